This design comes from an exercise in tuning for small area on the open sky130 flow, not from production work.
Where RTL was checked, it was by simulation tests only, not by an equivalence proof against the original.
Runs are listed by start time; runs that overlapped did not see each other's results, and the first one shown may already differ from the original design.
Not every run is shown, and edits may drop behaviour that the tests do not exercise.
Function not checked in run 2: the RTL went through the layout flow alone. The flow treats the clock pin as an ideal source, which a real chip does not have.

File: config.mk
export PLATFORM = sky130hd
export DESIGN_NAME = id_stage
export DESIGN_NICKNAME = id_stage
export VERILOG_FILES = /design/flow/design.v
export SDC_FILE = /design/flow/constraint.sdc
export NUM_CORES = 4
export LEC_CHECK = 0
export CAP_MARGIN = 20
export CORE_MARGIN = 2
export CORE_UTILIZATION = 40
export SLEW_MARGIN = 20
File: run.sh
#!/bin/bash
# synth_recipe.tcl (not shown) runs the flow's synth.tcl, then flattens the netlist and writes it again
# the make line also repeats each setting of config.mk as NAME=value (left out here)
make -C /OpenROAD-flow-scripts/flow DESIGN_CONFIG=/design/flow/config.mk WORK_HOME=/design/flow/orfs CLKGATE_MAP_FILE= SYNTH_SCRIPT=/design/flow/synth_recipe.tcl finish
File: constraint.sdc
create_clock -name core_clock -period 6.0 [get_ports {CLK}]
set_input_delay 1.2000 -clock core_clock [delete_from_list [all_inputs] [get_ports {CLK}]]
set_output_delay 1.2000 -clock core_clock [all_outputs]
set_load 0.01 [all_outputs]
File: design.v
package mips_pkg;
  localparam int unsigned REG_AW = 5;
  localparam logic [5:0] OP_RTYPE = 6'h00;
  localparam logic [5:0] OP_BEQ   = 6'h04;
  localparam logic [5:0] OP_ANDI  = 6'h0C;
  localparam logic [5:0] OP_ORI   = 6'h0D;
  localparam logic [5:0] OP_XORI  = 6'h0E;
  localparam logic [5:0] OP_LW    = 6'h23;
  localparam logic [31:0] MIPS_NOP = 32'h0000_0000;
  function automatic logic [31:0] imm_ext(input logic [31:0] ins);
    logic [5:0] op;
    op = ins[31:26];
    if (op == OP_ANDI || op == OP_ORI || op == OP_XORI)
      imm_ext = {16'h0000, ins[15:0]};
    else
      imm_ext = {{16{ins[15]}}, ins[15:0]};
  endfunction
endpackage
import mips_pkg::*;
module id_regfile
(
  input  logic              CLK,
  input  logic              RST,
  input  logic [REG_AW-1:0] ra1,
  input  logic [REG_AW-1:0] ra2,
  output logic [31:0]       rd1,
  output logic [31:0]       rd2,
  input  logic              we,
  input  logic [REG_AW-1:0] wa,
  input  logic [31:0]       wd
);
  logic [31:0] regs [0:31];
  always_ff @(posedge CLK) begin
    if (RST) begin
      for (int i = 0; i < 32; i++) regs[i] <= 32'h0;
    end else if (we && wa != '0) begin
      regs[wa] <= wd;
    end
  end
  assign rd1 = (ra1 == '0) ? 32'h0 : regs[ra1];
  assign rd2 = (ra2 == '0) ? 32'h0 : regs[ra2];
endmodule
import mips_pkg::*;
module id_stage
#(
  parameter logic [31:0] NOP_INS  = MIPS_NOP,
  parameter logic [31:0] RESET_PC = 32'h0000_0000
)(
  input  logic              CLK,
  input  logic              RST,
  input  logic [31:0]       Ins,
  input  logic [31:0]       nextPC,
  input  logic              flush,
  input  logic              ex_memread,
  input  logic [REG_AW-1:0] ex_rt,
  input  logic              wb_we,
  input  logic [REG_AW-1:0] wb_addr,
  input  logic [31:0]       wb_data,
  output logic              stall,
  output logic              id_valid,
  output logic [31:0]       id_pc,
  output logic [5:0]        id_opcode,
  output logic [5:0]        id_funct,
  output logic [REG_AW-1:0] id_rs,
  output logic [REG_AW-1:0] id_rt,
  output logic [REG_AW-1:0] id_rd,
  output logic [31:0]       id_rs_data,
  output logic [31:0]       id_rt_data,
  output logic [31:0]       id_imm,
  output logic [31:0]       id_br_target
);
  logic [31:0]       ins_q;
  logic [31:0]       pc_q;
  logic              valid_q;
  logic              stall_w;
  logic [REG_AW-1:0] rs;
  logic [REG_AW-1:0] rt;
  logic [31:0]       imm;
  always_ff @(posedge CLK) begin
    if (RST || flush) begin
      ins_q   <= NOP_INS;
      pc_q    <= RESET_PC;
      valid_q <= 1'b0;
    end else if (!stall_w) begin
      ins_q   <= Ins;
      pc_q    <= nextPC;
      valid_q <= 1'b1;
    end
  end
  assign rs  = ins_q[25:21];
  assign rt  = ins_q[20:16];
  assign imm = mips_pkg::imm_ext(ins_q);
  assign stall_w = valid_q && ex_memread && (ex_rt != '0) &&
                   ((ex_rt == rs) || (ex_rt == rt));
  assign stall        = stall_w;
  assign id_valid     = valid_q;
  assign id_pc        = pc_q;
  assign id_opcode    = ins_q[31:26];
  assign id_rs        = rs;
  assign id_rt        = rt;
  assign id_rd        = ins_q[15:11];
  assign id_funct     = ins_q[5:0];
  assign id_imm       = imm;
  assign id_br_target = pc_q + (imm << 2);
  id_regfile u_regfile (
    .CLK (CLK),
    .RST (RST),
    .ra1 (rs),
    .ra2 (rt),
    .rd1 (id_rs_data),
    .rd2 (id_rt_data),
    .we  (wb_we),
    .wa  (wb_addr),
    .wd  (wb_data)
  );
endmodule
==> summary.txt, run 1 <==
CTS Hold Bufs=0; core area=0.146 mm²; HP Start=ins_q[26]$_SDFFE_PP0N_; register area share after synthesis=55.1%; EDFF count, synth=1024; post-CTS sizing=0; CTS tree=done; synthesized area=0.0586 mm²; Clock Path Buffers=3; Max-cap violations=0; die outline width=387 µm; # port buffers=299; CTS H-Tree Depth=3; Peak Freq=177 MHz; R2R cell count=9; RR Endpoint=ins_q[30]$_SDFFE_PP0N_; initial antenna violation count=32; area delta synth->final=16.2%; Die Ht=387 µm; worst min-delay path category=flop to flop; flop-to-flop setup slack=3140 ps; antenna viol nets, final=0; gr usage total=27.2%; Inserted Clock Buffers=116; Rows=140; Syn Inst Count=3718; Setup Skew=17.8 ps; final hold vios=0; worst r2r src=ins_q[19]$_SDFFE_PP0N_; DRT Wirelength=204 mm; average cell area after synthesis=15.8 µm²; Post-synth ARST share=0%; Starting Density=40.2%; outcome=finished clean; drt drc=0; number of synthesized register bits=1099; DR vias=36400; path type of the worst setup path=flop to primary output; Filler Cells Inserted=12400; total die area=0.149 mm²; vias per cell=6.11; fraction of layout cells with a size suffix above 1=26.2%; Final period util=94.4%; total grt overflow=0; arrival time at the worst endpoint=4460 ps; Tmin final=5660 ps; latest clock arrival within the worst-skew pair=750 ps; Slew Limit Fails=0; Worst Max-Slew Pin Slew=1230 ps; # setup viols final=0; CTS clk-pin slew, worst paths=60 ps; crit path capture type=primary output; DP Wirelength=125 mm; Ys Warns=2; Non-Filler Cell Area, Final=0.0681 mm²; Slew HR=18.2%; ys flop type=edfxtp_1; vias in the first global route=36400; number of clock sinks=1099; drt first pass iters=6; post-CTS setup buffer count=0; hold path cells=2; IO Pins=300; Post-DP Area=0.0642 mm²; drt wl/cell=34.3 µm; CP Max Fanout=11; setup TNS=0 ps; largest net degree at the start of global routing=69; unique cell type count in the Yosys netlist=53; Critical Path Start Type=flop; post-layout net count=4063; RSZ-0062 raised after global routing=false; initial detailed-routing violation count=5026; first-pass GRT wire length=285 mm; Final Wtd Congestion=0.870; CTS Root Cell=clkbuf_16; CP required=4800 ps; Worst Hold End=ins_q[26]$_SDFFE_PP0N_
-- registers in the layout (all words and copies together), names as in the netlist, named ones only --
register and cells:
u_regfile.regs 1024, ins_q 32, pc_q 32, valid_q 1
-- routing by layer --
layer  wire length [µm]  GRT usage, %
met3              21600          6.22
met5                 14             0
met2              94800          42.6
met1              78800          36.6
met4               9110          11.3
-- placed cells by master, fill, tap and decap left out, drive strengths merged, types with 9 or more instances in the layout --
cell,n
a21oi,23
and2,995
buf,157
bufinv,13
clkbuf,147
clkdlybuf4s50,298
clkinv,49
conb,32
dfxtp,75
diode,14
edfxtp,1024
ha,29
inv,11
mux2i,130
mux4,640
nand2,26
nand3,13
nand4,9
nor2,182
nor3,10
o21ai,18
or2,32
xnor2,20
xor2,16
-- how the worst max path moves through the flow --
stage,startpoint,endpoint,slack (ps),depth (start not counted)
after floorplan,ins_q[26]$_SDFFE_PP0N_,id_br_target[31],1210,10
after global placement,ins_q[29]$_SDFFE_PP0N_,id_br_target[31],1020,12
after detailed placement,ins_q[29]$_SDFFE_PP0N_,id_br_target[31],1050,12
after CTS,ins_q[29]$_SDFFE_PP0N_,id_br_target[31],220,12
after global routing,ins_q[29]$_SDFFE_PP0N_,id_br_target[31],0.5,12
final,ins_q[29]$_SDFFE_PP0N_,id_br_target[31],340,12
-- Yosys cell counts, types with 27 or more instances --
cell type | instances | area share, %
and2_1 | 995 | 11
nor2_1 | 182 | 1.2
ha_1 | 29 | 0.62
buf_1 | 27 | 0.17
dfxtp_1 | 75 | 2.6
edfxtp_1 | 1024 | 53
buf_4 | 42 | 0.54
or2_2 | 32 | 0.34
clkbuf_1 | 276 | 1.8
mux4_2 | 640 | 25
buf_2 | 49 | 0.42
mux2i_1 | 130 | 2.2
-- worst max-delay path: stages, from the launching register on --
cell             delay, ps
dfxtp_1                350
nand2_1                 70
a2111oi_1              410
nor2b_2                230
ha_1                   430
a21oi_1                250
o21ai_1                170
a211o_1                330
a221oi_1               320
a21boi_0               200
a21boi_1               230
xnor2_1                160
clkdlybuf4s50_1        560
-- area by class of cell --
| class | count | area (µm²) | area share (%) |
|---|---|---|---|
| antenna | 14 | 35.0 | 0.0515 |
| inverter | 8 | 30.0 | 0.0441 |
| tap | 1917 | 2400 | 3.52 |
| sequential | 1099 | 32300 | 47.4 |
| timing repair buffer | 455 | 4600 | 6.76 |
| clock inverter | 69 | 686 | 1.01 |
| multi-input combinational | 2242 | 24900 | 36.6 |
| clock buffer | 147 | 3150 | 4.63 |
-- cell families after synthesis --
group | after synthesis | synth area share [%]
fa+ha+maj | 30 | 0.654
flops | 1099 | 55.1
simple gates | 1288 | 12.9
xor+xnor | 36 | 0.538
buf+inv | 408 | 3.07
mux | 770 | 26.8
other cells | 1 | 0.00640
compound gates | 86 | 0.970
-- per-stage QoR --
stage / hold WS (ps) / setup slack [ps] / std cells / utilization [%]
after floorplan: 541 / 1210 / 3749 / -
after global placement: 496 / 1020 / 5721 / 44.1
after detailed placement: 502 / 1050 / 5721 / 44.1
after CTS: 518 / 219 / 5937 / 46.7
after global routing: 548 / 0.545 / 5944 / 46.8
final: 526 / 337 / 5951 / 46.8
Power of run 1 is not shown: the default activity estimate is doubtful for this run.
==> run 2: changes to the inputs <==
--- a/design.v
+++ b/design.v
@@ -30,14 +30,35 @@
   input  logic [31:0]       wd
 );
-  logic [31:0] regs [0:31];
-  always_ff @(posedge CLK) begin
-    if (RST) begin
-      for (int i = 0; i < 32; i++) regs[i] <= 32'h0;
-    end else if (we && wa != '0) begin
-      regs[wa] <= wd;
+  logic [31:0] regs [1:31];
+  logic [31:0] vld;
+  logic [31:1] wen;
+  logic [31:1] nsel1, nsel2;
+  logic        ok1, ok2;
+  always_comb begin
+    for (int i = 1; i < 32; i++) begin
+      wen[i]   = we && (wa == 5'(i));
+      nsel1[i] = (ra1 != 5'(i));
+      nsel2[i] = (ra2 != 5'(i));
     end
   end
-  assign rd1 = (ra1 == '0) ? 32'h0 : regs[ra1];
-  assign rd2 = (ra2 == '0) ? 32'h0 : regs[ra2];
+  always_ff @(posedge CLK) begin
+    for (int i = 1; i < 32; i++)
+      if (wen[i]) regs[i] <= wd;
+  end
+  always_ff @(posedge CLK) begin
+    if (RST) vld[31:1] <= '0;
+    else     vld[31:1] <= vld[31:1] | wen;
+  end
+  assign vld[0] = 1'b0;
+  assign ok1 = vld[ra1];
+  assign ok2 = vld[ra2];
+  always_comb begin
+    rd1 = {32{ok1}};
+    rd2 = {32{ok2}};
+    for (int i = 1; i < 32; i++) begin
+      rd1 = rd1 & (regs[i] | {32{nsel1[i]}});
+      rd2 = rd2 & (regs[i] | {32{nsel2[i]}});
+    end
+  end
 endmodule
 import mips_pkg::*;
==> flow/run.sh (new file) <==
#!/bin/bash
# Standard ORFS layout with two changes: port buffers use the smallest buffer
# cell, and CTS uses small clock buffers without dummy loads.
set -euo pipefail
export BUFFER_PORTS_ARGS="-buffer_cell sky130_fd_sc_hd__buf_1"
export CTS_ARGS="-sink_clustering_enable -repair_clock_nets -dont_use_dummy_load -buf_list sky130_fd_sc_hd__clkbuf_8 -sink_clustering_size 30"
bash standard.sh > standard.log 2>&1
==> standard.sh (new file) <==
#!/bin/bash
# synth_recipe.tcl (not shown) runs the flow's synth.tcl, then flattens the netlist and writes it again
# the make line also repeats each setting of config.mk as NAME=value (left out here)
make -C /OpenROAD-flow-scripts/flow DESIGN_CONFIG=/design/flow/config.mk WORK_HOME=/design/flow/orfs CLKGATE_MAP_FILE= SYNTH_SCRIPT=/design/flow/synth_recipe.tcl "${@:-finish}"
--- a/config.mk
+++ b/config.mk
@@ -8,4 +8,4 @@
 export CAP_MARGIN = 20
 export CORE_MARGIN = 2
-export CORE_UTILIZATION = 40
+export CORE_UTILIZATION = 60
 export SLEW_MARGIN = 20
removed: run.sh
==> run 2 against run 1 <==
Now fails the layout checks on negative setup slack. Flip-flop and latch count decreased by 11. Maximum frequency decreased by 5.8%. Die area decreased by 48%. Final cell count decreased by 18%. Synthesized area decreased by 22%. Routed wire length increased by 5.3%. Critical path depth decreased by 4. Register-to-register slack improved by 120 ps. Non-clock buffer count increased by 8. Via count increased by 14%.
==> summary.txt, run 2 <==
outcome=complete, but fails checks (was finished clean); Failed Checks=negative setup slack; simple-gate area share of the yosys netlist=9.74% (was 12.9%); register area share after synthesis=69.7% (was 55.1%); Slew Limit Fails=0 (unchanged); IO Pins=300 (unchanged); worst-path cell chain=nor3b_1, nand2_2, buf_4, o22ai_1, nor4_1, nand3_1, nor3_1, buf_1 (was nand2_1, a2111oi_1, nor2b_2, ha_1, a21oi_1, o21ai_1, a211o_1, a221oi_1, a21boi_0, a21boi_1, xnor2_1, clkdlybuf4s50_1); Largest regs=u_regfile.regs: 992 flops, ins_q: 32 flops, pc_q: 32 flops (was u_regfile.regs: 1024 flops, ins_q: 32 flops, pc_q: 32 flops); antenna viol nets, final=0 (unchanged); drt wl/cell=44.0 µm (was 34.3 µm); Critical Path Start Type=flop (unchanged); synthesized area=0.0455 mm² (was 0.0586 mm²); Filler Cells Inserted=5372 (was 12400); Reg with most FFs=u_regfile.regs (unchanged); Final period util=100% (was 94.4%); most frequent cell after synthesis=edfxtp_1 (unchanged); final hold vios=0 (unchanged); post-layout net count=4052 (was 4063); Setup Skew=50.8 ps (was 17.8 ps); CTS Hold Bufs=0 (unchanged); CP max stage cell=dfxtp_1 (was clkdlybuf4s50_1); fraction of layout cells with a size suffix above 1=12.5% (was 26.2%); # port buffers=299 (unchanged); Rows=100 (was 140); Worst Max-Slew Pin Slew=1280 ps (was 1230 ps); Tmin final=6010 ps (was 5660 ps); number of flip-flops under the largest register name=992 (was 1024); initial antenna violation count=13 (was 32); Starting Density=60.9% (was 40.2%); RSZ-0062 raised after global routing=false (unchanged); DRT Wirelength=215 mm (was 204 mm); drt drc=0 (unchanged); CTS Root Cell=clkbuf_8 (was clkbuf_16); total die area=0.0780 mm² (was 0.149 mm²); die outline width=279 µm (was 387 µm); post-CTS setup buffer count=0 (unchanged); drt first pass iters=12 (was 6); worst min-delay path category=flop to flop (unchanged); commonest non-fill, non-tap cell in the layout=edfxtp_1 (unchanged); Syn Inst Count=3542 (was 3718); commonest non-fill, non-tap cells in the layout=edfxtp_1 (992), o22ai_1 (944), nor2_1 (330) (was edfxtp_1 (1024), and2_1 (995), mux4_2 (640)); dpl ws=800 ps (was 1050 ps); adder-cell area share of the yosys netlist=0.842% (was 0.654%); number of clock sinks=1088 (was 1099); Synth top area share=65.5% (was 52.5%); area leader, netlist=edfxtp_1 (unchanged); post-CTS sizing=1 (was 0); CTS tree=done (unchanged); worst path bufs/invs=2 (was 1); gr usage total=54.1% (was 27.2%); Ys Warns=4 (was 2); Peak Freq=166 MHz (was 177 MHz); Die Ht=279 µm (was 387 µm); vias per cell=8.50 (was 6.11); largest net degree at the start of global routing=65 (was 69); delay-heaviest family, CP=simple AND/OR/NAND/NOR gates (was compound AO/OA/AOI/OAI gates); EDFF count, synth=992 (was 1024); # setup viols final=1 (was 0); mux contribution to synthesized area=1.06% (was 26.8%); most instantiated cells after synthesis=edfxtp_1 (992), o22ai_1 (944), nor2_1 (361) (was edfxtp_1 (1024), and2_1 (995), mux4_2 (640)); CTS clk-pin slew, worst paths=60 ps (about the same); Max-cap violations=0 (unchanged); combinational family with the most area after synthesis=compound AO/OA/AOI/OAI gates (was multiplexers); CP Max Fanout=20 (was 11); unique cell type count in the Yosys netlist=54 (was 53); path type of the worst setup path=flop to primary output (unchanged); Post-synth ARST share=0% (unchanged); average cell area after synthesis=12.8 µm² (was 15.8 µm²); ys flop type=edfxtp_1 (unchanged); number of synthesized register bits=1088 (was 1099); Clock Path Buffers=3 (unchanged); vias in the first global route=38200 (was 36400); DR vias=41600 (was 36400); area delta synth->final=12.1% (was 16.2%); CP required=4800 ps (about the same); worst stage delay on the critical path=820 ps (was 560 ps); post-synthesis compound-gate area fraction=15.2% (was 0.970%); Final Wtd Congestion=1.03 (was 0.870); CTS H-Tree Depth=4 (was 3); arrival time at the worst endpoint=4810 ps (was 4460 ps); Slew HR=14.1% (was 18.2%); crit path capture type=primary output (unchanged); first-pass GRT wire length=289 mm (was 285 mm); initial detailed-routing violation count=11300 (was 5026); top cells by area, synth=edfxtp_1 (66%), o22ai_1 (13%), dfxtp_1 (4.2%), nor2_1 (3.0%), nor4_1 (2.1%) (was edfxtp_1 (53%), mux4_2 (25%), and2_1 (11%), dfxtp_1 (2.6%), mux2i_1 (2.2%)); latest clock arrival within the worst-skew pair=820 ps (was 750 ps); DP Wirelength=119 mm (was 125 mm); Inserted Clock Buffers=169 (was 116); post-synthesis xor/xnor area fraction=0.693% (was 0.538%); final worst slack=-14.5 ps (was 337 ps); total grt overflow=0 (unchanged); core area=0.0747 mm² (was 0.146 mm²)
## run 2: area by class of cell
type,instances,area [µm²],share of cell area (%)
flip-flops and latches,1088,31700,62.2
multi-input cells,2177,13000,25.5
repair buffers,463,2650,5.19
clock buffers,169,2330,4.56
well taps,969,1210,2.38
inverters,12,45.0,0.0884
diodes,14,35.0,0.0687
## run 2: cell families (layout without fill, tap and decap cells)
kind of cell | after synthesis | in the layout
compound gates | 1112 | 1112
flops | 1088 | 1088
simple gates | 976 | 976
buf+inv | 277 | 644
xor+xnor | 36 | 36
fa+ha+maj | 30 | 30
mux | 23 | 23
other cells | 0 | 14
## run 2: tightest hold or removal path: cells and delay by family, from the launching register on
| family | cells | cell delay, ps |
|---|---|---|
| flip-flops | 1 | 320 |
| AO/OA/AOI/OAI | 1 | 50 |
| AND/OR/NAND/NOR | 1 | 60 |
## run 2: metal layers
metal	routed length, µm	vias up	global-route usage [%]
li1	-	14900	-
met1	64700	19300	66.4
met2	84000	5703	73.8
met3	46700	1673	30.7
met4	19300	24	33.0
met5	279	-	0.750
## run 2: path summary, 6_finish.rpt
path / startpoint / end / slack, ps / cells past startpoint
setup / recovery: ins_q[25]$_SDFFE_PP0N_ / id_rs_data[24] / -10 / 8
hold / removal: pc_q[2]$_SDFFE_PP0N_ / pc_q[2]$_SDFFE_PP0N_ / 480 / 2
setup reg to reg: ins_q[25]$_SDFFE_PP0N_ / ins_q[17]$_SDFFE_PP0N_ / 3260 / 8
hold reg to reg: pc_q[2]$_SDFFE_PP0N_ / pc_q[2]$_SDFFE_PP0N_ / 480 / 2
## run 2: metrics by stage
step	TNS, ps	instances	utilization, %	hold WS [ps]	area [µm²]
finish	-14.5	4892	68.2	481	51000
global route	0	4880	68.2	497	50900
CTS	0	4874	68.0	477	50800
detailed placement	0	4705	64.9	467	48500
global placement	0	4699	64.7	460	48300
floorplan	0	3542	-	451	45500
Power of run 2 is not shown: the default activity estimate is doubtful for this run.
==> run 3: changes to the inputs <==
--- a/design.v
+++ b/design.v
@@ -38,6 +38,6 @@
     for (int i = 1; i < 32; i++) begin
       wen[i]   = we && (wa == 5'(i));
-      nsel1[i] = (ra1 != 5'(i));
-      nsel2[i] = (ra2 != 5'(i));
+      nsel1[i] = !(vld[i] && ra1 == 5'(i));
+      nsel2[i] = !(vld[i] && ra2 == 5'(i));
     end
   end
@@ -51,6 +51,6 @@
   end
   assign vld[0] = 1'b0;
-  assign ok1 = vld[ra1];
-  assign ok2 = vld[ra2];
+  assign ok1 = !(&nsel1);
+  assign ok2 = !(&nsel2);
   always_comb begin
     rd1 = {32{ok1}};
==> flow/run.sh (replaced) <==
#!/bin/bash
# Standard ORFS layout with two changes: port buffers use the smallest buffer
# cell, and CTS uses large sink clusters without dummy loads.
set -euo pipefail
export BUFFER_PORTS_ARGS="-buffer_cell sky130_fd_sc_hd__buf_1"
export CTS_ARGS="-sink_clustering_enable -repair_clock_nets -dont_use_dummy_load -root_buf sky130_fd_sc_hd__clkbuf_16 -buf_list sky130_fd_sc_hd__clkbuf_8 -sink_clustering_size 14 -sink_clustering_max_diameter 80"
bash standard.sh > standard.log 2>&1
--- a/config.mk
+++ b/config.mk
@@ -8,4 +8,5 @@
 export CAP_MARGIN = 20
 export CORE_MARGIN = 2
-export CORE_UTILIZATION = 60
+export CORE_UTILIZATION = 50
+export SETUP_SLACK_MARGIN = 0.2
 export SLEW_MARGIN = 20
==> run 3 against run 2 <==
Register-to-register slack better by 100 ps. Cell area decreased by 2.7%. Utilization down 13 points. Critical path type unchanged. Now clean on timing, DRC and antenna. Critical path depth grew 1.
==> summary.txt, run 3 <==
outcome=finished clean (was complete, but fails checks); Crit. Startpoint=ins_q[25]$_SDFFE_PP0N_ (unchanged); total die area=0.0927 mm² (was 0.0780 mm²); final hold vios=0 (unchanged); Non-Filler Instances=4855 (was 4892); number of clock sinks=1088 (unchanged); # setup viols final=0 (was 1); average cell area after synthesis=13.2 µm² (was 12.8 µm²); DR vias=39700 (was 41600); die outline width=304 µm (was 279 µm); drt first pass iters=14 (was 12); CTS Root Cell=clkbuf_16 (was clkbuf_8); post-CTS setup buffer count=0 (unchanged); worst-path cell chain=nor3b_1, nand3_2, buf_4, nand4_1, or4_4, nor4_4, buf_4, nor3_1, buf_1 (was nor3b_1, nand2_2, buf_4, o22ai_1, nor4_1, nand3_1, nor3_1, buf_1); synthesized area=0.0451 mm² (was 0.0455 mm²); initial detailed-routing violation count=9806 (was 11300); Setup Skew=17.5 ps (was 50.8 ps); first-pass GRT wire length=298 mm (was 289 mm); worst r2r src=ins_q[20]$_SDFFE_PP0N_ (was ins_q[25]$_SDFFE_PP0N_); commonest non-fill, non-tap cells in the layout=edfxtp_1 (992), o22ai_1 (938), nor2_1 (297) (was edfxtp_1 (992), o22ai_1 (944), nor2_1 (330)); unique cell type count in the Yosys netlist=53 (was 54); Post-synth ARST share=0% (unchanged); R2R cell count=7 (was 8); CP required=4800 ps (about the same); core area=0.0897 mm² (was 0.0747 mm²); Peak Freq=181 MHz (was 166 MHz); initial antenna violation count=11 (was 13); Syn Inst Count=3410 (was 3542); commonest non-fill, non-tap cell in the layout=edfxtp_1 (unchanged); area leader, netlist=edfxtp_1 (unchanged); post-CTS sizing=0 (was 1); DRT Wirelength=223 mm (was 215 mm); Reg with most FFs=u_regfile.regs (unchanged); total grt overflow=0 (unchanged); CTS Hold Bufs=0 (unchanged); Inserted Clock Buffers=88 (was 169); register area share after synthesis=70.3% (was 69.7%); most frequent cell after synthesis=edfxtp_1 (unchanged); latest clock arrival within the worst-skew pair=650 ps (was 820 ps); Clock Path Buffers=3 (unchanged); gr usage total=46.7% (was 54.1%); CP max stage cell=buf_4 (was dfxtp_1); Rows=110 (was 100); EDFF count, synth=992 (unchanged); Die Ht=304 µm (was 279 µm); Largest regs=u_regfile.regs: 992 flops, ins_q: 32 flops, pc_q: 32 flops (unchanged); worst stage delay on the critical path=840 ps (was 820 ps); CP Max Fanout=33 (was 20); number of flip-flops under the largest register name=992 (unchanged); CTS H-Tree Depth=3 (was 4); setup TNS=0 ps (was -14.5 ps); number of synthesized register bits=1088 (unchanged); vias per cell=8.18 (was 8.50); hold path cells=2 (unchanged); largest net degree at the start of global routing=66 (was 65); Synth top area share=66.0% (was 65.5%); post-layout net count=3817 (was 4052); CTS clk-pin slew, worst paths=90 ps (was 60 ps); arrival time at the worst endpoint=4320 ps (was 4810 ps); # port buffers=299 (unchanged); most instantiated cells after synthesis=edfxtp_1 (992), o22ai_1 (938), nor2_1 (328) (was edfxtp_1 (992), o22ai_1 (944), nor2_1 (361)); Critical Path Start Type=flop (unchanged); Tmin final=5520 ps (was 6010 ps); Final Wtd Congestion=0.936 (was 1.03); fraction of layout cells with a size suffix above 1=9.44% (was 12.5%); antenna viol nets, final=0 (unchanged); Slew HR=12.2% (was 14.1%); Ys Warns=4 (unchanged); placed insts=4760 (was 4705); Final period util=92.1% (was 100%); IO Pins=300 (unchanged); RSZ-0062 raised after global routing=false (unchanged); vias in the first global route=36700 (was 38200); Starting Density=50.3% (was 60.9%); area delta synth->final=9.96% (was 12.1%); Max-cap violations=0 (unchanged); drt wl/cell=46.0 µm (was 44.0 µm); HP Start=pc_q[0]$_SDFFE_PP0N_ (was pc_q[2]$_SDFFE_PP0N_); ys flop type=edfxtp_1 (unchanged); path type of the worst setup path=flop to primary output (unchanged); top cells by area, synth=edfxtp_1 (66%), o22ai_1 (13%), dfxtp_1 (4.3%), nor4_1 (2.9%), nor2_1 (2.7%) (was edfxtp_1 (66%), o22ai_1 (13%), dfxtp_1 (4.2%), nor2_1 (3.0%), nor4_1 (2.1%)); fin util=55.3% (was 68.2%); cell mode on critical path=buf_4; crit path capture type=primary output (unchanged); worst min-delay path category=flop to flop (unchanged); Worst Max-Slew Pin Slew=1310 ps (was 1280 ps); drt drc=0 (unchanged); Slew Limit Fails=0 (unchanged); DP Wirelength=113 mm (was 119 mm); CTS tree=done (unchanged)
[run 3: changes by cell type after synthesis, sizes merged, moves of 33 or more]
cell    previous run  this run
clkbuf           119       205
nor2             361       328
a21oi             93        25
nand2            239        91
nor4             156       211
buf              146        48
mux2i              3        64
[run 3: through the flow]
step	hold slack (ps)	cell area, µm²	setup WS (ps)
final	540	49600	476
after global routing	567	49600	430
after CTS	542	49500	643
after detailed placement	523	48200	1340
after global placement	499	48100	1410
after floorplan	462	45100	942
[run 3: path summary, 6_finish.rpt]
kind	to	slack [ps]
worst min register to register	pc_q[0]$_SDFFE_PP0N_	540
worst min-delay path	pc_q[0]$_SDFFE_PP0N_	540
worst max-delay path	id_rs_data[11]	480
worst max register to register	ins_q[5]$_SDFFE_PP0N_	3360
[run 3: metal layers]
| layer | wire length, µm | vias up | global-route usage (%) |
|---|---|---|---|
| li1 | - | 14400 | - |
| met1 | 72900 | 18800 | 60.3 |
| met2 | 89000 | 5112 | 64.9 |
| met3 | 43900 | 1333 | 21.6 |
| met4 | 17200 | 12 | 25.7 |
| met5 | 138 | - | 0.517 |
[run 3: kinds of logic (layout without fill, tap and decap cells)]
kind of cell | Yosys count | in the layout | share of synthesized area [%]
DFF | 1088 | 1088 | 70.3
buffers and inverters | 262 | 526 | 2.55
other | 0 | 5 | 0
xor gates and xnor gates | 34 | 34 | 0.660
muxes | 64 | 64 | 1.42
and+or+nand+nor | 893 | 893 | 9.67
adders and majority gates | 30 | 30 | 0.848
AOI/OAI and AO/OA | 1039 | 1039 | 14.6
[run 3: critical path: cells and delay by family, from the launching register on]
| kind | cells | cell delay (ps) |
|---|---|---|
| simple gates | 6 | 1590 |
| flops | 1 | 560 |
| buf+inv | 3 | 1510 |
[run 3: layout make-up]
| class | instances | area, µm² |
|---|---|---|
| Tap cell | 1176 | 1470 |
| Timing Repair Buffer | 429 | 2250 |
| Antenna cell | 5 | 12.5 |
| Sequential cell | 1088 | 31700 |
| Multi-Input combinational cell | 2060 | 12800 |
| Fill cell | 7452 | 40100 |
| Inverter | 9 | 33.8 |
| Clock buffer | 88 | 1310 |
Power of run 3 is not shown: the default activity estimate is doubtful for this run.
==> run 4: changes to the inputs <==
==> flow/run.sh (replaced) <==
#!/bin/bash
# Standard ORFS layout with two changes: port buffers use the smallest buffer
# cell, and CTS uses large sink clusters without dummy loads.
set -euo pipefail
export BUFFER_PORTS_ARGS="-buffer_cell sky130_fd_sc_hd__buf_1"
export CTS_ARGS="-sink_clustering_enable -repair_clock_nets -dont_use_dummy_load -root_buf sky130_fd_sc_hd__clkbuf_16 -buf_list sky130_fd_sc_hd__clkbuf_16 -sink_clustering_size 24 -sink_clustering_max_diameter 120"
bash standard.sh > standard.log 2>&1
==> run 4 against run 3 <==
Sequential share of layout area barely moved. Non-clock buffer count is the same. Critical endpoint is now id_rs_data[8]. First-iteration DRC count up 2.7%. Setup slack worse by 39 ps. Count of clock-buffer cells in the layout down 37.
==> summary.txt, run 4 <==
Slew Limit Fails=0 (unchanged); Clock Path Buffers=3 (unchanged); unique cell type count in the Yosys netlist=53 (unchanged); die outline width=304 µm (unchanged); CTS Root Cell=clkbuf_16 (unchanged); largest net degree at the start of global routing=66 (unchanged); CTS Hold Bufs=0 (unchanged); most frequent cell after synthesis=edfxtp_1 (unchanged); HP Start=pc_q[0]$_SDFFE_PP0N_ (unchanged); setup TNS=0 ps (unchanged); Slew HR=8.97% (was 12.2%); post-CTS setup buffer count=0 (unchanged); Rows=110 (unchanged); post-layout net count=3780 (was 3817); Final period util=92.7% (was 92.1%); arrival time at the worst endpoint=4360 ps (was 4320 ps); most instantiated cells after synthesis=edfxtp_1 (992), o22ai_1 (938), nor2_1 (328) (unchanged); final hold vios=0 (unchanged); CTS tree=done (unchanged); area leader, netlist=edfxtp_1 (unchanged); Inserted Clock Buffers=51 (was 88); initial antenna violation count=7 (was 11); number of clock sinks=1088 (unchanged); R2R cell count=8 (was 7); Tmin final=5560 ps (was 5520 ps); register area share after synthesis=70.3% (unchanged); CTS clk-pin slew, worst paths=100 ps (was 90 ps); Post-DP Area=0.0482 mm² (unchanged); drt drc=0 (unchanged); worst stage delay on the critical path=830 ps (was 840 ps); CP max stage cell=buf_4 (unchanged); CTS H-Tree Depth=2 (was 3); final worst slack=437 ps (was 476 ps); worst min-delay path category=flop to flop (unchanged); worst path bufs/invs=3 (unchanged); # setup viols final=0 (unchanged); Largest regs=u_regfile.regs: 992 flops, ins_q: 32 flops, pc_q: 32 flops (unchanged); drt wl/cell=46.1 µm (was 46.0 µm); Synth top area share=66.0% (unchanged); EDFF count, synth=992 (unchanged); area delta synth->final=9.89% (was 9.96%); synthesized area=0.0451 mm² (unchanged); dpl ws=1340 ps (unchanged); outcome=finished clean (unchanged); hold path cells=2 (unchanged); flop-to-flop setup slack=3330 ps (was 3360 ps); Final Wtd Congestion=0.936 (unchanged); top cells by area, synth=edfxtp_1 (66%), o22ai_1 (13%), dfxtp_1 (4.3%), nor4_1 (2.9%), nor2_1 (2.7%) (unchanged); IO Pins=300 (unchanged); Peak Freq=180 MHz (was 181 MHz); fraction of layout cells with a size suffix above 1=8.52% (was 9.44%); vias in the first global route=36400 (was 36700); CP required=4800 ps (about the same); total die area=0.0927 mm² (unchanged); Filler Cells Inserted=7439 (was 7452); commonest non-fill, non-tap cells in the layout=edfxtp_1 (992), o22ai_1 (938), nor2_1 (297) (unchanged); commonest non-fill, non-tap cell in the layout=edfxtp_1 (unchanged); post-CTS sizing=0 (unchanged); # port buffers=299 (unchanged); worst r2r src=ins_q[22]$_SDFFE_PP0N_ (was ins_q[20]$_SDFFE_PP0N_); Ys Warns=4 (unchanged); DP Wirelength=113 mm (unchanged); Post-synth ARST share=0% (unchanged); initial detailed-routing violation count=10100 (was 9806); vias per cell=8.21 (was 8.18); Die Ht=304 µm (unchanged); total grt overflow=0 (unchanged); cell mode on critical path=buf_4 (unchanged); DR vias=39600 (was 39700); antenna viol nets, final=0 (unchanged); gr usage total=46.4% (was 46.7%); latest clock arrival within the worst-skew pair=660 ps (was 650 ps); Setup Skew=28.2 ps (was 17.5 ps); delay-heaviest family, CP=simple AND/OR/NAND/NOR gates (unchanged); Syn Inst Count=3410 (unchanged); RSZ-0062 raised after global routing=false (unchanged); Worst Max-Slew Pin Slew=1360 ps (was 1310 ps); worst hold slack=540 ps (about the same); worst-path cell chain=nor3b_1, nand3_2, buf_4, nand4_1, or4_4, nor4_4, buf_4, nor3_1, buf_1 (unchanged); number of synthesized register bits=1088 (unchanged); crit path capture type=primary output (unchanged); Reg with most FFs=u_regfile.regs (unchanged); RR Endpoint=pc_q[9]$_SDFFE_PP0N_ (was ins_q[5]$_SDFFE_PP0N_); first-pass GRT wire length=296 mm (was 298 mm); Critical Path Start Type=flop (unchanged); ys flop type=edfxtp_1 (unchanged); average cell area after synthesis=13.2 µm² (unchanged); CP Max Fanout=33 (unchanged); drt first pass iters=12 (was 14); number of flip-flops under the largest register name=992 (unchanged); Worst Hold End=pc_q[0]$_SDFFE_PP0N_ (unchanged); DRT Wirelength=222 mm (was 223 mm); Max-cap violations=0 (unchanged); Starting Density=50.3% (unchanged); Non-Filler Cell Area, Final=0.0496 mm² (about the same); path type of the worst setup path=flop to primary output (unchanged); core area=0.0897 mm² (unchanged)
==> run 4: worst register-to-register path, stage by stage, from the launching register on <==
cell and delay, ps:
dfxtp_1 560, xor2_1 190, nor3_1 70, nand3_1 70
o31ai_1 100, o2111ai_4 270, buf_4 770, mux2i_1 420
nor2_1 70
==> run 4: worst max path at each step <==
| stage | from | end | depth (start not counted) |
|---|---|---|---|
| finish | ins_q[25]$_SDFFE_PP0N_ | id_rs_data[8] | 9 |
| global route | ins_q[29]$_SDFFE_PP0N_ | id_br_target[27] | 12 |
| CTS | ins_q[25]$_SDFFE_PP0N_ | id_rs_data[11] | 9 |
| detailed placement | ins_q[25]$_SDFFE_PP0N_ | id_rs_data[11] | 9 |
| global placement | ins_q[21]$_SDFFE_PP0N_ | id_rs_data[11] | 9 |
| floorplan | ins_q[26]$_SDFFE_PP0N_ | id_br_target[27] | 10 |
==> run 4: logic make-up after synthesis <==
logic type	synth area share, %
AND/OR/NAND/NOR	9.67
adder cells (fa/ha/maj)	0.848
AO/OA/AOI/OAI	14.6
XOR/XNOR	0.660
flip-flops	70.3
buffers and inverters	2.55
multiplexers	1.42
==> run 4: layout make-up <==
type	count	area, µm²	area share (%)
Antenna cell	6	15.0	0.0303
Clock buffer	51	1280	2.57
Inverter	9	33.8	0.0681
Multi-Input combinational cell	2060	12800	25.9
Sequential cell	1088	31700	63.9
Tap cell	1176	1470	2.97
Timing Repair Buffer	429	2250	4.54
==> run 4: per-stage QoR <==
stage | util [%] | std cells
after floorplan | - | 3410
after global placement | 53.6 | 4756
after detailed placement | 53.7 | 4760
after CTS | 55.2 | 4811
after global routing | 55.2 | 4814
final | 55.3 | 4819
==> run 4: layer usage <==
| layer | wire length [µm] | vias to the layer above | GRT usage, % |
|---|---|---|---|
| li1 | - | 14400 | - |
| met1 | 73300 | 18900 | 61.0 |
| met2 | 89200 | 5008 | 64.9 |
| met3 | 43300 | 1246 | 19.9 |
| met4 | 16400 | 4 | 24.9 |
| met5 | 26 | - | 0 |
Power of run 4 is not shown: the default activity estimate is doubtful for this run.
==> run 5: changes to the inputs <==
==> flow/run.sh (replaced) <==
#!/bin/bash
# Standard ORFS layout with two changes: port buffers use the smallest buffer
# cell, and CTS uses large sink clusters without dummy loads.
set -euo pipefail
export BUFFER_PORTS_ARGS="-buffer_cell sky130_fd_sc_hd__buf_1"
export CTS_ARGS="-sink_clustering_enable -repair_clock_nets -dont_use_dummy_load -root_buf sky130_fd_sc_hd__clkbuf_16 -buf_list sky130_fd_sc_hd__clkbuf_16 -sink_clustering_size 30 -sink_clustering_max_diameter 150"
bash standard.sh > standard.log 2>&1
--- a/config.mk
+++ b/config.mk
@@ -8,5 +8,5 @@
 export CAP_MARGIN = 20
 export CORE_MARGIN = 2
-export CORE_UTILIZATION = 50
-export SETUP_SLACK_MARGIN = 0.2
+export CORE_UTILIZATION = 60
+export SETUP_SLACK_MARGIN = 0.1
 export SLEW_MARGIN = 20
==> run 5 against run 4 <==
Non-clock buffer count down 11. First-iteration DRC count up 6.5%. Hold slack better by 0.56 ps. Utilization up 11 points. Synthesized area unchanged. Final cell count down 4.6%. Maximum frequency up 2.1%.
==> summary.txt, run 5 <==
total grt overflow=0 (unchanged); Peak Freq=184 MHz (was 180 MHz); crit path capture type=primary output (unchanged); CP max stage cell=buf_4 (unchanged); Worst Hold End=ins_q[29]$_SDFFE_PP0N_ (was pc_q[0]$_SDFFE_PP0N_); worst path bufs/invs=3 (unchanged); Levels on crit path=9 (unchanged); IO Pins=300 (unchanged); hold path cells=2 (unchanged); DR vias=40100 (was 39600); most instantiated cells after synthesis=edfxtp_1 (992), o22ai_1 (938), nor2_1 (328) (unchanged); drt drc=0 (unchanged); top cells by area, synth=edfxtp_1 (66%), o22ai_1 (13%), dfxtp_1 (4.3%), nor4_1 (2.9%), nor2_1 (2.7%) (unchanged); Filler Cells Inserted=5417 (was 7439); worst r2r src=ins_q[17]$_SDFFE_PP0N_ (was ins_q[22]$_SDFFE_PP0N_); final hold vios=0 (unchanged); antenna viol nets, final=0 (unchanged); DRT Wirelength=209 mm (was 222 mm); Non-Filler Instances=4597 (was 4819); initial detailed-routing violation count=10700 (was 10100); initial antenna violation count=7 (unchanged); Final period util=90.8% (was 92.7%); CTS clk-pin slew, worst paths=110 ps (was 100 ps); Worst Max-Slew Pin Slew=1270 ps (was 1360 ps); post-layout net count=3760 (was 3780); commonest non-fill, non-tap cells in the layout=edfxtp_1 (992), o22ai_1 (938), nor2_1 (297) (unchanged); most frequent cell after synthesis=edfxtp_1 (unchanged); Ys Warns=4 (unchanged); gr usage total=52.5% (was 46.4%); Synth top area share=66.0% (unchanged); average cell area after synthesis=13.2 µm² (unchanged); DP Wirelength=103 mm (was 113 mm); number of flip-flops under the largest register name=992 (unchanged); drt wl/cell=45.5 µm (was 46.1 µm); EDFF count, synth=992 (unchanged); total die area=0.0774 mm² (was 0.0927 mm²); dpl ws=1500 ps (was 1340 ps); worst stage delay on the critical path=800 ps (was 830 ps); number of clock sinks=1088 (unchanged); vias per cell=8.72 (was 8.21); Syn Inst Count=3410 (unchanged); Inserted Clock Buffers=42 (was 51); Non-Filler Cell Area, Final=0.0491 mm² (was 0.0496 mm²); worst-path cell chain=nor2b_1, nand3_2, buf_4, nand4_1, or4_1, nor4_4, buf_4, nor3_1, buf_1 (was nor3b_1, nand3_2, buf_4, nand4_1, or4_4, nor4_4, buf_4, nor3_1, buf_1); R2R cell count=7 (was 8); register area share after synthesis=70.3% (unchanged); Post-DP Area=0.0479 mm² (was 0.0482 mm²); Final Wtd Congestion=0.997 (was 0.936); Largest regs=u_regfile.regs: 992 flops, ins_q: 32 flops, pc_q: 32 flops (unchanged); RR Endpoint=ins_q[6]$_SDFFE_PP0N_ (was pc_q[9]$_SDFFE_PP0N_); post-CTS setup buffer count=0 (unchanged); arrival time at the worst endpoint=4250 ps (was 4360 ps); setup TNS=0 ps (unchanged); # port buffers=299 (unchanged); Critical Path Start Type=flop (unchanged); RSZ-0062 raised after global routing=false (unchanged); area delta synth->final=8.72% (was 9.89%); post-CTS sizing=0 (unchanged); Rows=100 (was 110); CP Max Fanout=33 (unchanged); Clock Path Buffers=3 (unchanged); Starting Density=60.6% (was 50.3%); Seq. cell area=0.0317 mm² (unchanged); number of synthesized register bits=1088 (unchanged); Slew Limit Fails=0 (unchanged); Setup Skew=26.6 ps (was 28.2 ps); outcome=finished clean (unchanged); flop-to-flop setup slack=3330 ps (about the same); delay-heaviest family, CP=simple AND/OR/NAND/NOR gates (unchanged); CTS tree=done (unchanged); core area=0.0744 mm² (was 0.0897 mm²); Reg with most FFs=u_regfile.regs (unchanged); Slew HR=14.9% (was 8.97%); # setup viols final=0 (unchanged); die outline width=278 µm (was 304 µm); final worst slack=551 ps (was 437 ps); commonest non-fill, non-tap cell in the layout=edfxtp_1 (unchanged); Multi-input gate area=0.0128 mm² (about the same); ys flop type=edfxtp_1 (unchanged); placed insts=4542 (was 4760); first-pass GRT wire length=282 mm (was 296 mm); HP Start=ins_q[29]$_SDFFE_PP0N_ (was pc_q[0]$_SDFFE_PP0N_); Post-synth ARST share=0% (unchanged); Max-cap violations=0 (unchanged); Tmin final=5450 ps (was 5560 ps); path type of the worst setup path=flop to primary output (unchanged); CTS Hold Bufs=0 (unchanged); worst min-delay path category=flop to flop (unchanged); synthesized area=0.0451 mm² (unchanged); drt first pass iters=16 (was 12); CTS H-Tree Depth=2 (unchanged); largest net degree at the start of global routing=66 (unchanged); vias in the first global route=36900 (was 36400); latest clock arrival within the worst-skew pair=640 ps (was 660 ps); CTS Root Cell=clkbuf_16 (unchanged); area leader, netlist=edfxtp_1 (unchanged); unique cell type count in the Yosys netlist=53 (unchanged); fraction of layout cells with a size suffix above 1=8.07% (was 8.52%); CP required=4800 ps (about the same); cell mode on critical path=buf_4 (unchanged); Die Ht=278 µm (was 304 µm)
-- run 5: area by class of cell --
type / instances / area share [%]
Timing Repair Buffer: 418 / 4.48
Inverter: 9 / 0.0689
Antenna cell: 11 / 0.0561
Sequential cell: 1088 / 64.6
Tap cell: 969 / 2.47
Multi-Input combinational cell: 2060 / 26.2
Clock buffer: 42 / 2.14
-- run 5: cells by family after synthesis --
family          after synthesis  synth area share, %
flops                      1088                 70.3
compound gates             1039                 14.6
simple gates                893                 9.67
buf+inv                     262                 2.55
mux                          64                 1.42
xor+xnor                     34                0.660
fa+ha+maj                    30                0.848
-- run 5: metal layers --
metal	wire, µm	GRT usage (%)
met1	64000	66.7
met2	81000	71.6
met3	43800	26.6
met4	20300	32.5
met5	181	0
-- run 5: how the worst max path moves through the flow --
stage	slack (ps)	startpoint	to
floorplan	940	ins_q[26]$_SDFFE_PP0N_	id_br_target[27]
global placement	1260	ins_q[21]$_SDFFE_PP0N_	id_rs_data[19]
detailed placement	1500	ins_q[18]$_SDFFE_PP0N_	id_rt_data[22]
CTS	810	ins_q[18]$_SDFFE_PP0N_	id_rt_data[22]
global route	560	ins_q[29]$_SDFFE_PP0N_	id_br_target[27]
finish	550	ins_q[18]$_SDFFE_PP0N_	id_rt_data[22]
-- run 5: metrics by stage --
| step | hold slack, ps | utilization [%] |
|---|---|---|
| CTS | 541 | 65.8 |
| global route | 561 | 65.9 |
| finish | 541 | 65.9 |
| detailed placement | 518 | 64.4 |
| global placement | 499 | 64.1 |
| floorplan | 462 | - |
-- run 5: worst register-to-register path: cells and delay by family, from the launching register on --
family	cells	cell delay, ps
flops	1	560
simple gates	2	140
mux	1	320
buf+inv	1	530
compound gates	2	810
xor+xnor	1	170
Power of run 5 is not shown: the default activity estimate is doubtful for this run.
==> run 6: changes to the inputs <==
==> flow/run.sh (replaced) <==
#!/bin/bash
# Standard ORFS layout with two changes: port buffers use the smallest buffer
# cell, and CTS uses large sink clusters without dummy loads.
set -euo pipefail
export BUFFER_PORTS_ARGS="-buffer_cell sky130_fd_sc_hd__buf_1"
export CTS_ARGS="-sink_clustering_enable -repair_clock_nets -dont_use_dummy_load -root_buf sky130_fd_sc_hd__clkbuf_16 -buf_list sky130_fd_sc_hd__clkbuf_16 -sink_clustering_size 24 -sink_clustering_max_diameter 120"
bash standard.sh > standard.log 2>&1
--- a/config.mk
+++ b/config.mk
@@ -6,7 +6,7 @@
 export NUM_CORES = 4
 export LEC_CHECK = 0
-export CAP_MARGIN = 20
+export CAP_MARGIN = 0
 export CORE_MARGIN = 2
-export CORE_UTILIZATION = 60
-export SETUP_SLACK_MARGIN = 0.1
-export SLEW_MARGIN = 20
+export CORE_UTILIZATION = 50
+export SETUP_SLACK_MARGIN = 0.2
+export SLEW_MARGIN = 0
==> run 6 against run 5 <==
The layout now fails its checks (max-capacitance violations, max-slew violations). Sequential share of layout area down 0.45 points. Final cell count up 4.7%. First-iteration DRC count down 8.2%. Register-to-register slack worse by 20 ps. Flip-flop and latch count unchanged. Non-clock buffer count up 5. Clock skew up 12 ps. Maximum frequency down 1.5%. Global-route usage down 6.2 points. Utilization down 11 points. Largest cell class unchanged.
==> summary.txt, run 6 <==
outcome=complete, but fails checks (was finished clean); Failed Checks=max-capacitance violations, max-slew violations; CP max stage cell=buf_4 (unchanged); area leader, netlist=edfxtp_1 (unchanged); final hold vios=0 (unchanged); path type of the worst setup path=flop to primary output (unchanged); initial detailed-routing violation count=9840 (was 10700); worst min-delay path category=flop to flop (unchanged); HP Start=ins_q[10]$_SDFFE_PP0N_ (was ins_q[29]$_SDFFE_PP0N_); Synth top area share=66.0% (unchanged); die outline width=304 µm (was 278 µm); drt drc=0 (unchanged); Peak Freq=181 MHz (was 184 MHz); hold path cells=2 (unchanged); Tmin final=5530 ps (was 5450 ps); worst stage delay on the critical path=770 ps (was 800 ps); Slew Limit Fails=22 (was 0); DP Wirelength=112 mm (was 103 mm); post-CTS setup buffer count=0 (unchanged); number of synthesized register bits=1088 (unchanged); DRT Wirelength=222 mm (was 209 mm); largest net degree at the start of global routing=66 (unchanged); first-pass GRT wire length=296 mm (was 282 mm); EDFF count, synth=992 (unchanged); DR vias=39500 (was 40100); Worst Hold End=ins_q[10]$_SDFFE_PP0N_ (was ins_q[29]$_SDFFE_PP0N_); Syn Inst Count=3410 (unchanged); most instantiated cells after synthesis=edfxtp_1 (992), o22ai_1 (938), nor2_1 (328) (unchanged); ys flop type=edfxtp_1 (unchanged); flop-to-flop setup slack=3310 ps (was 3330 ps); fraction of layout cells with a size suffix above 1=7.57% (was 8.07%); number of flip-flops under the largest register name=992 (unchanged); Rows=110 (was 100); commonest non-fill, non-tap cell in the layout=edfxtp_1 (unchanged); initial antenna violation count=6 (was 7); total grt overflow=0 (unchanged); total die area=0.0927 mm² (was 0.0774 mm²); commonest non-fill, non-tap cells in the layout=edfxtp_1 (992), o22ai_1 (938), buf_1 (299) (was edfxtp_1 (992), o22ai_1 (938), nor2_1 (297)); delay-heaviest family, CP=simple AND/OR/NAND/NOR gates (unchanged); Die Ht=304 µm (was 278 µm); arrival time at the worst endpoint=4330 ps (was 4250 ps); vias in the first global route=36400 (was 36900); number of clock sinks=1088 (unchanged); latest clock arrival within the worst-skew pair=660 ps (was 640 ps); average cell area after synthesis=13.2 µm² (unchanged); antenna viol nets, final=0 (unchanged); # setup viols final=0 (unchanged); Setup Skew=38.5 ps (was 26.6 ps); area delta synth->final=9.48% (was 8.72%); Largest regs=u_regfile.regs: 992 flops, ins_q: 32 flops, pc_q: 32 flops (unchanged); R2R cell count=8 (was 7); CTS clk-pin slew, worst paths=100 ps (was 110 ps); RSZ-0062 raised after global routing=false (unchanged); Levels on crit path=9 (unchanged); synthesized area=0.0451 mm² (unchanged); worst hold slack=545 ps (was 541 ps); IO Pins=300 (unchanged); drt first pass iters=14 (was 16); cell mode on critical path=buf_4 (unchanged); worst r2r src=ins_q[22]$_SDFFE_PP0N_ (was ins_q[17]$_SDFFE_PP0N_); CTS Hold Bufs=0 (unchanged); Ys Warns=4 (unchanged); setup TNS=0 ps (unchanged); CP required=4800 ps (about the same); Final period util=92.2% (was 90.8%); gr usage total=46.4% (was 52.5%); Post-synth ARST share=0% (unchanged); Inserted Clock Buffers=51 (was 42); crit path capture type=primary output (unchanged); Critical Path Start Type=flop (unchanged); vias per cell=8.20 (was 8.72); Slew HR=-1.64% (was 14.9%); Clock Path Buffers=3 (unchanged); drt wl/cell=46.1 µm (was 45.5 µm); top cells by area, synth=edfxtp_1 (66%), o22ai_1 (13%), dfxtp_1 (4.3%), nor4_1 (2.9%), nor2_1 (2.7%) (unchanged); unique cell type count in the Yosys netlist=53 (unchanged); Starting Density=50.3% (was 60.6%); register area share after synthesis=70.3% (unchanged); Final Wtd Congestion=0.936 (was 0.997); most frequent cell after synthesis=edfxtp_1 (unchanged); core area=0.0897 mm² (was 0.0744 mm²); CTS H-Tree Depth=2 (unchanged); post-layout net count=3774 (was 3760); CTS Root Cell=clkbuf_16 (unchanged); Max-cap violations=1 (was 0); RR Endpoint=ins_q[6]$_SDFFE_PP0N_ (unchanged); Filler Cells Inserted=7412 (was 5417); # port buffers=299 (unchanged); worst-path cell chain=nor3b_1, nand3_2, buf_4, nand4_1, or4_4, nor4_4, buf_4, nor3_1, buf_1 (was nor2b_1, nand3_2, buf_4, nand4_1, or4_1, nor4_4, buf_4, nor3_1, buf_1); post-CTS sizing=0 (unchanged); Reg with most FFs=u_regfile.regs (unchanged); CP Max Fanout=33 (unchanged); Worst Max-Slew Pin Slew=1520 ps (was 1270 ps); CTS tree=done (unchanged); worst path bufs/invs=3 (unchanged)
[run 6: cell counts after synthesis]
Identical to the previous run, type by type.
[run 6: how the worst max path moves through the flow]
| stage | startpoint | end |
|---|---|---|
| 2_1_floorplan | ins_q[26]$_SDFFE_PP0N_ | id_br_target[27] |
| 3_3_place_gp | ins_q[21]$_SDFFE_PP0N_ | id_rs_data[11] |
| 3_5_place_dp | ins_q[21]$_SDFFE_PP0N_ | id_rs_data[11] |
| 4_1_cts | ins_q[21]$_SDFFE_PP0N_ | id_rs_data[11] |
| 5_1_grt | ins_q[29]$_SDFFE_PP0N_ | id_br_target[27] |
| 6_report | ins_q[25]$_SDFFE_PP0N_ | id_rs_data[30] |
[run 6: per-layer routing]
| metal | up-vias | global-route usage [%] | part of all wire (%) |
|---|---|---|---|
| li1 | 14300 | - | - |
| met1 | 18900 | 60.4 | 33 |
| met2 | 5027 | 64.4 | 40 |
| met3 | 1233 | 21.5 | 20 |
| met4 | 4 | 24.5 | 7.3 |
| met5 | - | 0 | 0.0099 |
[run 6: cell type report]
class / instances / area (µm²) / share of cell area [%]
Sequential cell: 1088 / 31700 / 64.2
Multi-Input combinational cell: 2060 / 12800 / 26.0
Timing Repair Buffer: 423 / 2070 / 4.18
Tap cell: 1176 / 1470 / 2.98
Clock buffer: 51 / 1280 / 2.58
Inverter: 9 / 33.8 / 0.0684
Antenna cell: 6 / 15.0 / 0.0304
[run 6: per-stage QoR]
stage          setup slack, ps  util (%)  cells  instance area (µm²)
4_1_cts                    625      55.0   4807                49400
3_5_place_dp              1320      53.6   4756                48100
3_3_place_gp              1410      53.6   4756                48100
2_1_floorplan              942         -   3410                45100
6_report                   467      55.1   4813                49400
5_1_grt                    441      55.0   4808                49400
[run 6: tightest hold or removal path: cells and delay by family, from the launching register on]
| family | cells | cell delay [ps] |
|---|---|---|
| flops | 1 | 370 |
| mux | 1 | 80 |
| simple gates | 1 | 70 |
[run 6: cell families (layout without fill, tap and decap cells)]
logic type | Yosys count | after routing | synth area share [%]
flops | 1088 | 1088 | 70.3
compound gates | 1039 | 1039 | 14.6
simple gates | 893 | 893 | 9.67
buf+inv | 262 | 483 | 2.55
mux | 64 | 64 | 1.42
xor+xnor | 34 | 34 | 0.660
fa+ha+maj | 30 | 30 | 0.848
other cells | 0 | 6 | 0
Power of run 6 is not shown: the default activity estimate is doubtful for this run.
==> run 7: changes to the inputs <==
==> flow/run.sh (replaced) <==
#!/bin/bash
# Standard ORFS layout with two changes: port buffers use the smallest buffer
# cell, and CTS uses large sink clusters without dummy loads.
set -euo pipefail
export BUFFER_PORTS_ARGS="-buffer_cell sky130_fd_sc_hd__buf_1"
export CTS_ARGS="-sink_clustering_enable -repair_clock_nets -dont_use_dummy_load -root_buf sky130_fd_sc_hd__clkbuf_16 -buf_list sky130_fd_sc_hd__clkbuf_16 -sink_clustering_size 26 -sink_clustering_max_diameter 120"
bash standard.sh > standard.log 2>&1
--- a/config.mk
+++ b/config.mk
@@ -6,7 +6,7 @@
 export NUM_CORES = 4
 export LEC_CHECK = 0
-export CAP_MARGIN = 0
+export CAP_MARGIN = 20
 export CORE_MARGIN = 2
-export CORE_UTILIZATION = 50
-export SETUP_SLACK_MARGIN = 0.2
-export SLEW_MARGIN = 0
+export CORE_UTILIZATION = 60
+export SETUP_SLACK_MARGIN = 0.1
+export SLEW_MARGIN = 20
==> run 7 against run 6 <==
Now clean on timing, DRC and antenna. Die area is 16% lower. Synthesized area stayed put. Clock skew is 12 ps lower. Final cell count is 4.5% lower. Via count is 1.2% higher. Highest routed layer unchanged. Setup slack better by 180 ps. Critical path depth stayed put.
==> summary.txt, run 7 <==
antenna viol nets, final=0 (unchanged); CTS clk-pin slew, worst paths=100 ps (about the same); commonest non-fill, non-tap cells in the layout=edfxtp_1 (992), o22ai_1 (938), nor2_1 (297) (was edfxtp_1 (992), o22ai_1 (938), buf_1 (299)); DR top layer=met5 (unchanged); drt drc=0 (unchanged); Setup Skew=26.5 ps (was 38.5 ps); Rows=100 (was 110); Non-Filler Cell Area, Final=0.0492 mm² (was 0.0494 mm²); most frequent cell after synthesis=edfxtp_1 (unchanged); final hold vios=0 (unchanged); path type of the worst setup path=flop to primary output (unchanged); average cell area after synthesis=13.2 µm² (unchanged); IO Pins=300 (unchanged); most instantiated cells after synthesis=edfxtp_1 (992), o22ai_1 (938), nor2_1 (328) (unchanged); core area=0.0744 mm² (was 0.0897 mm²); # port buffers=299 (unchanged); largest net degree at the start of global routing=66 (unchanged); number of flip-flops under the largest register name=992 (unchanged); Inserted Clock Buffers=47 (was 51); CTS tree=done (unchanged); area delta synth->final=8.94% (was 9.48%); CP required=4800 ps (about the same); CP Max Fanout=33 (unchanged); Post-DP Area=0.0479 mm² (was 0.0481 mm²); # setup viols final=0 (unchanged); DP Wirelength=103 mm (was 112 mm); final worst slack=648 ps (was 467 ps); crit path capture type=primary output (unchanged); fraction of layout cells with a size suffix above 1=8.17% (was 7.57%); worst r2r src=ins_q[17]$_SDFFE_PP0N_ (was ins_q[22]$_SDFFE_PP0N_); RSZ-0062 raised after global routing=false (unchanged); total die area=0.0774 mm² (was 0.0927 mm²); number of clock sinks=1088 (unchanged); ys flop type=edfxtp_1 (unchanged); initial detailed-routing violation count=10500 (was 9840); CTS H-Tree Depth=2 (unchanged); post-layout net count=3764 (was 3774); Slew Limit Fails=0 (was 22); total grt overflow=0 (unchanged); Clock Path Buffers=3 (unchanged); first-pass GRT wire length=282 mm (was 296 mm); Synth top area share=66.0% (unchanged); arrival time at the worst endpoint=4150 ps (was 4330 ps); latest clock arrival within the worst-skew pair=650 ps (was 660 ps); gr usage total=52.6% (was 46.4%); CTS Root Cell=clkbuf_16 (unchanged); top cells by area, synth=edfxtp_1 (66%), o22ai_1 (13%), dfxtp_1 (4.3%), nor4_1 (2.9%), nor2_1 (2.7%) (unchanged); Post-synth ARST share=0% (unchanged); metal2 WL=81.0 mm (was 88.7 mm); initial antenna violation count=5 (was 6); die outline width=278 µm (was 304 µm); Syn Inst Count=3410 (unchanged); Crit. Startpoint=ins_q[18]$_SDFFE_PP0N_ (was ins_q[25]$_SDFFE_PP0N_); drt wl/cell=45.6 µm (was 46.1 µm); worst min-delay path category=flop to flop (unchanged); Max-cap violations=0 (was 1); number of synthesized register bits=1088 (unchanged); Met1 Wirelength=64.8 mm (was 73.6 mm); commonest non-fill, non-tap cell in the layout=edfxtp_1 (unchanged); Worst Max-Slew Pin Slew=1350 ps (was 1520 ps); CTS Hold Bufs=0 (unchanged); HP Start=ins_q[29]$_SDFFE_PP0N_ (was ins_q[10]$_SDFFE_PP0N_); post-CTS setup buffer count=0 (unchanged); vias per cell=8.69 (was 8.20); EDFF count, synth=992 (unchanged); DR vias=39900 (was 39500); Critical Path Start Type=flop (unchanged); drt first pass iters=15 (was 14); setup TNS=0 ps (unchanged); area leader, netlist=edfxtp_1 (unchanged); unique cell type count in the Yosys netlist=53 (unchanged); Largest regs=u_regfile.regs: 992 flops, ins_q: 32 flops, pc_q: 32 flops (unchanged); register area share after synthesis=70.3% (unchanged); Reg with most FFs=u_regfile.regs (unchanged); outcome=finished clean (was complete, but fails checks); vias in the first global route=36900 (was 36400); Die Ht=278 µm (was 304 µm); Slew HR=10.0% (was -1.64%); synthesized area=0.0451 mm² (unchanged); dpl ws=1500 ps (was 1320 ps); Ys Warns=4 (unchanged); post-CTS sizing=0 (unchanged); Tmin final=5350 ps (was 5530 ps); Starting Density=60.6% (was 50.3%); Peak Freq=187 MHz (was 181 MHz); length of routed met3 wiring=43.5 mm (was 43.6 mm); Final period util=89.2% (was 92.2%); Final Wtd Congestion=0.997 (was 0.936); DRT Wirelength=210 mm (was 222 mm)
## run 7: worst paths after layout
check / slack (ps) / cells past startpoint / endpoint
max: 650 / 9 / id_rt_data[22]
min: 540 / 2 / ins_q[29]$_SDFFE_PP0N_
max reg2reg: 3330 / 7 / pc_q[13]$_SDFFE_PP0N_
min reg2reg: 540 / 2 / ins_q[29]$_SDFFE_PP0N_
## run 7: per-stage QoR
stage | utilization, % | cells | hold WS, ps
2_1_floorplan | - | 3410 | 462
3_3_place_gp | 64.1 | 4535 | 499
3_5_place_dp | 64.4 | 4542 | 518
4_1_cts | 65.9 | 4589 | 539
5_1_grt | 66.0 | 4591 | 560
6_report | 66.0 | 4598 | 538
## run 7: area by class of cell
class	count	area, µm²
antenna	8	20.0
tap	969	1210
multi-input combinational	2060	12800
inverter	9	33.8
timing repair buffer	417	2180
fill	5399	25300
clock buffer	47	1180
sequential	1088	31700
## run 7: cell families after synthesis
| kind of cell | after synthesis | synth area share, % |
|---|---|---|
| XOR/XNOR | 34 | 0.660 |
| AO/OA/AOI/OAI | 1039 | 14.6 |
| buffers and inverters | 262 | 2.55 |
| flip-flops | 1088 | 70.3 |
| adder cells (fa/ha/maj) | 30 | 0.848 |
| AND/OR/NAND/NOR | 893 | 9.67 |
| multiplexers | 64 | 1.42 |
## run 7: metal layers
metal / vias up / global-route usage (%)
met3: 1581 / 26.4
li1: 14400 / -
met5: - / 0
met2: 5372 / 71.4
met4: 8 / 33.3
met1: 18600 / 66.8
## run 7: worst max-delay path, cell delays in order, from the launching register on
cell     delay, ps
dfxtp_1        480
nor2b_1        270
nand3_2        150
buf_4          730
nand4_1        210
or4_1          640
nor4_4         310
buf_4          370
nor3_1         130
buf_1          150
Power of run 7 is not shown: the default activity estimate is doubtful for this run.
==> run 8: changes to the inputs <==
--- a/design.v
+++ b/design.v
@@ -31,29 +31,22 @@
 );
   logic [31:0] regs [1:31];
-  logic [31:0] vld;
   logic [31:1] wen;
+  logic [31:0] wdata;
   logic [31:1] nsel1, nsel2;
-  logic        ok1, ok2;
+  assign wdata = wd & {32{~RST}};
   always_comb begin
     for (int i = 1; i < 32; i++) begin
-      wen[i]   = we && (wa == 5'(i));
-      nsel1[i] = !(vld[i] && ra1 == 5'(i));
-      nsel2[i] = !(vld[i] && ra2 == 5'(i));
+      wen[i]   = RST || (we && (wa == 5'(i)));
+      nsel1[i] = (ra1 != 5'(i));
+      nsel2[i] = (ra2 != 5'(i));
     end
   end
   always_ff @(posedge CLK) begin
     for (int i = 1; i < 32; i++)
-      if (wen[i]) regs[i] <= wd;
+      if (wen[i]) regs[i] <= wdata;
   end
-  always_ff @(posedge CLK) begin
-    if (RST) vld[31:1] <= '0;
-    else     vld[31:1] <= vld[31:1] | wen;
-  end
-  assign vld[0] = 1'b0;
-  assign ok1 = !(&nsel1);
-  assign ok2 = !(&nsel2);
   always_comb begin
-    rd1 = {32{ok1}};
-    rd2 = {32{ok2}};
+    rd1 = {32{ra1 != '0}};
+    rd2 = {32{ra2 != '0}};
     for (int i = 1; i < 32; i++) begin
       rd1 = rd1 & (regs[i] | {32{nsel1[i]}});
==> run 8 against run 7 <==
Synthesized cell count increased by 3.1%. Highest routed layer unchanged. Hold slack worse by 2.5 ps. Non-clock buffer count grew 38. Still clean. Utilization grew 0.13 points.
==> summary.txt, run 8 <==
adder-cell area share of the yosys netlist=0.850% (was 0.848%); first-pass GRT wire length=278 mm (was 282 mm); Syn Inst Count=3517 (was 3410); top cells by area, synth=edfxtp_1 (66%), o22ai_1 (13%), nor2_1 (4.0%), dfxtp_1 (2.9%), mux2i_1 (1.5%) (was edfxtp_1 (66%), o22ai_1 (13%), dfxtp_1 (4.3%), nor4_1 (2.9%), nor2_1 (2.7%)); setup TNS=0 ps (unchanged); Rows=100 (unchanged); register area share after synthesis=69.0% (was 70.3%); hold path cells=2 (unchanged); drt drc=0 (unchanged); Post-synth ARST share=0% (unchanged); DP Wirelength=110 mm (was 103 mm); vias per cell=8.42 (was 8.69); placed insts=4677 (was 4542); Max-cap violations=0 (unchanged); core area=0.0743 mm² (was 0.0744 mm²); Clock Path Buffers=3 (unchanged); Worst Max-Slew Pin Slew=1330 ps (was 1350 ps); Largest regs=u_regfile.regs: 992 flops, ins_q: 32 flops, pc_q: 32 flops (unchanged); area delta synth->final=9.19% (was 8.94%); largest net degree at the start of global routing=66 (unchanged); CP required=4800 ps (about the same); # port buffers=299 (unchanged); post-synthesis compound-gate area fraction=16.1% (was 14.6%); simple-gate area share of the yosys netlist=9.33% (was 9.67%); commonest non-fill, non-tap cell in the layout=edfxtp_1 (unchanged); post-CTS sizing=0 (unchanged); worst min-delay path category=flop to flop (unchanged); fraction of layout cells with a size suffix above 1=8.44% (was 8.17%); Setup Skew=23.5 ps (was 26.5 ps); number of flip-flops under the largest register name=992 (unchanged); post-synthesis xor/xnor area fraction=0.564% (was 0.660%); Non-Filler Instances=4729 (was 4598); total grt overflow=0 (unchanged); Synth top area share=66.1% (was 66.0%); Ys Warns=3 (was 4); path type of the worst setup path=flop to primary output (unchanged); Reg with most FFs=u_regfile.regs (unchanged); most frequent cell after synthesis=edfxtp_1 (unchanged); initial antenna violation count=4 (was 5); Critical Path Start Type=flop (unchanged); Inserted Clock Buffers=46 (was 47); area leader, netlist=edfxtp_1 (unchanged); unique cell type count in the Yosys netlist=70 (was 53); crit path capture type=primary output (unchanged); post-CTS setup buffer count=0 (unchanged); IO Pins=300 (unchanged); Slew Limit Fails=0 (unchanged); CP Max Fanout=30 (was 33); synthesized area=0.0450 mm² (was 0.0451 mm²); Tmin final=5390 ps (was 5350 ps); final worst slack=609 ps (was 648 ps); Die Ht=278 µm (about the same); EDFF count, synth=992 (unchanged); total die area=0.0773 mm² (was 0.0774 mm²); drt wl/cell=43.8 µm (was 45.6 µm); Slew HR=10.8% (was 10.0%); DR vias=39800 (was 39900); latest clock arrival within the worst-skew pair=650 ps (about the same); number of synthesized register bits=1057 (was 1088); dpl ws=1310 ps (was 1500 ps); CTS Hold Bufs=0 (unchanged); R2R cell count=8 (was 7); RSZ-0062 raised after global routing=false (unchanged); arrival time at the worst endpoint=4190 ps (was 4150 ps); outcome=finished clean (unchanged); CTS tree=done (unchanged); average cell area after synthesis=12.8 µm² (was 13.2 µm²); combinational family with the most area after synthesis=compound AO/OA/AOI/OAI gates (unchanged); most instantiated cells after synthesis=edfxtp_1 (992), o22ai_1 (950), nor2_1 (475) (was edfxtp_1 (992), o22ai_1 (938), nor2_1 (328)); CTS clk-pin slew, worst paths=110 ps (was 100 ps); # setup viols final=0 (unchanged); commonest non-fill, non-tap cells in the layout=edfxtp_1 (992), o22ai_1 (950), nor2_1 (475) (was edfxtp_1 (992), o22ai_1 (938), nor2_1 (297)); ys flop type=edfxtp_1 (unchanged); Final period util=89.9% (was 89.2%); CTS H-Tree Depth=2 (unchanged); gr usage total=52.1% (was 52.6%); number of clock sinks=1057 (was 1088); Peak Freq=185 MHz (was 187 MHz); Final Wtd Congestion=1.01 (was 0.997); drt first pass iters=14 (was 15); final hold vios=0 (unchanged); vias in the first global route=36700 (was 36900); antenna viol nets, final=0 (unchanged); initial detailed-routing violation count=10700 (was 10500); Filler Cells Inserted=5426 (was 5399); DRT Wirelength=207 mm (was 210 mm); Starting Density=60.6% (about the same); mux contribution to synthesized area=1.49% (was 1.42%); post-layout net count=3899 (was 3764); CTS Root Cell=clkbuf_16 (unchanged); die outline width=278 µm (about the same)
==> run 8: changes by cell type in the layout (fill, tap and decap cells not counted), moves of 50 or more <==
cell and change:
o21ai_0 +50, nor4_1 -114, nand2_1 -55, nor2_1 +178, nand3_2 -54, nand2_2 +54
nor3_1 -62
==> run 8: critical path, stage by stage (launching register included) <==
cell and delay [ps]:
dfxtp_1 380, nand2_1 60, a2111oi_0 700, nor2b_4 310
ha_1 450, a21oi_1 360, nand3_1 130, a211oi_1 650
o2111ai_1 220, nand3_1 110, buf_1 160
==> run 8: final timing paths <==
path	startpoint	endpoint	slack (ps)
hold reg to reg	pc_q[23]$_SDFFE_PP0N_	pc_q[23]$_SDFFE_PP0N_	540
setup reg to reg	ins_q[25]$_SDFFE_PP0N_	pc_q[12]$_SDFFE_PP0N_	3180
setup / recovery	ins_q[28]$_SDFFE_PP0N_	id_br_target[28]	610
hold / removal	pc_q[23]$_SDFFE_PP0N_	pc_q[23]$_SDFFE_PP0N_	540
==> run 8: cell families (layout without fill, tap and decap cells) <==
logic type / count (synthesis) / count (layout)
AO/OA/AOI/OAI: 1145 / 1145
multiplexers: 67 / 67
other: 0 / 4
adder cells (fa/ha/maj): 30 / 30
AND/OR/NAND/NOR: 910 / 910
flip-flops: 1057 / 1057
XOR/XNOR: 29 / 29
buffers and inverters: 279 / 518
==> run 8: layer usage <==
metal	routed length [µm]	part of all wire (%)	vias to the layer above	global-route usage [%]
met5	13	0.0063	-	0.250
met1	62500	30	18500	65.6
met2	81900	39	5321	71.6
met3	45000	22	1408	27.2
li1	-	-	14600	-
met4	18000	8.7	2	30.9
==> run 8: layout make-up <==
cell class,instances,area [µm²],share of cell area (%)
Sequential cell,1057,31100,63.2
Multi-Input combinational cell,2181,13300,27.0
Timing Repair Buffer,455,2380,4.85
Tap cell,969,1210,2.47
Clock buffer,46,1150,2.34
Inverter,17,63.8,0.130
Antenna cell,4,10.0,0.0204
==> run 8: stage by stage <==
stage | cell area, µm² | hold WS [ps] | util [%]
final | 49200 | 536 | 66.2
after global routing | 49200 | 558 | 66.2
after CTS | 49100 | 540 | 66.1
after detailed placement | 48000 | 514 | 64.5
after global placement | 47900 | 504 | 64.5
after floorplan | 45000 | 541 | -
Power of run 8 is not shown: the default activity estimate is doubtful for this run.
==> run 9: changes to the inputs <==
--- a/design.v
+++ b/design.v
@@ -35,9 +35,21 @@
   logic [31:1] nsel1, nsel2;
   assign wdata = wd & {32{~RST}};
+  logic [3:0] hi1, hi2;
+  logic [7:0] lo1, lo2;
+  always_comb begin
+    for (int k = 0; k < 4; k++) begin
+      hi1[k] = (ra1[4:3] == 2'(k));
+      hi2[k] = (ra2[4:3] == 2'(k));
+    end
+    for (int k = 0; k < 8; k++) begin
+      lo1[k] = (ra1[2:0] == 3'(k));
+      lo2[k] = (ra2[2:0] == 3'(k));
+    end
+  end
   always_comb begin
     for (int i = 1; i < 32; i++) begin
       wen[i]   = RST || (we && (wa == 5'(i)));
-      nsel1[i] = (ra1 != 5'(i));
-      nsel2[i] = (ra2 != 5'(i));
+      nsel1[i] = !(hi1[i >> 3] && lo1[i & 7]);
+      nsel2[i] = !(hi2[i >> 3] && lo2[i & 7]);
     end
   end
==> run 9 against run 8 <==
Still clean on timing, DRC and antenna. Sequential share of layout area up 0.64 points. Count of clock-buffer cells in the layout is the same. Hold slack got worse by 59 ps. Maximum frequency shrank 5.6%. Die area decreased by 0.85%. Cell area down 1.0%. Routed wire length shrank 1.5%. Final cell count rose by 0.66%. Synthesized area decreased by 0.86%. Flip-flop and latch count stayed put.
==> summary.txt, run 9 <==
drt wl/cell=42.9 µm (was 43.8 µm); vias per cell=8.39 (was 8.42); placed insts=4710 (was 4677); most instantiated cells after synthesis=edfxtp_1 (992), o22ai_1 (961), nor2_1 (472) (was edfxtp_1 (992), o22ai_1 (950), nor2_1 (475)); Reg with most FFs=u_regfile.regs (unchanged); Post-DP Area=0.0475 mm² (was 0.0480 mm²); register area share after synthesis=69.6% (was 69.0%); # setup viols final=0 (unchanged); dpl ws=920 ps (was 1310 ps); Max-cap violations=0 (unchanged); drt first pass iters=13 (was 14); total grt overflow=0 (unchanged); IO Pins=300 (unchanged); core area=0.0741 mm² (was 0.0743 mm²); setup TNS=0 ps (unchanged); outcome=finished clean (unchanged); worst r2r src=ins_q[20]$_SDFFE_PP0N_ (was ins_q[25]$_SDFFE_PP0N_); Seq. cell area=0.0311 mm² (unchanged); CP required=4800 ps (about the same); number of clock sinks=1057 (unchanged); Non-Filler Cell Area, Final=0.0487 mm² (was 0.0492 mm²); top cells by area, synth=edfxtp_1 (67%), o22ai_1 (13%), nor2_1 (4.0%), dfxtp_1 (2.9%), nand2_1 (1.9%) (was edfxtp_1 (66%), o22ai_1 (13%), nor2_1 (4.0%), dfxtp_1 (2.9%), mux2i_1 (1.5%)); Peak Freq=175 MHz (was 185 MHz); largest net degree at the start of global routing=66 (unchanged); Syn Inst Count=3584 (was 3517); initial antenna violation count=4 (unchanged); post-CTS setup buffer count=0 (unchanged); vias in the first global route=36200 (was 36700); die outline width=277 µm (was 278 µm); Final period util=95.2% (was 89.9%); Ys Warns=3 (unchanged); Final Wtd Congestion=0.980 (was 1.01); RSZ-0062 raised after global routing=false (unchanged); post-CTS sizing=0 (unchanged); CTS H-Tree Depth=2 (unchanged); Filler Cells Inserted=5517 (was 5426); fraction of layout cells with a size suffix above 1=7.50% (was 8.44%); CP Max Fanout=7 (was 30); average cell area after synthesis=12.5 µm² (was 12.8 µm²); Synth top area share=66.7% (was 66.1%); commonest non-fill, non-tap cells in the layout=edfxtp_1 (992), o22ai_1 (961), nor2_1 (472) (was edfxtp_1 (992), o22ai_1 (950), nor2_1 (475)); Largest regs=u_regfile.regs: 992 flops, ins_q: 32 flops, pc_q: 32 flops (unchanged); Inserted Clock Buffers=46 (unchanged); crit path capture type=primary output (unchanged); Clock Path Buffers=3 (unchanged); total die area=0.0766 mm² (was 0.0773 mm²); CTS clk-pin slew, worst paths=110 ps (about the same); area leader, netlist=edfxtp_1 (unchanged); arrival time at the worst endpoint=4510 ps (was 4190 ps); DP Wirelength=101 mm (was 110 mm); HP Start=pc_q[1]$_SDFFE_PP0N_ (was pc_q[23]$_SDFFE_PP0N_); final hold vios=0 (unchanged); # port buffers=299 (unchanged); Slew HR=7.74% (was 10.8%); Worst Max-Slew Pin Slew=1380 ps (was 1330 ps); number of flip-flops under the largest register name=992 (unchanged); area delta synth->final=9.03% (was 9.19%); drt drc=0 (unchanged); synthesized area=0.0447 mm² (was 0.0450 mm²); latest clock arrival within the worst-skew pair=660 ps (was 650 ps); DR vias=40000 (was 39800); Starting Density=60.3% (was 60.6%); Setup Skew=39.1 ps (was 23.5 ps); EDFF count, synth=992 (unchanged); Post-synth ARST share=0% (unchanged); Multi-input gate area=0.0130 mm² (was 0.0133 mm²); antenna viol nets, final=0 (unchanged); ys flop type=edfxtp_1 (unchanged); path type of the worst setup path=flop to primary output (unchanged); Critical Path Start Type=flop (unchanged); CTS Root Cell=clkbuf_16 (unchanged); Rows=100 (unchanged); gr usage total=51.6% (was 52.1%); Non-Filler Instances=4760 (was 4729); unique cell type count in the Yosys netlist=56 (was 70); Die Ht=277 µm (was 278 µm); Crit. Startpoint=ins_q[29]$_SDFFE_PP0N_ (was ins_q[28]$_SDFFE_PP0N_); first-pass GRT wire length=274 mm (was 278 mm); final worst slack=287 ps (was 609 ps); initial detailed-routing violation count=11500 (was 10700); worst min-delay path category=flop to flop (unchanged); most frequent cell after synthesis=edfxtp_1 (unchanged); Tmin final=5710 ps (was 5390 ps); number of synthesized register bits=1057 (unchanged); CTS Hold Bufs=0 (unchanged); DRT Wirelength=204 mm (was 207 mm); post-layout net count=3930 (was 3899); commonest non-fill, non-tap cell in the layout=edfxtp_1 (unchanged); CTS tree=done (unchanged); Slew Limit Fails=0 (unchanged)
-- run 9: cell types whose count changed in the layout (fill, tap and decap cells not counted), sizes merged, moves of 11 or more --
cell,previous run,this run
nor4,95,65
mux2i,66,0
nand4,55,66
buf,454,419
a21oi,39,86
o22ai,950,961
nand2,100,230
-- run 9: through the flow --
step / utilization, % / hold slack (ps)
global route: 65.7 / 503
floorplan: - / 485
detailed placement: 64.1 / 467
finish: 65.7 / 477
global placement: 64.0 / 451
CTS: 65.7 / 482
-- run 9: kinds of logic (layout without fill, tap and decap cells) --
kind of cell / after synthesis / count (layout) / share of synthesized area, %
buf+inv: 281 / 484 / 2.61
simple gates: 992 / 992 / 9.78
flops: 1057 / 1057 / 69.6
other cells: 0 / 4 / 0
fa+ha+maj: 30 / 30 / 0.857
compound gates: 1189 / 1189 / 16.4
xor+xnor: 35 / 35 / 0.687
-- run 9: path summary, 6_finish.rpt --
kind	cells after the start	slack [ps]	end
setup / recovery	14	290	id_br_target[31]
hold / removal	2	480	pc_q[1]$_SDFFE_PP0N_
setup reg to reg	8	3440	pc_q[8]$_SDFFE_PP0N_
hold reg to reg	2	480	pc_q[1]$_SDFFE_PP0N_
-- run 9: metal layers --
layer | up-vias | GRT usage (%) | share of wire (%)
li1 | 14600 | - | -
met1 | 18500 | 66.5 | 31
met2 | 5279 | 71.2 | 39
met3 | 1543 | 23.9 | 21
met4 | 12 | 30.9 | 9.2
met5 | - | 1.19 | 0.11
-- run 9: area by class of cell --
cell class	count	area share, %
Multi-Input combinational cell	2246	26.7
Clock buffer	46	2.36
Tap cell	969	2.49
Sequential cell	1057	63.9
Antenna cell	4	0.0206
Inverter	18	0.139
Timing Repair Buffer	420	4.42
-- run 9: worst max-delay path, stage by stage, from the launching register on --
cell       delay (ps)
dfxtp_1           370
nand2_1            70
a2111oi_0         750
buf_4             230
nor2b_2            80
ha_1              360
and3_2            270
a221o_2           400
a31oi_1           190
o31ai_2           140
a31oi_2           280
o2111ai_1         170
a21oi_1           220
xnor2_1           140
buf_1             170
Power of run 9 is not shown: the default activity estimate is doubtful for this run.

[re-timing with driven ports]
No port has a modelled driver above. Below, the same layouts with a new extraction and two added sets of constraints.
Step 1 (the two cells are an assumption about what drives the block):
set clk [get_ports {CLK}]
set_driving_cell -lib_cell sky130_fd_sc_hd__clkbuf_16 $clk
set_driving_cell -lib_cell sky130_fd_sc_hd__buf_2 [delete_from_list [all_inputs] $clk]
Step 2 times the ports against the registers' clock, not the clock port: input delays grow and output delays shrink by t, the midpoint of the rising clock arrivals with the driver on.
Slacks: no drivers / after step 1 / after step 2; pairs: no drivers / after step 1.
run	t, ns	slack for setup (ns)	slew at the worst register clock pin (ns)	worst slew at a driven data input, ns
run 1	0.827	0.337 / 0.255 / 1.082	0.07 / 0.07	0.22
run 2	0.892	-0.014 / -0.085 / 0.807	0.07 / 0.07	0.13
run 3	0.711	0.476 / 0.409 / 1.120	0.10 / 0.10	0.15
run 4	0.734	0.437 / 0.362 / 1.097	0.11 / 0.11	0.15
run 5	0.694	0.551 / 0.479 / 1.173	0.12 / 0.12	0.14
run 6	0.736	0.467 / 0.391 / 1.127	0.11 / 0.11	0.15
run 7	0.715	0.648 / 0.585 / 1.300	0.11 / 0.11	0.14
run 8	0.722	0.609 / 0.537 / 1.259	0.11 / 0.11	0.06
run 9	0.714	0.287 / 0.219 / 0.933	0.11 / 0.11	0.06
